From an optimization exercise on the open Yosys and OpenROAD flow, aimed at small area and a short achievable clock period; shortcuts taken in it are not production practice.
At most, simulation tests tie the RTL to the original design; equivalence was not proved.
Order is by start time. A run may have started before the one above it ended, and the first run may already hold edits.
Some runs may be left out. An edit can pass the tests and still lose a function that they never use.
Only the layout flow was run in run 1; the RTL was not checked for function there.
The clock port is modelled as an ideal driver; clocking choices that lean on that would not hold on a real chip.

==> design.v <==
module cdb_broadcaster #(
  parameter int NUM_FU     = 8,
  parameter int NUM_CDB    = 2,
  parameter int BIT_WIDTH  = 32,
  parameter int TAG_WIDTH  = 8,
  parameter int FIFO_DEPTH = 2
) (
  input  logic                                clk,
  input  logic                                reset,
  input  logic [NUM_FU-1:0]                   fu_valid,
  output logic [NUM_FU-1:0]                   fu_ready,
  input  logic [NUM_FU-1:0][TAG_WIDTH-1:0]    fu_tag,
  input  logic [NUM_FU-1:0][BIT_WIDTH-1:0]    fu_value,
  output logic [NUM_CDB-1:0][TAG_WIDTH-1:0]   funcUnitTags,
  output logic [NUM_CDB-1:0][BIT_WIDTH-1:0]   funcUnitOut,
  output logic [NUM_CDB-1:0]                  valueReady
);
  localparam int FU_W  = (NUM_FU > 1) ? $clog2(NUM_FU) : 1;
  localparam int RES_W = TAG_WIDTH + BIT_WIDTH;
  logic [NUM_FU-1:0][RES_W-1:0] e0;    
  logic [NUM_FU-1:0][RES_W-1:0] e1;    
  logic [NUM_FU-1:0]            v0;
  logic [NUM_FU-1:0]            v1;
  logic [FU_W-1:0]              rr_ptr;
  logic [NUM_FU-1:0]            g0;    
  logic [NUM_FU-1:0]            g1;    
  logic [NUM_FU-1:0]            pop;
  logic [NUM_FU-1:0]            push;
  logic                         any0;
  logic                         any1;
  logic [NUM_FU-1:0]            last_g;
  logic [FU_W-1:0]              rr_nxt;
  logic [RES_W-1:0]             lane0_nxt;
  logic [RES_W-1:0]             lane1_nxt;
  always_comb begin
    for (int i = 0; i < NUM_FU; i++) begin
      fu_ready[i] = reset && !v1[i];
      push[i]     = fu_valid[i] && !v1[i];
    end
  end
  always_comb begin
    logic [2*NUM_FU-1:0] d;
    logic                seen1;
    logic                seen2;
    for (int i = 0; i < NUM_FU; i++) begin
      d[i]          = v0[i] && (i >= int'(rr_ptr));
      d[NUM_FU + i] = v0[i] && (i <  int'(rr_ptr));
    end
    g0    = '0;
    g1    = '0;
    seen1 = 1'b0;
    seen2 = 1'b0;
    for (int j = 0; j < 2*NUM_FU; j++) begin
      if (d[j] && !seen1)          g0[j % NUM_FU] = 1'b1;
      if (d[j] && seen1 && !seen2) g1[j % NUM_FU] = 1'b1;
      seen2 = seen2 || (seen1 && d[j]);
      seen1 = seen1 || d[j];
    end
    any0   = seen1;
    any1   = seen2;
    pop    = g0 | g1;
    last_g = any1 ? g1 : g0;
    rr_nxt = '0;
    for (int i = 0; i < NUM_FU; i++) begin
      if (last_g[i]) rr_nxt = rr_nxt | ((i == NUM_FU - 1) ? FU_W'(0) : FU_W'(i + 1));
    end
  end
  always_comb begin
    lane0_nxt = '0;
    lane1_nxt = '0;
    for (int i = 0; i < NUM_FU; i++) begin
      lane0_nxt = lane0_nxt | ({RES_W{g0[i]}} & e0[i]);
      lane1_nxt = lane1_nxt | ({RES_W{g1[i]}} & e0[i]);
    end
  end
  always_ff @(posedge clk or negedge reset) begin
    if (!reset) begin
      v0 <= '0;
      v1 <= '0;
    end else begin
      for (int i = 0; i < NUM_FU; i++) begin
        v0[i] <= v1[i] || push[i] || (v0[i] && !pop[i]);
        v1[i] <= v1[i] ? !pop[i] : (v0[i] && push[i] && !pop[i]);
      end
    end
  end
  always_ff @(posedge clk) begin
    for (int i = 0; i < NUM_FU; i++) begin
      if (!v0[i] || pop[i]) e0[i] <= v1[i] ? e1[i] : {fu_tag[i], fu_value[i]};
      if (!v1[i] || pop[i]) e1[i] <= {fu_tag[i], fu_value[i]};
    end
  end
  always_ff @(posedge clk or negedge reset) begin
    if (!reset) begin
      valueReady   <= '0;
      funcUnitTags <= '0;
      funcUnitOut  <= '0;
      rr_ptr       <= '0;
    end else begin
      valueReady[0]   <= any0;
      valueReady[1]   <= any1;
      funcUnitTags[0] <= lane0_nxt[RES_W-1:BIT_WIDTH];
      funcUnitOut[0]  <= lane0_nxt[BIT_WIDTH-1:0];
      funcUnitTags[1] <= lane1_nxt[RES_W-1:BIT_WIDTH];
      funcUnitOut[1]  <= lane1_nxt[BIT_WIDTH-1:0];
      if (any0) rr_ptr <= rr_nxt;
    end
  end
endmodule
==> run.sh <==
#!/bin/bash
# synth_recipe.tcl (not shown) runs the flow's synth.tcl, then flattens the netlist and writes it again
# the make line also repeats each setting of config.mk as NAME=value (left out here)
make -C /OpenROAD-flow-scripts/flow DESIGN_CONFIG=/design/flow/config.mk WORK_HOME=/design/flow/orfs CLKGATE_MAP_FILE= SYNTH_SCRIPT=/design/flow/synth_recipe.tcl finish
==> config.mk <==
export PLATFORM = sky130hd
export DESIGN_NAME = cdb_broadcaster
export DESIGN_NICKNAME = cdb_broadcaster
export VERILOG_FILES = /design/flow/design.v
export SDC_FILE = /design/flow/constraint.sdc
export NUM_CORES = 4
export LEC_CHECK = 0
export CAP_MARGIN = 20
export CORE_MARGIN = 2
export CORE_UTILIZATION = 40
export SLEW_MARGIN = 20
==> constraint.sdc <==
create_clock -name core_clock -period 55.0 [get_ports {clk}]
set_input_delay 11.0000 -clock core_clock [delete_from_list [all_inputs] [get_ports {clk}]]
set_output_delay 11.0000 -clock core_clock [all_outputs]
set_load 0.01 [all_outputs]
==> results of run 1 <==
==> Yosys cell counts (14+ instances only) <==
master,count
sky130_fd_sc_hd__edfxtp_1,640
sky130_fd_sc_hd__mux2_2,321
sky130_fd_sc_hd__a222oi_1,121
sky130_fd_sc_hd__dfrtp_1,101
sky130_fd_sc_hd__nand3_1,84
sky130_fd_sc_hd__a22oi_1,81
sky130_fd_sc_hd__clkbuf_1,80
sky130_fd_sc_hd__a221oi_1,39
sky130_fd_sc_hd__and2_1,39
sky130_fd_sc_hd__nand2_1,31
sky130_fd_sc_hd__nor2_1,25
sky130_fd_sc_hd__buf_2,23
sky130_fd_sc_hd__a21oi_1,17
sky130_fd_sc_hd__nor3_1,17
sky130_fd_sc_hd__inv_1,14
==> through the flow <==
stage / std cells / util (%) / hold WS (ps)
after floorplan: 1771 / - / 475
after global placement: 3057 / 47.5 / 488
after detailed placement: 3057 / 47.5 / 496
after CTS: 3201 / 50.9 / 509
after global routing: 3216 / 51.0 / 534
final: 3217 / 51.0 / 513
==> metal layers <==
layer | vias up | wire length [um]
met2 | 1431 | 50400
met5 | - | 98
met4 | 14 | 5510
li1 | 8108 | -
met3 | 377 | 10500
met1 | 10147 | 41300
==> flip-flops by register name, summed over array words and instances (netlist names) <==
register,count
rr_ptr,3
e0,320
valueReady,2
funcUnitOut,64
v1,8
funcUnitTags,16
v0,8
e1,320
==> final cells by class <==
cell class                      count  area share [%]
Antenna cell                       16           0.105
Clock buffer                      104            5.75
Clock inverter                     40            1.02
Inverter                           17           0.184
Multi-Input combinational cell    889            21.0
Sequential cell                   741            57.3
Tap cell                          969            3.19
Timing Repair Buffer              441            11.5
==> cells by family after synthesis <==
kind of cell,Yosys count,synth area share [%]
flops,741,72.1
mux,323,12.0
compound gates,318,9.26
xor+xnor,8,0.232
buf+inv,141,2.05
simple gates,240,4.34
==> final timing paths <==
check | start | end | slack, ps | cells after the start
min in group asynchronous | reset | funcUnitTags[2] | 10450 | 1
setup reg to reg | rr_ptr[2] | e0[139] | 49790 | 9
hold reg to reg | e0[45] | funcUnitOut[37] | 510 | 2
max in group asynchronous | reset | v1[6] | 43320 | 2
setup / recovery | reset | fu_ready[3] | 30880 | 4
hold / removal | e0[45] | funcUnitOut[37] | 510 | 2
==> critical path, delay by kind of cell <==
family	cells	cell delay, ps
buffers and inverters	3	1750
AND/OR/NAND/NOR	1	210
==> flow_summary.rst, run 1 <==
.. list-table::
   :header-rows: 1

   * - Metric
     - Value
   * - Element type at the critical path end
     - primary output
   * - Layout Cell Area excl Fill
     - 38,000 um2
   * - Cell types occupying the most area after synthesis
     - sky130_fd_sc_hd__edfxtp_1 (64%), sky130_fd_sc_hd__mux2_2 (12%), sky130_fd_sc_hd__dfrtp_1 (8.4%)
   * - Cells along the critical path
     - buf_6, buf_4, nor2b_1, clkdlybuf4s50_1
   * - Worst Tran Pin Value
     - 1160 ps
   * - Fin Clk Skew
     - 19.6 ps
   * - CP max stage delay
     - 610 ps
   * - Resize count post-CTS
     - 0
   * - DP Worst Slack
     - 30,870 ps
   * - Share of cells above drive strength 1
     - 23.3%
   * - Global Route met2 Usage
     - 43.6%
   * - Maximum clock insertion buffer count
     - 3
   * - Commonest cells after routing, fill and taps aside
     - sky130_fd_sc_hd__edfxtp_1 (640), sky130_fd_sc_hd__clkdlybuf4s50_1 (418), sky130_fd_sc_hd__mux2_2 (321)
   * - Worst setup margin
     - 30,880 ps
   * - Number of enable flip-flop cells after synthesis
     - 640
   * - Max-slew violation total from the final report
     - 0
   * - Vias in the first global route
     - 20,798
   * - Number of input and output port buffers inserted
     - 419
   * - Synthesized net count
     - 2,101
   * - CTS Hold Bufs
     - 0
   * - Count of distinct cell types in the synthesized netlist
     - 71
   * - Count of maximum capacitance violations
     - 0
   * - Floorplan row count
     - 100
   * - Startpoint kind of the worst setup timing path
     - input pin
   * - Layout area overhead
     - 26.0%
   * - Post-CTS setup repair buffer count
     - 0
   * - Clk Latency, worst-skew pair
     - 620 ps
   * - Met1 track utilization from global routing
     - 35.4%
   * - Worst Path Max Fanout
     - 74
   * - Core Footprint
     - 74,600 um2
   * - Chip Width
     - 279 um
   * - Required time reported for the critical path endpoint
     - 44,000 ps
   * - Number of storage elements in the synthesis netlist
     - 741
   * - Filler cells
     - 6,115
   * - Vertical die dimension
     - 279 um
   * - Top Usage Layer GRT
     - met2
   * - Area of the multi-input gates
     - 7970 um2
   * - Antenna violations before repair
     - 22
   * - Synth warnings
     - 1
   * - Number of sinks handled by clock tree synthesis
     - 741
   * - Post-synth design cell area
     - 30,200 um2
   * - Top flip-flop cell by instance count after synthesis
     - sky130_fd_sc_hd__edfxtp_1
   * - Met3 track demand over resource
     - 6.24%
   * - Largest area contributor in the synthesized netlist
     - sky130_fd_sc_hd__edfxtp_1
   * - Final number of hold-violating endpoints
     - 0
   * - Period minus WS final
     - 24,120 ps
   * - Area share of the leading cell type in the synthesized netlist
     - 63.7%
   * - Vias post-DR
     - 20,077
   * - Unrepaired setup endpoints after global routing
     - false
   * - Final routed wirelength across all metal layers
     - 108,000 um
   * - Most frequent standard cell in the layout excluding fill and tap cells
     - sky130_fd_sc_hd__edfxtp_1
   * - Total die area
     - 77,600 um2
   * - DRC violation count after routing
     - 0
   * - Global route total overflow
     - 0
   * - Starting utilization of the core area
     - 40.5%
   * - Maximum level of the CTS H-tree
     - 3
   * - Cells after synthesis
     - 1,771
   * - Post-detailed-route via-to-cell ratio
     - 6.24
   * - Wire length of the first global-routing pass
     - 151,000 um
   * - Overall fraction of global-route tracks in use
     - 27.4%
   * - TNS Setup
     - 0 ps
   * - Number of iterations in the first detailed-routing pass
     - 14
   * - CTS Root Cell
     - sky130_fd_sc_hd__clkbuf_16
   * - Final weighted congestion in routability-driven placement
     - 0.847
   * - Data arrival time of the worst path
     - 13,120 ps
   * - Number of placed I/O pins
     - 420
   * - Initial DRC Count
     - 3,018
   * - Share of synthesized registers carrying an async set or reset
     - 13.6%
   * - Post-layout net count
     - 2,499
   * - Clock slew at reported path FFs
     - 60 ps
   * - Classification of the worst-slack hold path
     - reg -> reg
   * - Run status
     - timing/DRC/antenna clean
   * - Worst setup path category
     - in -> out
   * - Final setup violation count
     - 0
   * - Total clock buffers created by CTS
     - 79
   * - Final worst path period share
     - 43.9%
   * - Hpwl dp
     - 61,500 um
   * - CTS tree
     - done
   * - Footprint of the flip-flops and latches
     - 21,800 um2
   * - Routed len/inst
     - 33.5 um
   * - Proportion of synthesized chip area in sequential cells
     - 72.1%
   * - Max-Slew Margin vs Limit
     - 22.7%
   * - Cell with the largest stage delay on the worst path
     - sky130_fd_sc_hd__buf_4
   * - Highest attainable clock frequency
     - 41.5 MHz
   * - Mean instance size in the synthesized netlist
     - 17.0 um2
   * - Post-place instance area
     - 35,400 um2
   * - Largest net degree at the start of global routing
     - 75
   * - Residual antenna-violating net count after detailed routing
     - 0
Power of run 1 is not shown: the default activity estimate is doubtful for this run.
==> run 2, diff against run 1 <==
--- a/design.v
+++ b/design.v
@@ -32,6 +32,10 @@
   logic [FU_W-1:0]              rr_nxt;
   logic [RES_W-1:0]             lane0_nxt;
   logic [RES_W-1:0]             lane1_nxt;
+  logic [NUM_FU-1:0]            e0_hold;
+  logic [NUM_FU-1:0]            e0_shift;
+  logic [NUM_FU-1:0]            e0_load;
+  logic [NUM_FU-1:0][RES_W-1:0] e0_nxt;
   always_comb begin
     for (int i = 0; i < NUM_FU; i++) begin
       fu_ready[i] = reset && !v1[i];
@@ -84,9 +88,19 @@
       end
     end
   end
+  always_comb begin
+    for (int i = 0; i < NUM_FU; i++) begin
+      e0_hold[i]  = v0[i] && !pop[i];
+      e0_shift[i] = v1[i] && pop[i];
+      e0_load[i]  = !v1[i] && !e0_hold[i];
+      e0_nxt[i]   = ({RES_W{e0_hold[i]}}  & e0[i])
+                  | ({RES_W{e0_shift[i]}} & e1[i])
+                  | ({RES_W{e0_load[i]}}  & {fu_tag[i], fu_value[i]});
+    end
+  end
   always_ff @(posedge clk) begin
     for (int i = 0; i < NUM_FU; i++) begin
-      if (!v0[i] || pop[i]) e0[i] <= v1[i] ? e1[i] : {fu_tag[i], fu_value[i]};
+      e0[i] <= e0_nxt[i];
       if (!v1[i] || pop[i]) e1[i] <= {fu_tag[i], fu_value[i]};
     end
   end
==> flow/run.sh (new file) <==
#!/bin/bash
set -euo pipefail
bash standard.sh finish BUFFER_PORTS_ARGS="-buffer_cell sky130_fd_sc_hd__buf_1" > standard_flow.log 2>&1
==> standard.sh (new file) <==
#!/bin/bash
# synth_recipe.tcl (not shown) runs the flow's synth.tcl, then flattens the netlist and writes it again
# the make line also repeats each setting of config.mk as NAME=value (left out here)
make -C /OpenROAD-flow-scripts/flow DESIGN_CONFIG=/design/flow/config.mk WORK_HOME=/design/flow/orfs CLKGATE_MAP_FILE= SYNTH_SCRIPT=/design/flow/synth_recipe.tcl "${@:-finish}"
--- a/config.mk
+++ b/config.mk
@@ -7,5 +7,5 @@
 export LEC_CHECK = 0
 export CAP_MARGIN = 20
 export CORE_MARGIN = 2
-export CORE_UTILIZATION = 40
+export CORE_UTILIZATION = 55
 export SLEW_MARGIN = 20
removed: run.sh
==> run 2 against run 1 <==
Effect of this change:
- hold slack lost 61 ps
- count of clock-buffer cells in the layout is 3 higher
- critical path depth stayed put
- global-route usage increased by 11 points
- die area down 29%
- routed wire length fell by 1.4%
- critical endpoint is now fu_ready[7]
==> flow_summary.rst, run 2 <==
.. list-table::
   :header-rows: 1

   * - Metric
     - Value
   * - Run status
     - timing/DRC/antenna clean
   * - Reg2Reg Launch Point
     - rr_ptr[2]
   * - Post-detailed-route via-to-cell ratio
     - 7.16 (+15%)
   * - Commonest cells after routing, fill and taps aside
     - sky130_fd_sc_hd__buf_1 (418), sky130_fd_sc_hd__a221o_1 (320), sky130_fd_sc_hd__dfxtp_1 (320), sky130_fd_sc_hd__edfxtp_1 (320), sky130_fd_sc_hd__nor3b_1 (241)
   * - Cells along the critical path
     - clkbuf_4, buf_4, nor2b_1, buf_1
   * - Max-Slew Margin vs Limit
     - 26.7% (+4.0 points)
   * - Final worst path period share
     - 43.5% (-0.36 points)
   * - Most frequent standard cell in the layout excluding fill and tap cells
     - sky130_fd_sc_hd__buf_1
   * - Highest attainable clock frequency
     - 41.8 MHz (+0.84%)
   * - Startpoint kind of the worst setup timing path
     - input pin
   * - Total die area
     - 54,900 um2 (-29%)
   * - Cell types with the highest counts after synthesis
     - sky130_fd_sc_hd__a221o_1 (320), sky130_fd_sc_hd__dfxtp_1 (320), sky130_fd_sc_hd__edfxtp_1 (320), sky130_fd_sc_hd__nor3b_1 (242), sky130_fd_sc_hd__clkbuf_1 (174)
   * - Number of standard cells in the final layout excluding fillers
     - 3,259 (+1.3%)
   * - Cell types occupying the most area after synthesis
     - sky130_fd_sc_hd__edfxtp_1 (33%), sky130_fd_sc_hd__dfxtp_1 (22%), sky130_fd_sc_hd__a221o_1 (11%)
   * - Top flip-flop cell by instance count after synthesis
     - sky130_fd_sc_hd__edfxtp_1
   * - Final routed wirelength across all metal layers
     - 106,000 um (-1.4%)
   * - Data arrival time of the worst path
     - 12,920 ps (-200 ps)
   * - Register-to-Register Path Depth
     - 10 (+1)
   * - Number of storage elements in the synthesis netlist
     - 741 (unchanged)
   * - Post-CTS setup repair buffer count
     - 0 (unchanged)
   * - Number of enable flip-flop cells after synthesis
     - 320 (-50%)
   * - CTS Hold Bufs
     - 0 (unchanged)
   * - Fin Clk Skew
     - 24.0 ps (+4.41 ps)
   * - Count of distinct cell types in the synthesized netlist
     - 71 (unchanged)
   * - Classification of the worst-slack hold path
     - reg -> reg
   * - CTS tree
     - done
   * - Global route total overflow
     - 0 (unchanged)
   * - Cell with the largest stage delay on the worst path
     - sky130_fd_sc_hd__buf_4
   * - Vias post-DR
     - 23,345 (+16%)
   * - Cells after synthesis
     - 2,173 (+23%)
   * - Worst setup path category
     - in -> out
   * - Main combinational cell family by area after synthesis
     - compound AO/OA/AOI/OAI gates
   * - Share of synthesized registers carrying an async set or reset
     - 13.6% (unchanged)
   * - Vertical die dimension
     - 234 um (-16%)
   * - Number of iterations in the first detailed-routing pass
     - 10 (-4)
   * - Starting utilization of the core area
     - 55.5% (+15 points)
   * - Post-synthesis share of cell area spent on full adders, half adders and majority gates
     - 0.0343% (+0.034 points)
   * - Routed len/inst
     - 32.6 um (-2.6%)
   * - TNS Setup
     - 0 ps (unchanged)
   * - Largest registers in the final layout
     - e0 (320), e1 (320), funcUnitOut (64)
   * - Count of maximum capacitance violations
     - 0 (unchanged)
   * - Clk Latency, worst-skew pair
     - 620 ps (about the same)
   * - CP max stage delay
     - 740 ps (+130 ps)
   * - Vias in the first global route
     - 22,536 (+8.4%)
   * - Total clock buffers created by CTS
     - 75 (-5.1%)
   * - Worst Tran Pin Value
     - 1100 ps (-59.3 ps)
   * - Share of cells above drive strength 1
     - 9.21% (-14 points)
   * - Launch instance of the worst min-delay path
     - e1[246]
   * - Xor/xnor cell area share of the yosys netlist
     - 0.0900% (-0.14 points)
   * - Largest area contributor in the synthesized netlist
     - sky130_fd_sc_hd__edfxtp_1
   * - Overall fraction of global-route tracks in use
     - 38.0% (+11 points)
   * - Resize count post-CTS
     - 0 (unchanged)
   * - Number of sinks handled by clock tree synthesis
     - 741 (unchanged)
   * - Period minus WS final
     - 23,920 ps (-200 ps)
   * - Number of input and output port buffers inserted
     - 419 (unchanged)
   * - Share of the synthesized area in compound gates (AO/OA/AOI/OAI)
     - 21.5% (+12 points)
   * - Maximum clock insertion buffer count
     - 3 (unchanged)
   * - Minimum setup slack among reg-to-reg paths
     - 49,460 ps (-330 ps)
   * - Largest net degree at the start of global routing
     - 77 (+2.7%)
   * - Cell count of the worst hold path
     - 1 (-1)
   * - CTS Root Cell
     - sky130_fd_sc_hd__clkbuf_16
   * - End of the worst hold path
     - e0[246]
   * - Initial DRC Count
     - 4,059 (+34%)
   * - Final weighted congestion in routability-driven placement
     - 0.883 (+4.3%)
   * - Chip Width
     - 234 um (-16%)
   * - Element type at the critical path end
     - primary output
   * - Proportion of synthesized chip area in sequential cells
     - 63.5% (-8.6 points)
   * - Final number of hold-violating endpoints
     - 0 (unchanged)
   * - Synth warnings
     - 1 (unchanged)
   * - Unrepaired setup endpoints after global routing
     - false
   * - Maximum level of the CTS H-tree
     - 3 (unchanged)
   * - Multiplexer area fraction after synthesis
     - 0.137% (-12 points)
   * - Post-layout net count
     - 2,833 (+13%)
   * - Number of placed I/O pins
     - 420 (unchanged)
   * - End of the worst register-to-register path
     - e1[216]
   * - Area share of the leading cell type in the synthesized netlist
     - 32.9% (-31 points)
   * - Floorplan row count
     - 84 (-16%)
   * - Mean instance size in the synthesized netlist
     - 13.4 um2 (-21%)
   * - Synthesized net count
     - 2,503 (+19%)
   * - Antenna violations before repair
     - 23 (+4.5%)
   * - Clock slew at reported path FFs
     - 70 ps (about the same)
   * - Layout area overhead
     - 16.0%
   * - Wire length of the first global-routing pass
     - 152,000 um (+0.88%)
   * - Worst Path Max Fanout
     - 56 (-24%)
   * - Post-synthesis simple-gate area fraction
     - 11.5% (+7.2 points)
   * - Core Footprint
     - 52,600 um2 (-30%)
   * - DRC violation count after routing
     - 0 (unchanged)
   * - DP Cell Count
     - 3,114 (+1.9%)
   * - Max-slew violation total from the final report
     - 0 (unchanged)
   * - Hpwl dp
     - 67,400 um (+9.7%)
   * - Residual antenna-violating net count after detailed routing
     - 0 (unchanged)
   * - Final setup violation count
     - 0 (unchanged)
   * - Post-synth design cell area
     - 29,200 um2 (-3.2%)
   * - Required time reported for the critical path endpoint
     - 44,000 ps (about the same)
==> run 2: final cells by class <==
type                    instances  area [um2]
fillers                      4057       18700
flip-flops and latches        741       18600
multi-input cells            1203        9930
clock buffers                 107        2190
repair buffers                473        2000
well taps                     688         861
clock inverters                30         288
inverters                       9        33.8
diodes                          8        20.0
==> run 2: worst max path at each step <==
stage               depth (start not counted)           to   from
global route                                4  fu_ready[7]  reset
CTS                                         4  fu_ready[7]  reset
global placement                            4  fu_ready[7]  reset
detailed placement                          4  fu_ready[7]  reset
floorplan                                   1  fu_ready[0]  reset
finish                                      4  fu_ready[7]  reset
==> run 2: through the flow <==
stage | util (%) | hold WS [ps] | area (um2) | setup slack (ps)
CTS | 64.4 | 457 | 33800 | 31050
global route | 64.4 | 479 | 33900 | 30850
detailed placement | 59.7 | 457 | 31400 | 31050
global placement | 59.6 | 450 | 31300 | 31090
finish | 64.5 | 452 | 33900 | 31080
floorplan | - | 448 | 29200 | 32800
==> run 2: critical path: cells and delay by family <==
family | cells | cell delay (ps)
buffers and inverters | 3 | 1570
AND/OR/NAND/NOR | 1 | 230
==> run 2: routing by layer <==
metal	routed length, um	global-route usage (%)	vias to the layer above	part of all wire [%]
met1	40500	50.8	11656	38
met5	217	0	-	0.20
li1	-	-	9720	-
met3	12200	9.58	282	11
met2	49600	60.1	1655	47
met4	3870	14.1	32	3.6
==> run 2: logic make-up after synthesis <==
group           count (synthesis)
xor+xnor                        3
compound gates                678
flops                         741
buf+inv                       229
fa+ha+maj                       1
simple gates                  517
mux                             4
Power of run 2 is not shown: the default activity estimate is doubtful for this run.
==> run 3, diff against run 2 <==
==> flow/run.sh (replaced) <==
#!/bin/bash
# The standard layout with two changes:
#  - synthesis maps the logic with an area-oriented ABC script
#    (flow/abc_area.script); everything else in synthesis is the standard flow's own
#    script, so the registers are the standard synthesis's;
#  - the port buffers use the smallest buffer cell.
set -euo pipefail
W=$(pwd)
cat "$W/flow/abc_override.tcl" "$W/synth_recipe.tcl" > "$W/my_synth.tcl"
export FLOW_ABC_SCRIPT="$W/flow/abc_area.script"
bash standard.sh finish SYNTH_SCRIPT="$W/my_synth.tcl" \
  BUFFER_PORTS_ARGS="-buffer_cell sky130_fd_sc_hd__buf_1" > standard_flow.log 2>&1
==> flow/abc_area.script (new file) <==
&get -n
&st
&syn2
&dch -f
&nf -R 1000
&put
==> flow/abc_override.tcl (new file) <==
# Map the logic with an area-oriented ABC script instead of the speed one;
# every other argument of the flow's abc call is kept.
proc abc {args} {
  set i [lsearch -exact $args -script]
  if { $i >= 0 } {
    set args [lreplace $args [expr {$i + 1}] [expr {$i + 1}] $::env(FLOW_ABC_SCRIPT)]
  }
  puts "abc override: abc $args"
  yosys abc {*}$args
}
==> run 3 against run 2 <==
Effect of this change:
- still clean
- cell area shrank 4.2%
- routed wire length shrank 0.30%
- worst setup slack gained 1000 ps
- die area shrank 7.3%
==> flow_summary.rst, run 3 <==
.. list-table::
   :header-rows: 1

   * - Metric
     - Value
   * - Floorplan row count
     - 81 (-3.6%)
   * - Number of placed I/O pins
     - 420 (unchanged)
   * - Post-synth design cell area
     - 27,000 um2 (-7.4%)
   * - Core Footprint
     - 48,700 um2 (-7.2%)
   * - Proportion of synthesized chip area in sequential cells
     - 68.6% (+5.1 points)
   * - Overall fraction of global-route tracks in use
     - 40.9% (+2.9 points)
   * - Count of maximum capacitance violations
     - 0 (unchanged)
   * - Highest attainable clock frequency
     - 43.7 MHz (+4.5%)
   * - CP max stage delay
     - 460 ps (-280 ps)
   * - Number of enable flip-flop cells after synthesis
     - 320 (unchanged)
   * - Vias post-DR
     - 23,239 (-0.45%)
   * - Clock slew at reported path FFs
     - 60 ps (about the same)
   * - Antenna violations before repair
     - 33 (+43%)
   * - Largest area contributor in the synthesized netlist
     - sky130_fd_sc_hd__edfxtp_1
   * - Share of synthesized registers carrying an async set or reset
     - 13.6% (unchanged)
   * - Fin util
     - 66.6% (+2.1 points)
   * - Required time reported for the critical path endpoint
     - 44,000 ps (about the same)
   * - Max-slew violation total from the final report
     - 0 (unchanged)
   * - Vias in the first global route
     - 22,142 (-1.7%)
   * - Run status
     - timing/DRC/antenna clean
   * - Number of sinks handled by clock tree synthesis
     - 741 (unchanged)
   * - Post-detailed-route via-to-cell ratio
     - 6.75 (-5.7%)
   * - Final routed wirelength across all metal layers
     - 106,000 um (-0.30%)
   * - Final setup violation count
     - 0 (unchanged)
   * - Final weighted congestion in routability-driven placement
     - 0.878 (-0.62%)
   * - Commonest cells after routing, fill and taps aside
     - sky130_fd_sc_hd__nand2_1 (526), sky130_fd_sc_hd__buf_1 (418), sky130_fd_sc_hd__dfxtp_1 (320), sky130_fd_sc_hd__edfxtp_1 (320), sky130_fd_sc_hd__a222oi_1 (232)
   * - Number of storage elements in the synthesis netlist
     - 741 (unchanged)
   * - Vertical die dimension
     - 226 um (-3.7%)
   * - Synthesized net count
     - 2,489 (-0.56%)
   * - Chip Width
     - 226 um (-3.7%)
   * - Cell types with the highest counts after synthesis
     - sky130_fd_sc_hd__nand2_1 (535), sky130_fd_sc_hd__dfxtp_1 (320), sky130_fd_sc_hd__edfxtp_1 (320), sky130_fd_sc_hd__a222oi_1 (232), sky130_fd_sc_hd__a22oi_1 (215)
   * - Cells after synthesis
     - 2,159 (-0.64%)
   * - Wire length of the first global-routing pass
     - 148,000 um (-2.2%)
   * - Post-layout net count
     - 3,028 (+6.9%)
   * - Maximum clock insertion buffer count
     - 3 (unchanged)
   * - Element type at the critical path end
     - primary output
   * - Initial DRC Count
     - 4,181 (+3.0%)
   * - Period minus WS final
     - 22,890 ps (-1040 ps)
   * - Most frequent standard cell in the layout excluding fill and tap cells
     - sky130_fd_sc_hd__nand2_1
   * - Hpwl dp
     - 58,100 um (-14%)
   * - Synth warnings
     - 1 (unchanged)
   * - Data arrival time of the worst path
     - 11,890 ps (-1030 ps)
   * - Layout area overhead
     - 20.1%
   * - Post-CTS setup repair buffer count
     - 0 (unchanged)
   * - Unrepaired setup endpoints after global routing
     - false
   * - Total clock buffers created by CTS
     - 76 (+1.3%)
   * - CTS Hold Bufs
     - 0 (unchanged)
   * - Area of the multi-input gates
     - 8340 um2 (-16%)
   * - DRC violation count after routing
     - 0 (unchanged)
   * - Share of cells above drive strength 1
     - 7.14% (-2.1 points)
   * - Cells along the critical path
     - clkbuf_4, nor2b_1, buf_1
   * - Maximum level of the CTS H-tree
     - 3 (unchanged)
   * - Largest registers in the final layout
     - e0 (320), e1 (320), funcUnitOut (64)
   * - Count of distinct cell types in the synthesized netlist
     - 36 (-49%)
   * - Area share of the leading cell type in the synthesized netlist
     - 35.6% (+2.6 points)
   * - Worst hold margin
     - 455 ps (+2.60 ps)
   * - Max-Slew Margin vs Limit
     - 30.8% (+4.1 points)
   * - Classification of the worst-slack hold path
     - reg -> reg
   * - Number of iterations in the first detailed-routing pass
     - 10 (unchanged)
   * - Routed len/inst
     - 30.8 um (-5.6%)
   * - Residual antenna-violating net count after detailed routing
     - 0 (unchanged)
   * - Worst Tran Pin Value
     - 1040 ps (-64.5 ps)
   * - Starting utilization of the core area
     - 55.4% (-0.10 points)
   * - Clk Latency, worst-skew pair
     - 620 ps (about the same)
   * - Final number of hold-violating endpoints
     - 0 (unchanged)
   * - Mean instance size in the synthesized netlist
     - 12.5 um2 (-6.8%)
   * - Worst setup path category
     - in -> out
   * - Cell with the largest stage delay on the worst path
     - sky130_fd_sc_hd__clkbuf_4
   * - Footprint of the flip-flops and latches
     - 18,500 um2 (about the same)
   * - Cell with the most instances after synthesis
     - sky130_fd_sc_hd__nand2_1
   * - Final worst path period share
     - 41.6% (-1.9 points)
   * - TNS Setup
     - 0 ps (unchanged)
   * - Worst Path Max Fanout
     - 39 (-30%)
   * - Filler cells
     - 3,856 (-5.0%)
   * - Cell types occupying the most area after synthesis
     - sky130_fd_sc_hd__edfxtp_1 (36%), sky130_fd_sc_hd__dfxtp_1 (24%), sky130_fd_sc_hd__dfrtp_1 (9.4%)
   * - Fin Clk Skew
     - 23.9 ps (-0.156 ps)
   * - Total die area
     - 50,900 um2 (-7.3%)
   * - CTS tree
     - done
   * - CTS Root Cell
     - sky130_fd_sc_hd__clkbuf_16
   * - Largest net degree at the start of global routing
     - 44 (-43%)
   * - Number of input and output port buffers inserted
     - 419 (unchanged)
   * - Resize count post-CTS
     - 0 (unchanged)
   * - Top flip-flop cell by instance count after synthesis
     - sky130_fd_sc_hd__edfxtp_1
   * - Startpoint kind of the worst setup timing path
     - input pin
   * - Global route total overflow
     - 0 (unchanged)
-- run 3: critical path: cells and delay by family --
| family | cells | cell delay, ps |
|---|---|---|
| buf+inv | 2 | 630 |
| simple gates | 1 | 210 |
-- run 3: metrics by stage --
stage	cells	area [um2]	setup WS [ps]
floorplan	2159	27000	32800
global placement	3284	30100	32120
detailed placement	3284	30100	32090
CTS	3422	32400	32090
global route	3434	32400	32000
finish	3442	32500	32110
-- run 3: metal layers --
metal | up-vias | GRT usage [%] | share of wire [%]
met3 | 333 | 12.8 | 14
li1 | 9680 | - | -
met2 | 1827 | 61.8 | 44
met5 | - | 0 | 0.18
met1 | 11369 | 53.5 | 37
met4 | 30 | 20.4 | 4.6
-- run 3: path summary, 6_finish.rpt --
path	startpoint	endpoint	slack (ps)	cells past startpoint
max	reset	fu_ready[2]	32110	3
min	e1[175]	e0[175]	450	2
min in group asynchronous	reset	v1[5]	10430	1
max in group asynchronous	reset	funcUnitOut[3]	42880	3
min reg2reg	e1[175]	e0[175]	450	2
max reg2reg	rr_ptr[0]	e0[263]	48610	22
-- run 3: kinds of logic (layout without fill, tap and decap cells) --
| family | count (synthesis) | in the layout | share of synthesized area (%) |
|---|---|---|---|
| flops | 741 | 741 | 68.6 |
| simple gates | 697 | 697 | 10.5 |
| compound gates | 598 | 598 | 19.2 |
| buf+inv | 122 | 721 | 1.69 |
| mux | 1 | 1 | 0.0417 |
| other cells | 0 | 20 | 0 |
-- run 3: cell type report --
class,instances,share of cell area [%]
multi-input combinational,1296,25.7
clock inverter,22,0.351
inverter,122,1.41
clock buffer,116,6.88
sequential,741,57.1
antenna,20,0.154
timing repair buffer,461,5.83
tap,664,2.56
Power of run 3 is not shown: the default activity estimate is doubtful for this run.
==> run 4, diff against run 3 <==
==> flow/run.sh (replaced) <==
#!/bin/bash
# The standard layout with three changes:
#  - synthesis maps the logic with an area-oriented ABC script
#    (flow/abc_area.script); everything else in synthesis is the standard flow's own
#    script, so the registers are the standard synthesis's;
#  - the port buffers use the smallest buffer cell;
#  - after CTS, repair_timing runs once more asking for extra setup slack, to
#    shorten the reset -> fu_ready path (flow/post_cts.tcl).
set -euo pipefail
W=$(pwd)
cat "$W/flow/abc_override.tcl" "$W/synth_recipe.tcl" > "$W/my_synth.tcl"
export FLOW_ABC_SCRIPT="$W/flow/abc_area.script"
export FLOW_EXTRA_SETUP_MARGIN=32.7
bash standard.sh finish SYNTH_SCRIPT="$W/my_synth.tcl" \
  BUFFER_PORTS_ARGS="-buffer_cell sky130_fd_sc_hd__buf_1" \
  POST_CTS_TCL="$W/flow/post_cts.tcl" > standard_flow.log 2>&1
==> flow/abc_area.script (replaced) <==
strash
dch -f
amap
==> flow/post_cts.tcl (new file) <==
# After CTS: keep optimising the paths that set the achieved period. With the
# fixed 11 ns input and output delays, reset -> fu_ready is the longest path;
# asking repair_timing for extra setup slack makes it work on that path.
log_cmd repair_timing -setup -setup_margin $::env(FLOW_EXTRA_SETUP_MARGIN) -verbose
set result [catch { detailed_placement } msg]
if { $result != 0 } {
  error "Detailed placement failed after extra repair_timing: $msg"
}
check_placement -verbose
report_checks -path_delay max -group_path_count 3 -format full_clock_expanded
--- a/config.mk
+++ b/config.mk
@@ -8,4 +8,6 @@
 export CAP_MARGIN = 20
 export CORE_MARGIN = 2
 export CORE_UTILIZATION = 55
+export CTS_BUF_LIST = sky130_fd_sc_hd__clkbuf_4 sky130_fd_sc_hd__clkbuf_8
+export CTS_CLUSTER_SIZE = 16
 export SLEW_MARGIN = 20
==> run 4 against run 3 <==
Effect of this change:
- die area is 0.42% lower
- cell count fell by 1.6%
- hold slack got worse by 16 ps
- via count decreased by 3.2%
- non-clock buffer count rose by 8
- sequential cell count unchanged
- critical path type unchanged
- sequential share of layout area down 0.21 points
- still clean on timing, DRC and antenna
- count of clock-buffer cells in the layout increased by 81
- clock skew is 1.4 ps lower
- synthesized cell count down 4.6%
- worst setup slack improved by 380 ps
- synthesized area fell by 0.43%
==> flow_summary.rst, run 4 <==
.. list-table::
   :header-rows: 1

   * - Metric
     - Value
   * - Run status
     - timing/DRC/antenna clean
   * - Required time reported for the critical path endpoint
     - 44,000 ps (about the same)
   * - Worst setup margin
     - 32,490 ps (+380 ps)
   * - Buf/Inv on CP
     - 3 (+1)
   * - Core Footprint
     - 48,600 um2 (-0.21%)
   * - Count of maximum capacitance violations
     - 0 (unchanged)
   * - Clock slew at reported path FFs
     - 70 ps (about the same)
   * - Post-synth design cell area
     - 26,900 um2 (-0.43%)
   * - Cells along the critical path
     - buf_16, clkinvlp_4, nor2_1, buf_2
   * - Initial DRC Count
     - 4,352 (+4.1%)
   * - Number of enable flip-flop cells after synthesis
     - 320 (unchanged)
   * - Share of cells above drive strength 1
     - 11.5% (+4.4 points)
   * - Cell types occupying the most area after synthesis
     - sky130_fd_sc_hd__edfxtp_1 (36%), sky130_fd_sc_hd__dfxtp_1 (24%), sky130_fd_sc_hd__a222oi_1 (13%)
   * - Synthesized net count
     - 2,390 (-4.0%)
   * - Max-Slew Margin vs Limit
     - 21.3% (-9.5 points)
   * - Largest area contributor in the synthesized netlist
     - sky130_fd_sc_hd__edfxtp_1
   * - Starting utilization of the core area
     - 55.3% (-0.12 points)
   * - Area of the multi-input gates
     - 7100 um2 (-15%)
   * - Routed len/inst
     - 28.5 um (-7.5%)
   * - Element type at the critical path end
     - primary output
   * - Cells after synthesis
     - 2,060 (-4.6%)
   * - Number of placed I/O pins
     - 420 (unchanged)
   * - Data arrival time of the worst path
     - 11,510 ps (-380 ps)
   * - Number of storage elements in the synthesis netlist
     - 741 (unchanged)
   * - Classification of the worst-slack hold path
     - reg -> reg
   * - Post-layout net count
     - 2,978 (-1.7%)
   * - Highest attainable clock frequency
     - 44.4 MHz (+1.7%)
   * - Top flip-flop cell by instance count after synthesis
     - sky130_fd_sc_hd__edfxtp_1
   * - Residual antenna-violating net count after detailed routing
     - 0 (unchanged)
   * - Synth warnings
     - 1 (unchanged)
   * - Overall fraction of global-route tracks in use
     - 37.3% (-3.6 points)
   * - Final worst path period share
     - 40.9% (-0.69 points)
   * - Largest registers in the final layout
     - e0 (320), e1 (320), funcUnitOut (64)
   * - Final number of hold-violating endpoints
     - 0 (unchanged)
   * - Post-detailed-route via-to-cell ratio
     - 6.64 (-1.6%)
   * - Startpoint kind of the worst setup timing path
     - input pin
   * - DRC violation count after routing
     - 0 (unchanged)
   * - Antenna violations before repair
     - 19 (-42%)
   * - Final weighted congestion in routability-driven placement
     - 1.03 (+17%)
   * - Category of cells accounting for the largest share of critical-path delay
     - buffers and inverters
   * - Cell types with the highest counts after synthesis
     - sky130_fd_sc_hd__clkinv_1 (408), sky130_fd_sc_hd__a222oi_1 (350), sky130_fd_sc_hd__dfxtp_1 (320), sky130_fd_sc_hd__edfxtp_1 (320), sky130_fd_sc_hd__nand2_1 (142)
   * - Commonest cells after routing, fill and taps aside
     - sky130_fd_sc_hd__clkinv_1 (411), sky130_fd_sc_hd__buf_1 (410), sky130_fd_sc_hd__a222oi_1 (350)
   * - Cell with the largest stage delay on the worst path
     - sky130_fd_sc_hd__clkinvlp_4
   * - Max-slew violation total from the final report
     - 0 (unchanged)
   * - Proportion of synthesized chip area in sequential cells
     - 68.9% (+0.30 points)
   * - Mean instance size in the synthesized netlist
     - 13.1 um2 (+4.4%)
   * - Count of distinct cell types in the synthesized netlist
     - 28 (-22%)
   * - Worst Tran Pin Value
     - 1170 ps (+133 ps)
   * - Share of synthesized registers carrying an async set or reset
     - 13.6% (unchanged)
   * - Layout area overhead
     - 21.1%
   * - Worst setup path category
     - in -> out
   * - CTS tree
     - done
   * - Cell with the most instances after synthesis
     - sky130_fd_sc_hd__clkinv_1
   * - Period minus WS final
     - 22,510 ps (-380 ps)
   * - Vias in the first global route
     - 21,159 (-4.4%)
   * - Chip Width
     - 225 um (-0.21%)
   * - Area share of the leading cell type in the synthesized netlist
     - 35.7% (+0.15 points)
   * - Total die area
     - 50,700 um2 (-0.42%)
   * - Fin Clk Skew
     - 22.4 ps (-1.42 ps)
   * - Final routed wirelength across all metal layers
     - 96,400 um (-9.1%)
   * - Vertical die dimension
     - 225 um (-0.21%)
   * - Filler cells
     - 3,814 (-1.1%)
   * - Footprint of the flip-flops and latches
     - 18,500 um2 (unchanged)
   * - Unrepaired setup endpoints after global routing
     - false
   * - CP max stage delay
     - 150 ps (-310 ps)
   * - Number of sinks handled by clock tree synthesis
     - 741 (unchanged)
   * - Vias post-DR
     - 22,484 (-3.2%)
   * - Hpwl dp
     - 63,400 um (+9.0%)
   * - Number of input and output port buffers inserted
     - 419 (unchanged)
   * - Global route total overflow
     - 0 (unchanged)
   * - Most frequent standard cell in the layout excluding fill and tap cells
     - sky130_fd_sc_hd__clkinv_1
   * - Worst Path Max Fanout
     - 8 (-79%)
   * - Number of iterations in the first detailed-routing pass
     - 11 (+1)
   * - TNS Setup
     - 0 ps (unchanged)
   * - Wire length of the first global-routing pass
     - 138,000 um (-7.0%)
   * - Final setup violation count
     - 0 (unchanged)
   * - Floorplan row count
     - 81 (unchanged)
   * - Clk Latency, worst-skew pair
     - 730 ps (+110 ps)
   * - Largest net degree at the start of global routing
     - 48 (+9.1%)
   * - DP Worst Slack
     - 31,420 ps (-672 ps)
-- run 4: changes by cell type after synthesis, sizes merged, moves of 19 or more --
cell / previous run / this run
clkinv: 122 / 408
a22o: 22 / 0
a21boi: 33 / 0
o221ai: 0 / 51
a22oi: 215 / 52
o21ai: 8 / 108
a221o: 40 / 13
nand2: 535 / 142
nor2: 34 / 55
o211ai: 2 / 21
a222oi: 232 / 350
a221oi: 20 / 72
nand3: 73 / 2
-- run 4: worst reg2reg max path: cells and delay by family, from the launching register on --
family          cells  cell delay [ps]
buf+inv             9             1730
compound gates      2             1030
simple gates       18             3730
flops               1              460
-- run 4: area by class of cell --
cell class	instances	area share, %
clock buffer	197	7.30
clock inverter	25	0.557
sequential	741	56.9
timing repair buffer	469	6.25
tap	622	2.39
inverter	408	4.71
multi-input combinational	911	21.8
antenna	13	0.0998
-- run 4: kinds of logic after synthesis --
family	synth area share, %
flip-flops	68.9
AND/OR/NAND/NOR	3.33
buffers and inverters	5.69
AO/OA/AOI/OAI	22.1
-- run 4: metal layers --
| layer | global-route usage (%) | part of all wire, % |
|---|---|---|
| met1 | 52.2 | 39 |
| met2 | 55.2 | 44 |
| met3 | 12.7 | 14 |
| met4 | 10.7 | 2.4 |
| met5 | 2.15 | 0.22 |
-- run 4: stage by stage --
| stage | hold slack [ps] | std cells | area [um2] | utilization [%] |
|---|---|---|---|---|
| final | 439 | 3386 | 32600 | 67.0 |
| after detailed placement | 432 | 3148 | 29900 | 61.5 |
| after global placement | 426 | 3147 | 29900 | 61.4 |
| after global routing | 463 | 3382 | 32600 | 67.0 |
| after floorplan | 424 | 2060 | 26900 | - |
-- run 4: worst paths after layout --
| path | cells after the start | end | startpoint | slack (ps) |
|---|---|---|---|---|
| worst max-delay path | 4 | fu_ready[0] | reset | 32490 |
| worst min-delay path | 2 | e0[149] | e1[149] | 440 |
| worst max register to register | 29 | e0[274] | rr_ptr[2] | 47900 |
| worst min register to register | 2 | e0[149] | e1[149] | 440 |
| max in group asynchronous | 3 | v1[7] | reset | 43640 |
| min in group asynchronous | 1 | funcUnitOut[0] | reset | 10120 |
Power of run 4 is not shown: the default activity estimate is doubtful for this run.
==> run 5, diff against run 4 <==
--- a/config.mk
+++ b/config.mk
@@ -7,7 +7,7 @@
 export LEC_CHECK = 0
 export CAP_MARGIN = 20
 export CORE_MARGIN = 2
-export CORE_UTILIZATION = 55
+export CORE_UTILIZATION = 45
 export CTS_BUF_LIST = sky130_fd_sc_hd__clkbuf_4 sky130_fd_sc_hd__clkbuf_8
 export CTS_CLUSTER_SIZE = 16
 export SLEW_MARGIN = 20
==> run 5 against run 4 <==
Effect of this change:
- non-clock buffer count increased by 8
- worst setup slack got worse by 85 ps
- cell count increased by 4.7%
- sequential cell count unchanged
- first-iteration DRC count decreased by 7.8%
- core utilization decreased by 11 points
- count of clock-buffer cells in the layout increased by 1
- highest routed layer unchanged
- critical endpoint unchanged
==> flow_summary.rst, run 5 <==
.. list-table::
   :header-rows: 1

   * - Metric
     - Value
   * - Number of enable flip-flop cells after synthesis
     - 320 (unchanged)
   * - Cell types occupying the most area after synthesis
     - sky130_fd_sc_hd__edfxtp_1 (36%), sky130_fd_sc_hd__dfxtp_1 (24%), sky130_fd_sc_hd__a222oi_1 (13%)
   * - Post-layout net count
     - 2,988 (+0.34%)
   * - Number of iterations in the first detailed-routing pass
     - 11 (unchanged)
   * - Worst hold margin
     - 440 ps (+1.41 ps)
   * - Post-detailed-route via-to-cell ratio
     - 6.29 (-5.3%)
   * - Top flip-flop cell by instance count after synthesis
     - sky130_fd_sc_hd__edfxtp_1
   * - Layout area overhead
     - 21.9%
   * - Total die area
     - 61,800 um2 (+22%)
   * - Cell types with the highest counts after synthesis
     - sky130_fd_sc_hd__clkinv_1 (408), sky130_fd_sc_hd__a222oi_1 (350), sky130_fd_sc_hd__dfxtp_1 (320), sky130_fd_sc_hd__edfxtp_1 (320), sky130_fd_sc_hd__nand2_1 (142)
   * - Met1 track utilization from global routing
     - 44.1% (-8.1 points)
   * - Data arrival time of the worst path
     - 11,590 ps (+80 ps)
   * - TNS Setup
     - 0 ps (unchanged)
   * - DRC violation count after routing
     - 0 (unchanged)
   * - Hpwl dp
     - 66,400 um (+4.7%)
   * - Most frequent standard cell in the layout excluding fill and tap cells
     - sky130_fd_sc_hd__clkinv_1
   * - Routed len/inst
     - 28.7 um (+0.92%)
   * - Clock slew at reported path FFs
     - 70 ps (about the same)
   * - Unrepaired setup endpoints after global routing
     - false
   * - Initial DRC Count
     - 4,013 (-7.8%)
   * - Residual antenna-violating net count after detailed routing
     - 0 (unchanged)
   * - Number of storage elements in the synthesis netlist
     - 741 (unchanged)
   * - Period minus WS final
     - 22,590 ps (+85.1 ps)
   * - Proportion of synthesized chip area in sequential cells
     - 68.9% (unchanged)
   * - Required time reported for the critical path endpoint
     - 44,000 ps (about the same)
   * - Worst Tran Pin Value
     - 1050 ps (-120 ps)
   * - Post-synth design cell area
     - 26,900 um2 (unchanged)
   * - Chip Width
     - 249 um (+10%)
   * - Fin util
     - 55.6% (-11 points)
   * - Area share of the leading cell type in the synthesized netlist
     - 35.7% (unchanged)
   * - Count of maximum capacitance violations
     - 0 (unchanged)
   * - Global route total overflow
     - 0 (unchanged)
   * - Global Route met2 Usage
     - 47.2% (-8.0 points)
   * - Largest registers in the final layout
     - e0 (320), e1 (320), funcUnitOut (64)
   * - Top Usage Layer GRT
     - met2
   * - Number of sinks handled by clock tree synthesis
     - 741 (unchanged)
   * - Cell with the most instances after synthesis
     - sky130_fd_sc_hd__clkinv_1
   * - Run status
     - timing/DRC/antenna clean
   * - Largest net degree at the start of global routing
     - 44 (-8.3%)
   * - Vertical die dimension
     - 249 um (+10%)
   * - Worst setup path category
     - in -> out
   * - Wire length of the first global-routing pass
     - 146,000 um (+6.0%)
   * - Starting utilization of the core area
     - 45.6% (-9.7 points)
   * - Max-Slew Margin vs Limit
     - 30.1% (+8.8 points)
   * - Floorplan row count
     - 89 (+9.9%)
   * - Antenna violations before repair
     - 16 (-3)
   * - Clk Latency, worst-skew pair
     - 740 ps (about the same)
   * - Vias post-DR
     - 22,308 (-0.78%)
   * - Number of placed I/O pins
     - 420 (unchanged)
   * - Synthesized net count
     - 2,390 (unchanged)
   * - Final weighted congestion in routability-driven placement
     - 0.913 (-11%)
   * - Number of input and output port buffers inserted
     - 419 (unchanged)
   * - Vias in the first global route
     - 21,711 (+2.6%)
   * - Final number of hold-violating endpoints
     - 0 (unchanged)
   * - Final routed wirelength across all metal layers
     - 102,000 um (+5.7%)
   * - Overall fraction of global-route tracks in use
     - 32.0% (-5.3 points)
   * - Share of cells above drive strength 1
     - 11.7% (+0.22 points)
   * - Final setup violation count
     - 0 (unchanged)
   * - Met3 track demand over resource
     - 8.66% (-4.0 points)
   * - Classification of the worst-slack hold path
     - reg -> reg
   * - Share of synthesized registers carrying an async set or reset
     - 13.6% (unchanged)
   * - CTS tree
     - done
   * - Commonest cells after routing, fill and taps aside
     - sky130_fd_sc_hd__clkinv_1 (413), sky130_fd_sc_hd__buf_1 (411), sky130_fd_sc_hd__a222oi_1 (350)
   * - Fin Clk Skew
     - 31.7 ps (+9.25 ps)
   * - Synth warnings
     - 1 (unchanged)
   * - Cells after synthesis
     - 2,060 (unchanged)
   * - Startpoint kind of the worst setup timing path
     - input pin
   * - Max-slew violation total from the final report
     - 0 (unchanged)
   * - Count of distinct cell types in the synthesized netlist
     - 28 (unchanged)
   * - Highest attainable clock frequency
     - 44.3 MHz (-0.38%)
   * - Element type at the critical path end
     - primary output
   * - Final worst path period share
     - 41.1% (+0.15 points)
   * - Worst Path Max Fanout
     - 5 (-3)
   * - Mean instance size in the synthesized netlist
     - 13.1 um2 (unchanged)
   * - Largest area contributor in the synthesized netlist
     - sky130_fd_sc_hd__edfxtp_1
   * - Core Footprint
     - 59,000 um2 (+21%)
[run 5: worst paths after layout]
check / depth (start not counted) / end / start / slack, ps
max reg2reg: 29 / e0[257] / rr_ptr[2] / 47900
min in group asynchronous: 1 / funcUnitOut[38] / reset / 10110
min reg2reg: 2 / e0[159] / e1[159] / 440
max in group asynchronous: 3 / v0[5] / reset / 43750
max: 5 / fu_ready[0] / reset / 32410
min: 2 / e0[159] / e1[159] / 440
[run 5: metrics by stage]
step / instances / worst slack [ps] / area, um2
floorplan: 2060 / 32670 / 26900
detailed placement: 3306 / 31200 / 30100
global route: 3543 / 32350 / 32800
finish: 3546 / 32410 / 32800
global placement: 3306 / 31270 / 30100
[run 5: cells by family after synthesis]
| logic type | after synthesis | share of synthesized area (%) |
|---|---|---|
| compound gates | 687 | 22.1 |
| buf+inv | 408 | 5.69 |
| flops | 741 | 68.9 |
| simple gates | 224 | 3.33 |
[run 5: layer usage]
layer,wire (um),part of all wire (%)
met1,40900,40
met2,44600,44
met3,12200,12
met4,4180,4.1
met5,31,0.030
[run 5: cell type report]
class,instances,area [um2]
well taps,773,967
clock inverters,25,151
multi-input cells,911,7110
inverters,408,1540
fillers,5149,26200
flip-flops and latches,741,18500
diodes,13,32.5
clock buffers,198,2400
repair buffers,477,2080
[run 5: critical path: stages]
cell	delay [ps]
sky130_fd_sc_hd__buf_16	90
sky130_fd_sc_hd__clkinvlp_4	120
sky130_fd_sc_hd__buf_6	160
sky130_fd_sc_hd__nor2_1	80
sky130_fd_sc_hd__buf_2	140
Power of run 5 is not shown: the default activity estimate is doubtful for this run.
==> run 6, diff against run 5 <==
--- a/config.mk
+++ b/config.mk
@@ -8,6 +8,7 @@
 export CAP_MARGIN = 20
 export CORE_MARGIN = 2
 export CORE_UTILIZATION = 45
-export CTS_BUF_LIST = sky130_fd_sc_hd__clkbuf_4 sky130_fd_sc_hd__clkbuf_8
-export CTS_CLUSTER_SIZE = 16
+export CTS_BUF_LIST = sky130_fd_sc_hd__clkbuf_8
+export CTS_CLUSTER_DIAMETER = 80
+export CTS_CLUSTER_SIZE = 14
 export SLEW_MARGIN = 20
==> run 6 against run 5 <==
Effect of this change:
- still clean
- die area did not move
- sequential share of layout area up 2.8 points
- global-route usage decreased by 0.45 points
- sequential cell count unchanged
- hold slack got worse by 10 ps
- core utilization down 2.6 points
- cell area fell by 4.7%
- register-to-register slack worse by 30 ps
- clock skew increased by 25 ps
- critical path type unchanged
- largest cell class unchanged
- highest routed layer unchanged
==> flow_summary.rst, run 6 <==
.. list-table::
   :header-rows: 1

   * - Metric
     - Value
   * - Run status
     - timing/DRC/antenna clean
   * - Number of storage elements in the synthesis netlist
     - 741 (unchanged)
   * - Post-detailed-route via-to-cell ratio
     - 6.40 (+1.7%)
   * - Post-place instance area
     - 30,100 um2 (unchanged)
   * - Count of maximum capacitance violations
     - 0 (unchanged)
   * - Global route total overflow
     - 0 (unchanged)
   * - Worst setup path category
     - in -> out
   * - Synth warnings
     - 1 (unchanged)
   * - Required time reported for the critical path endpoint
     - 44,000 ps (about the same)
   * - Area of the multi-input gates
     - 7110 um2 (unchanged)
   * - Filler cells
     - 5,288 (+2.7%)
   * - Fin Clk Skew
     - 56.2 ps (+24.5 ps)
   * - Vias in the first global route
     - 21,110 (-2.8%)
   * - Number of input and output port buffers inserted
     - 419 (unchanged)
   * - Category of cells accounting for the largest share of critical-path delay
     - buffers and inverters
   * - Footprint of the flip-flops and latches
     - 18,500 um2 (unchanged)
   * - Final weighted congestion in routability-driven placement
     - 0.913 (unchanged)
   * - Buf/Inv on CP
     - 4 (unchanged)
   * - Floorplan row count
     - 89 (unchanged)
   * - Synthesized net count
     - 2,390 (unchanged)
   * - Chip Width
     - 249 um (unchanged)
   * - Unrepaired setup endpoints after global routing
     - false
   * - Hpwl dp
     - 66,400 um (unchanged)
   * - Initial DRC Count
     - 4,052 (+0.97%)
   * - Minimum setup slack among reg-to-reg paths
     - 47,870 ps (-30 ps)
   * - Routed len/inst
     - 29.4 um (+2.2%)
   * - Layout Cell Area excl Fill
     - 31,300 um2 (-4.7%)
   * - Worst Path Max Fanout
     - 5 (unchanged)
   * - Clk Latency, worst-skew pair
     - 730 ps (about the same)
   * - CP max stage delay
     - 160 ps (about the same)
   * - Largest registers in the final layout
     - e0 (320), e1 (320), funcUnitOut (64)
   * - Final setup violation count
     - 0 (unchanged)
   * - Post-layout net count
     - 2,927 (-2.0%)
   * - Number of enable flip-flop cells after synthesis
     - 320 (unchanged)
   * - Top flip-flop cell by instance count after synthesis
     - sky130_fd_sc_hd__edfxtp_1
   * - Data arrival time of the worst path
     - 11,590 ps (about the same)
   * - Largest area contributor in the synthesized netlist
     - sky130_fd_sc_hd__edfxtp_1
   * - Number of placed I/O pins
     - 420 (unchanged)
   * - Count of distinct cell types in the synthesized netlist
     - 28 (unchanged)
   * - Worst setup margin
     - 32,410 ps (-4.00 ps)
   * - Core Footprint
     - 59,000 um2 (unchanged)
   * - Largest net degree at the start of global routing
     - 44 (unchanged)
   * - Cells after synthesis
     - 2,060 (unchanged)
   * - Most frequent standard cell in the layout excluding fill and tap cells
     - sky130_fd_sc_hd__buf_1
   * - Max-slew violation total from the final report
     - 0 (unchanged)
   * - Total die area
     - 61,800 um2 (unchanged)
   * - DP Worst Slack
     - 31,200 ps (unchanged)
   * - Proportion of synthesized chip area in sequential cells
     - 68.9% (unchanged)
   * - Overall fraction of global-route tracks in use
     - 31.5% (-0.45 points)
   * - Final routed wirelength across all metal layers
     - 101,000 um (-1.0%)
   * - Antenna violations before repair
     - 19 (+3)
   * - Period minus WS final
     - 22,590 ps (+4.00 ps)
   * - CTS tree
     - done
   * - Share of synthesized registers carrying an async set or reset
     - 13.6% (unchanged)
   * - Classification of the worst-slack hold path
     - reg -> reg
   * - Final worst path period share
     - 41.1% (about the same)
   * - Cell with the largest stage delay on the worst path
     - sky130_fd_sc_hd__buf_6
   * - Wire length of the first global-routing pass
     - 144,000 um (-1.3%)
   * - Max-Slew Margin vs Limit
     - 33.8% (+3.7 points)
   * - Worst Tran Pin Value
     - 992 ps (-55.5 ps)
   * - Vias post-DR
     - 21,967 (-1.5%)
   * - Cells along the critical path
     - buf_16, clkinvlp_4, buf_6, nor2_1, buf_2
   * - DRC violation count after routing
     - 0 (unchanged)
   * - Cell types occupying the most area after synthesis
     - sky130_fd_sc_hd__edfxtp_1 (36%), sky130_fd_sc_hd__dfxtp_1 (24%), sky130_fd_sc_hd__a222oi_1 (13%)
   * - Highest attainable clock frequency
     - 44.3 MHz (about the same)
   * - Element type at the critical path end
     - primary output
   * - Number of sinks handled by clock tree synthesis
     - 741 (unchanged)
   * - Cell types with the highest counts after synthesis
     - sky130_fd_sc_hd__clkinv_1 (408), sky130_fd_sc_hd__a222oi_1 (350), sky130_fd_sc_hd__dfxtp_1 (320), sky130_fd_sc_hd__edfxtp_1 (320), sky130_fd_sc_hd__nand2_1 (142)
   * - Layout area overhead
     - 16.2%
   * - Cell with the most instances after synthesis
     - sky130_fd_sc_hd__clkinv_1
   * - Mean instance size in the synthesized netlist
     - 13.1 um2 (unchanged)
   * - Area share of the leading cell type in the synthesized netlist
     - 35.7% (unchanged)
   * - Residual antenna-violating net count after detailed routing
     - 0 (unchanged)
   * - Clock slew at reported path FFs
     - 100 ps (+30 ps)
   * - Startpoint kind of the worst setup timing path
     - input pin
   * - Share of cells above drive strength 1
     - 6.35% (-5.4 points)
   * - Commonest cells after routing, fill and taps aside
     - sky130_fd_sc_hd__buf_1 (411), sky130_fd_sc_hd__clkinv_1 (406), sky130_fd_sc_hd__a222oi_1 (350)
   * - Post-synth design cell area
     - 26,900 um2 (unchanged)
   * - Starting utilization of the core area
     - 45.6% (unchanged)
   * - Worst hold margin
     - 430 ps (-10.0 ps)
   * - Number of iterations in the first detailed-routing pass
     - 11 (unchanged)
   * - TNS Setup
     - 0 ps (unchanged)
   * - Final number of hold-violating endpoints
     - 0 (unchanged)
   * - Vertical die dimension
     - 249 um (unchanged)
-- run 6: cell counts after synthesis --
Identical to the previous run, type by type.
-- run 6: worst paths after layout --
check,endpoint,start,cells past startpoint
setup / recovery,fu_ready[0],reset,5
hold / removal,e0[87],e1[87],2
setup reg to reg,e0[257],rr_ptr[2],29
hold reg to reg,e0[87],e1[87],2
max in group asynchronous,funcUnitOut[50],reset,3
min in group asynchronous,funcUnitTags[15],reset,1
-- run 6: per-layer routing --
layer  part of all wire (%)  up-vias  wire length (um)  GRT usage, %
li1                       -     9430                 -             -
met1                     40    10935             40600          44.3
met2                     44     1414             44700          47.2
met3                     12      186             11800          7.84
met4                    3.8        2              3800          12.0
met5                  0.013        -                13             0
-- run 6: logic make-up (layout without fill, tap and decap cells) --
logic type	after synthesis	in the layout	share of synthesized area (%)
AO/OA/AOI/OAI	687	687	22.1
buffers and inverters	408	992	5.69
flip-flops	741	741	68.9
other	0	17	0
AND/OR/NAND/NOR	224	224	3.33
-- run 6: final cells by class --
class / instances / share of cell area, %
timing repair buffer: 477 / 6.65
tap: 773 / 3.09
clock inverter: 48 / 0.588
inverter: 408 / 4.91
antenna: 17 / 0.136
multi-input combinational: 911 / 22.7
sequential: 741 / 59.3
clock buffer: 59 / 2.60
-- run 6: tightest hold or removal path, cell delays in order (launching register included) --
cell and delay, ps:
sky130_fd_sc_hd__edfxtp_1 330, sky130_fd_sc_hd__a222oi_1 60, sky130_fd_sc_hd__clkinv_1 40
-- run 6: through the flow --
step / util, % / cells
after floorplan: - / 2060
after global placement: 51.0 / 3306
after detailed placement: 51.0 / 3306
after global routing: 53.0 / 3431
final: 53.0 / 3434
Power of run 6 is not shown: the default activity estimate is doubtful for this run.
==> run 7, diff against run 6 <==
--- a/flow/run.sh
+++ b/flow/run.sh
@@ -10,7 +10,7 @@
 W=$(pwd)
 cat "$W/flow/abc_override.tcl" "$W/synth_recipe.tcl" > "$W/my_synth.tcl"
 export FLOW_ABC_SCRIPT="$W/flow/abc_area.script"
-export FLOW_EXTRA_SETUP_MARGIN=32.7
+export FLOW_EXTRA_SETUP_MARGIN=33.0
 bash standard.sh finish SYNTH_SCRIPT="$W/my_synth.tcl" \
   BUFFER_PORTS_ARGS="-buffer_cell sky130_fd_sc_hd__buf_1" \
   POST_CTS_TCL="$W/flow/post_cts.tcl" > standard_flow.log 2>&1
--- a/config.mk
+++ b/config.mk
@@ -5,10 +5,10 @@
 export SDC_FILE = /design/flow/constraint.sdc
 export NUM_CORES = 4
 export LEC_CHECK = 0
-export CAP_MARGIN = 20
+export CAP_MARGIN = 10
 export CORE_MARGIN = 2
 export CORE_UTILIZATION = 45
 export CTS_BUF_LIST = sky130_fd_sc_hd__clkbuf_8
 export CTS_CLUSTER_DIAMETER = 80
 export CTS_CLUSTER_SIZE = 14
-export SLEW_MARGIN = 20
+export SLEW_MARGIN = 10
==> run 7 against run 6 <==
Effect of this change:
- still clean on timing, DRC and antenna
- sequential cell count is the same
- die area is the same
- worst setup slack is the same
- count of clock-buffer cells in the layout is the same
- via count is the same
- register-to-register slack is essentially flat
- clock skew is the same
- core utilization is the same
- critical path type unchanged
- critical endpoint unchanged
- largest cell class unchanged
==> flow_summary.rst, run 7 <==
.. list-table::
   :header-rows: 1

   * - Metric
     - Value
   * - Run status
     - timing/DRC/antenna clean
   * - Chip Width
     - 249 um (unchanged)
   * - Number of placed I/O pins
     - 420 (unchanged)
   * - Number of iterations in the first detailed-routing pass
     - 11 (unchanged)
   * - TNS Setup
     - 0 ps (unchanged)
   * - Final routed wirelength across all metal layers
     - 101,000 um (unchanged)
   * - Vertical die dimension
     - 249 um (unchanged)
   * - Total die area
     - 61,800 um2 (unchanged)
   * - Global route total overflow
     - 0 (unchanged)
   * - Synth warnings
     - 1 (unchanged)
   * - Initial DRC Count
     - 4,052 (unchanged)
   * - Top flip-flop cell by instance count after synthesis
     - sky130_fd_sc_hd__edfxtp_1
   * - Share of cells above drive strength 1
     - 6.35% (unchanged)
   * - Most frequent standard cell in the layout excluding fill and tap cells
     - sky130_fd_sc_hd__buf_1
   * - Number of storage elements in the synthesis netlist
     - 741 (unchanged)
   * - Proportion of synthesized chip area in sequential cells
     - 68.9% (unchanged)
   * - Residual antenna-violating net count after detailed routing
     - 0 (unchanged)
   * - Number of sinks handled by clock tree synthesis
     - 741 (unchanged)
   * - Clock slew at reported path FFs
     - 100 ps (about the same)
   * - Required time reported for the critical path endpoint
     - 44,000 ps (about the same)
   * - Largest net degree at the start of global routing
     - 44 (unchanged)
   * - Fin Clk Skew
     - 56.2 ps (unchanged)
   * - Synthesized net count
     - 2,390 (unchanged)
   * - Mean instance size in the synthesized netlist
     - 13.1 um2 (unchanged)
   * - Cell types with the highest counts after synthesis
     - sky130_fd_sc_hd__clkinv_1 (408), sky130_fd_sc_hd__a222oi_1 (350), sky130_fd_sc_hd__dfxtp_1 (320), sky130_fd_sc_hd__edfxtp_1 (320), sky130_fd_sc_hd__nand2_1 (142)
   * - Clk Latency, worst-skew pair
     - 730 ps (about the same)
   * - Post-detailed-route via-to-cell ratio
     - 6.40 (unchanged)
   * - Cell with the largest stage delay on the worst path
     - sky130_fd_sc_hd__buf_6
   * - Filler cells
     - 5,288 (unchanged)
   * - Wire length of the first global-routing pass
     - 144,000 um (unchanged)
   * - Final weighted congestion in routability-driven placement
     - 0.913 (unchanged)
   * - Antenna violations before repair
     - 19 (unchanged)
   * - Starting utilization of the core area
     - 45.6% (unchanged)
   * - Largest registers in the final layout
     - e0 (320), e1 (320), funcUnitOut (64)
   * - Floorplan row count
     - 89 (unchanged)
   * - Number of input and output port buffers inserted
     - 419 (unchanged)
   * - Classification of the worst-slack hold path
     - reg -> reg
   * - Number of enable flip-flop cells after synthesis
     - 320 (unchanged)
   * - Launch point of the worst path
     - reset
   * - Cell types occupying the most area after synthesis
     - sky130_fd_sc_hd__edfxtp_1 (36%), sky130_fd_sc_hd__dfxtp_1 (24%), sky130_fd_sc_hd__a222oi_1 (13%)
   * - Reg2Reg Launch Point
     - rr_ptr[2]
   * - DRC violation count after routing
     - 0 (unchanged)
   * - Count of distinct cell types in the synthesized netlist
     - 28 (unchanged)
   * - Worst Tran Pin Value
     - 992 ps (unchanged)
   * - Final setup violation count
     - 0 (unchanged)
   * - Area share of the leading cell type in the synthesized netlist
     - 35.7% (unchanged)
   * - Unrepaired setup endpoints after global routing
     - false
   * - Worst Path Max Fanout
     - 5 (unchanged)
   * - Worst setup path category
     - in -> out
   * - Buf/Inv on CP
     - 4 (unchanged)
   * - Category of cells accounting for the largest share of critical-path delay
     - buffers and inverters
   * - Met3 track demand over resource
     - 7.84% (unchanged)
   * - Highest attainable clock frequency
     - 44.3 MHz (unchanged)
   * - Overall fraction of global-route tracks in use
     - 31.5% (unchanged)
   * - Top Usage Layer GRT
     - met2
   * - Routed len/inst
     - 29.4 um (unchanged)
   * - Max-Slew Margin vs Limit
     - 33.8% (unchanged)
   * - Met1 track utilization from global routing
     - 44.3% (unchanged)
   * - Core Footprint
     - 59,000 um2 (unchanged)
   * - Data arrival time of the worst path
     - 11,590 ps (about the same)
   * - Commonest cells after routing, fill and taps aside
     - sky130_fd_sc_hd__buf_1 (411), sky130_fd_sc_hd__clkinv_1 (406), sky130_fd_sc_hd__a222oi_1 (350)
   * - Launch instance of the worst min-delay path
     - e1[87]
   * - Cells along the critical path
     - buf_16, clkinvlp_4, buf_6, nor2_1, buf_2
   * - CTS tree
     - done
   * - Share of synthesized registers carrying an async set or reset
     - 13.6% (unchanged)
   * - Vias post-DR
     - 21,967 (unchanged)
   * - CP max stage delay
     - 160 ps (about the same)
   * - Vias in the first global route
     - 21,110 (unchanged)
   * - Hpwl dp
     - 66,400 um (unchanged)
   * - Startpoint kind of the worst setup timing path
     - input pin
   * - Layout area overhead
     - 16.2% (unchanged)
   * - Period minus WS final
     - 22,590 ps (unchanged)
   * - Cells after synthesis
     - 2,060 (unchanged)
   * - Post-synth design cell area
     - 26,900 um2 (unchanged)
   * - Final number of hold-violating endpoints
     - 0 (unchanged)
   * - Element type at the critical path end
     - primary output
   * - Cell with the most instances after synthesis
     - sky130_fd_sc_hd__clkinv_1
   * - Largest area contributor in the synthesized netlist
     - sky130_fd_sc_hd__edfxtp_1
   * - Post-layout net count
     - 2,927 (unchanged)
   * - Final worst path period share
     - 41.1% (unchanged)
   * - Max-slew violation total from the final report
     - 0 (unchanged)
   * - Global Route met2 Usage
     - 47.2% (unchanged)
   * - Count of maximum capacitance violations
     - 0 (unchanged)
## run 7: cell counts after synthesis
No cell type changed its count.
## run 7: per-layer routing
| layer | vias up | wire [um] |
|---|---|---|
| li1 | 9430 | - |
| met1 | 10935 | 40600 |
| met2 | 1414 | 44700 |
| met3 | 186 | 11800 |
| met4 | 2 | 3800 |
| met5 | - | 13 |
## run 7: worst min-delay path: cells and delay by family, from the launching register on
family	cells	cell delay [ps]
flops	1	330
compound gates	1	60
buf+inv	1	40
## run 7: layout make-up
class | instances | area (um2) | area share, %
timing repair buffer | 477 | 2080 | 6.65
antenna | 17 | 42.5 | 0.136
sequential | 741 | 18500 | 59.3
clock inverter | 48 | 184 | 0.588
tap | 773 | 967 | 3.09
inverter | 408 | 1540 | 4.91
clock buffer | 59 | 812 | 2.60
multi-input combinational | 911 | 7110 | 22.7
## run 7: cells by family after synthesis
family | count (synthesis) | share of synthesized area (%)
and+or+nand+nor | 224 | 3.33
DFF | 741 | 68.9
buffers and inverters | 408 | 5.69
AOI/OAI and AO/OA | 687 | 22.1
## run 7: final timing paths
path / to / slack [ps] / cells after the start
setup reg to reg: e0[257] / 47870 / 29
min in group asynchronous: funcUnitTags[15] / 10120 / 1
hold / removal: e0[87] / 430 / 2
setup / recovery: fu_ready[0] / 32410 / 5
hold reg to reg: e0[87] / 430 / 2
max in group asynchronous: funcUnitOut[50] / 43730 / 3
## run 7: through the flow
| step | utilization, % | instances | area [um2] | hold slack (ps) | worst slack [ps] |
|---|---|---|---|---|---|
| after global routing | 53.0 | 3431 | 31300 | 455 | 32350 |
| after floorplan | - | 2060 | 26900 | 424 | 32670 |
| final | 53.0 | 3434 | 31300 | 430 | 32410 |
| after detailed placement | 51.0 | 3306 | 30100 | 431 | 31200 |
| after global placement | 51.0 | 3306 | 30100 | 426 | 31270 |
Power of run 7 is not shown: the default activity estimate is doubtful for this run.
==> run 8, diff against run 7 <==
--- a/config.mk
+++ b/config.mk
@@ -5,10 +5,10 @@
 export SDC_FILE = /design/flow/constraint.sdc
 export NUM_CORES = 4
 export LEC_CHECK = 0
-export CAP_MARGIN = 10
+export CAP_MARGIN = 0
 export CORE_MARGIN = 2
 export CORE_UTILIZATION = 45
 export CTS_BUF_LIST = sky130_fd_sc_hd__clkbuf_8
 export CTS_CLUSTER_DIAMETER = 80
 export CTS_CLUSTER_SIZE = 14
-export SLEW_MARGIN = 10
+export SLEW_MARGIN = 0
==> run 8 against run 7 <==
Effect of this change:
- synthesized cell count is the same
- sequential cell count did not move
- register-to-register slack hardly changed
- non-clock buffer count is the same
- count of clock-buffer cells in the layout unchanged
- via count is the same
- die area did not move
- cell count unchanged
- critical path type unchanged
- highest routed layer unchanged
==> flow_summary.rst, run 8 <==
.. list-table::
   :header-rows: 1

   * - Metric
     - Value
   * - Run status
     - timing/DRC/antenna clean
   * - Filler cells
     - 5,288 (unchanged)
   * - DRC violation count after routing
     - 0 (unchanged)
   * - Worst Path Max Fanout
     - 5 (unchanged)
   * - Element type at the critical path end
     - primary output
   * - Data arrival time of the worst path
     - 11,590 ps (about the same)
   * - Post-synthesis share of cell area spent on full adders, half adders and majority gates
     - 0% (unchanged)
   * - Post-detailed-route via-to-cell ratio
     - 6.40 (unchanged)
   * - Required time reported for the critical path endpoint
     - 44,000 ps (about the same)
   * - Cell with the largest stage delay on the worst path
     - sky130_fd_sc_hd__buf_6
   * - Core Footprint
     - 59,000 um2 (unchanged)
   * - Cell with the most instances after synthesis
     - sky130_fd_sc_hd__clkinv_1
   * - Clock slew at reported path FFs
     - 100 ps (about the same)
   * - Max-slew violation total from the final report
     - 0 (unchanged)
   * - Clk Latency, worst-skew pair
     - 730 ps (about the same)
   * - Final worst path period share
     - 41.1% (unchanged)
   * - Final setup violation count
     - 0 (unchanged)
   * - Cell types occupying the most area after synthesis
     - sky130_fd_sc_hd__edfxtp_1 (36%), sky130_fd_sc_hd__dfxtp_1 (24%), sky130_fd_sc_hd__a222oi_1 (13%)
   * - Cells along the critical path
     - buf_16, clkinvlp_4, buf_6, nor2_1, buf_2
   * - Unrepaired setup endpoints after global routing
     - false
   * - Highest attainable clock frequency
     - 44.3 MHz (unchanged)
   * - Largest registers in the final layout
     - e0 (320), e1 (320), funcUnitOut (64)
   * - Overall fraction of global-route tracks in use
     - 31.5% (unchanged)
   * - Cell types with the highest counts after synthesis
     - sky130_fd_sc_hd__clkinv_1 (408), sky130_fd_sc_hd__a222oi_1 (350), sky130_fd_sc_hd__dfxtp_1 (320), sky130_fd_sc_hd__edfxtp_1 (320), sky130_fd_sc_hd__nand2_1 (142)
   * - Share of cells above drive strength 1
     - 6.35% (unchanged)
   * - Residual antenna-violating net count after detailed routing
     - 0 (unchanged)
   * - Multiplexer area fraction after synthesis
     - 0% (unchanged)
   * - CTS tree
     - done
   * - Final weighted congestion in routability-driven placement
     - 0.913 (unchanged)
   * - Number of storage elements in the synthesis netlist
     - 741 (unchanged)
   * - Classification of the worst-slack hold path
     - reg -> reg
   * - Footprint of the flip-flops and latches
     - 18,500 um2 (unchanged)
   * - Number of iterations in the first detailed-routing pass
     - 11 (unchanged)
   * - Global route total overflow
     - 0 (unchanged)
   * - Synthesized net count
     - 2,390 (unchanged)
   * - Count of maximum capacitance violations
     - 0 (unchanged)
   * - Area share of the leading cell type in the synthesized netlist
     - 35.7% (unchanged)
   * - Startpoint kind of the worst setup timing path
     - input pin
   * - Share of synthesized registers carrying an async set or reset
     - 13.6% (unchanged)
   * - Xor/xnor cell area share of the yosys netlist
     - 0% (unchanged)
   * - Post-synthesis simple-gate area fraction
     - 3.33% (unchanged)
   * - Vias in the first global route
     - 21,110 (unchanged)
   * - Mean instance size in the synthesized netlist
     - 13.1 um2 (unchanged)
   * - Wire length of the first global-routing pass
     - 144,000 um (unchanged)
   * - Share of the synthesized area in compound gates (AO/OA/AOI/OAI)
     - 22.1% (unchanged)
   * - Max-Slew Margin vs Limit
     - 33.8% (unchanged)
   * - Number of enable flip-flop cells after synthesis
     - 320 (unchanged)
   * - Number of sinks handled by clock tree synthesis
     - 741 (unchanged)
   * - Final routed wirelength across all metal layers
     - 101,000 um (unchanged)
   * - Vias post-DR
     - 21,967 (unchanged)
   * - Layout area overhead
     - 16.2% (unchanged)
   * - TNS Setup
     - 0 ps (unchanged)
   * - Top flip-flop cell by instance count after synthesis
     - sky130_fd_sc_hd__edfxtp_1
   * - Cells after synthesis
     - 2,060 (unchanged)
   * - Number of input and output port buffers inserted
     - 419 (unchanged)
   * - Proportion of synthesized chip area in sequential cells
     - 68.9% (unchanged)
   * - Vertical die dimension
     - 249 um (unchanged)
   * - Count of distinct cell types in the synthesized netlist
     - 28 (unchanged)
   * - Number of placed I/O pins
     - 420 (unchanged)
   * - Post-layout net count
     - 2,927 (unchanged)
   * - Area of the multi-input gates
     - 7110 um2 (unchanged)
   * - Final number of hold-violating endpoints
     - 0 (unchanged)
   * - Post-synth design cell area
     - 26,900 um2 (unchanged)
   * - Category of cells accounting for the largest share of critical-path delay
     - buffers and inverters
   * - Most frequent standard cell in the layout excluding fill and tap cells
     - sky130_fd_sc_hd__buf_1
   * - Largest area contributor in the synthesized netlist
     - sky130_fd_sc_hd__edfxtp_1
   * - Synth warnings
     - 1 (unchanged)
   * - Largest net degree at the start of global routing
     - 44 (unchanged)
   * - Buf/Inv on CP
     - 4 (unchanged)
   * - Fin Clk Skew
     - 56.2 ps (unchanged)
   * - Worst Tran Pin Value
     - 992 ps (unchanged)
   * - Commonest cells after routing, fill and taps aside
     - sky130_fd_sc_hd__buf_1 (411), sky130_fd_sc_hd__clkinv_1 (406), sky130_fd_sc_hd__a222oi_1 (350)
   * - Total die area
     - 61,800 um2 (unchanged)
   * - Period minus WS final
     - 22,590 ps (unchanged)
   * - Floorplan row count
     - 89 (unchanged)
   * - Starting utilization of the core area
     - 45.6% (unchanged)
   * - Antenna violations before repair
     - 19 (unchanged)
   * - Initial DRC Count
     - 4,052 (unchanged)
   * - Hpwl dp
     - 66,400 um (unchanged)
   * - Routed len/inst
     - 29.4 um (unchanged)
   * - Main combinational cell family by area after synthesis
     - compound AO/OA/AOI/OAI gates
   * - Chip Width
     - 249 um (unchanged)
   * - Worst setup path category
     - in -> out
   * - CP max stage delay
     - 160 ps (about the same)
==> run 8: cell counts after synthesis <==
No cell type changed its count.
==> run 8: path summary, 6_finish.rpt <==
path | start | to | slack [ps] | cells after the start
worst max-delay path | reset | fu_ready[0] | 32410 | 5
worst min-delay path | e1[87] | e0[87] | 430 | 2
worst max register to register | rr_ptr[2] | e0[257] | 47870 | 29
worst min register to register | e1[87] | e0[87] | 430 | 2
max in group asynchronous | reset | funcUnitOut[50] | 43730 | 3
min in group asynchronous | reset | funcUnitTags[15] | 10120 | 1
==> run 8: routing by layer <==
| layer | track usage, % | share of wire (%) | vias to the layer above |
|---|---|---|---|
| li1 | - | - | 9430 |
| met1 | 44.3 | 40 | 10935 |
| met2 | 47.2 | 44 | 1414 |
| met3 | 7.84 | 12 | 186 |
| met4 | 12.0 | 3.8 | 2 |
| met5 | 0 | 0.013 | - |
==> run 8: cell type report <==
cell class	instances	area share [%]
Inverter	408	4.91
Sequential cell	741	59.3
Multi-Input combinational cell	911	22.7
Clock inverter	48	0.588
Clock buffer	59	2.60
Tap cell	773	3.09
Antenna cell	17	0.136
Timing Repair Buffer	477	6.65
==> run 8: per-stage QoR <==
| step | setup slack, ps | cells | hold slack, ps | area, um2 | utilization [%] |
|---|---|---|---|---|---|
| final | 32410 | 3434 | 430 | 31300 | 53.0 |
| after global routing | 32350 | 3431 | 455 | 31300 | 53.0 |
| after detailed placement | 31200 | 3306 | 431 | 30100 | 51.0 |
| after global placement | 31270 | 3306 | 426 | 30100 | 51.0 |
| after floorplan | 32670 | 2060 | 424 | 26900 | - |
==> run 8: cell families after synthesis <==
kind of cell / count (synthesis)
AO/OA/AOI/OAI: 687
flip-flops: 741
buffers and inverters: 408
AND/OR/NAND/NOR: 224
==> run 8: worst register-to-register path, delay by kind of cell (launching register included) <==
kind,cells,cell delay (ps)
AOI/OAI and AO/OA,2,1100
buffers and inverters,9,1780
DFF,1,460
and+or+nand+nor,18,3680
Power of run 8 is not shown: the default activity estimate is doubtful for this run.
==> run 9, diff against run 8 <==
--- a/flow/run.sh
+++ b/flow/run.sh
@@ -10,7 +10,7 @@
 W=$(pwd)
 cat "$W/flow/abc_override.tcl" "$W/synth_recipe.tcl" > "$W/my_synth.tcl"
 export FLOW_ABC_SCRIPT="$W/flow/abc_area.script"
-export FLOW_EXTRA_SETUP_MARGIN=33.0
+export FLOW_EXTRA_SETUP_MARGIN=32.7
 bash standard.sh finish SYNTH_SCRIPT="$W/my_synth.tcl" \
   BUFFER_PORTS_ARGS="-buffer_cell sky130_fd_sc_hd__buf_1" \
   POST_CTS_TCL="$W/flow/post_cts.tcl" > standard_flow.log 2>&1
--- a/config.mk
+++ b/config.mk
@@ -5,10 +5,10 @@
 export SDC_FILE = /design/flow/constraint.sdc
 export NUM_CORES = 4
 export LEC_CHECK = 0
-export CAP_MARGIN = 0
+export CAP_MARGIN = 20
 export CORE_MARGIN = 2
 export CORE_UTILIZATION = 45
 export CTS_BUF_LIST = sky130_fd_sc_hd__clkbuf_8
 export CTS_CLUSTER_DIAMETER = 80
-export CTS_CLUSTER_SIZE = 14
-export SLEW_MARGIN = 0
+export CTS_CLUSTER_SIZE = 17
+export SLEW_MARGIN = 20
==> run 9 against run 8 <==
Effect of this change:
- synthesized cell count did not move
- via count barely moved
- hold slack improved by 19 ps
- critical endpoint unchanged
- critical path depth did not move
- non-clock buffer count did not move
- clock skew fell by 19 ps
- sequential cell count did not move
- first-iteration DRC count rose by 4.9%
- core utilization fell by 0.20 points
==> flow_summary.rst, run 9 <==
.. list-table::
   :header-rows: 1

   * - Metric
     - Value
   * - Reg2Reg Launch Point
     - rr_ptr[2]
   * - Overall fraction of global-route tracks in use
     - 31.3% (-0.25 points)
   * - Post-detailed-route via-to-cell ratio
     - 6.42 (+0.42%)
   * - Number of sinks handled by clock tree synthesis
     - 741 (unchanged)
   * - Register-to-Register Path Depth
     - 29 (unchanged)
   * - Final weighted congestion in routability-driven placement
     - 0.913 (unchanged)
   * - Synth warnings
     - 1 (unchanged)
   * - Global route total overflow
     - 0 (unchanged)
   * - Core Footprint
     - 59,000 um2 (unchanged)
   * - Cell with the most instances after synthesis
     - sky130_fd_sc_hd__clkinv_1
   * - Worst Tran Pin Value
     - 999 ps (+6.88 ps)
   * - Chip Width
     - 249 um (unchanged)
   * - Largest registers in the final layout
     - e0 (320), e1 (320), funcUnitOut (64)
   * - Final setup violation count
     - 0 (unchanged)
   * - DRC violation count after routing
     - 0 (unchanged)
   * - Number of standard cells in the final layout excluding fillers
     - 3,418 (-0.47%)
   * - Element type at the critical path end
     - primary output
   * - Required time reported for the critical path endpoint
     - 44,000 ps (about the same)
   * - Number of input and output port buffers inserted
     - 419 (unchanged)
   * - Initial DRC Count
     - 4,251 (+4.9%)
   * - Final number of hold-violating endpoints
     - 0 (unchanged)
   * - Launch point of the worst path
     - reset
   * - Clock slew at reported path FFs
     - 110 ps (about the same)
   * - Vias post-DR
     - 21,956 (-0.050%)
   * - Period minus WS final
     - 22,590 ps (-0.700 ps)
   * - Post-synth design cell area
     - 26,900 um2 (unchanged)
   * - Unrepaired setup endpoints after global routing
     - false
   * - Cell types with the highest counts after synthesis
     - sky130_fd_sc_hd__clkinv_1 (408), sky130_fd_sc_hd__a222oi_1 (350), sky130_fd_sc_hd__dfxtp_1 (320), sky130_fd_sc_hd__edfxtp_1 (320), sky130_fd_sc_hd__nand2_1 (142)
   * - Number of placed I/O pins
     - 420 (unchanged)
   * - Antenna violations before repair
     - 19 (unchanged)
   * - Vertical die dimension
     - 249 um (unchanged)
   * - Share of cells above drive strength 1
     - 6.20% (-0.15 points)
   * - Cell count of the worst hold path
     - 2 (unchanged)
   * - Largest net degree at the start of global routing
     - 44 (unchanged)
   * - Worst setup path category
     - in -> out
   * - Starting utilization of the core area
     - 45.6% (unchanged)
   * - CTS tree
     - done
   * - Highest attainable clock frequency
     - 44.3 MHz (about the same)
   * - Launch instance of the worst min-delay path
     - e1[89]
   * - Area share of the leading cell type in the synthesized netlist
     - 35.7% (unchanged)
   * - Worst Path Max Fanout
     - 5 (unchanged)
   * - Cell types occupying the most area after synthesis
     - sky130_fd_sc_hd__edfxtp_1 (36%), sky130_fd_sc_hd__dfxtp_1 (24%), sky130_fd_sc_hd__a222oi_1 (13%)
   * - Filler cells
     - 5,285 (-0.057%)
   * - Post-layout net count
     - 2,918 (-0.31%)
   * - Floorplan row count
     - 89 (unchanged)
   * - Synthesized net count
     - 2,390 (unchanged)
   * - Startpoint kind of the worst setup timing path
     - input pin
   * - Proportion of synthesized chip area in sequential cells
     - 68.9% (unchanged)
   * - Most frequent standard cell in the layout excluding fill and tap cells
     - sky130_fd_sc_hd__buf_1
   * - Data arrival time of the worst path
     - 11,590 ps (about the same)
   * - Residual antenna-violating net count after detailed routing
     - 0 (unchanged)
   * - Total die area
     - 61,800 um2 (unchanged)
   * - Cells after synthesis
     - 2,060 (unchanged)
   * - Count of maximum capacitance violations
     - 0 (unchanged)
   * - Largest area contributor in the synthesized netlist
     - sky130_fd_sc_hd__edfxtp_1
   * - Count of distinct cell types in the synthesized netlist
     - 28 (unchanged)
   * - Number of iterations in the first detailed-routing pass
     - 14 (+3)
   * - Final routed wirelength across all metal layers
     - 100,000 um (-0.79%)
   * - TNS Setup
     - 0 ps (unchanged)
   * - End of the worst hold path
     - e0[89]
   * - Mean instance size in the synthesized netlist
     - 13.1 um2 (unchanged)
   * - End of the worst register-to-register path
     - e0[253]
   * - Classification of the worst-slack hold path
     - reg -> reg
   * - Top flip-flop cell by instance count after synthesis
     - sky130_fd_sc_hd__edfxtp_1
   * - Hpwl dp
     - 66,400 um (unchanged)
   * - Commonest cells after routing, fill and taps aside
     - sky130_fd_sc_hd__buf_1 (411), sky130_fd_sc_hd__clkinv_1 (406), sky130_fd_sc_hd__a222oi_1 (350)
   * - Number of storage elements in the synthesis netlist
     - 741 (unchanged)
   * - Routed len/inst
     - 29.3 um (-0.32%)
   * - Share of synthesized registers carrying an async set or reset
     - 13.6% (unchanged)
   * - Run status
     - timing/DRC/antenna clean
   * - Max-slew violation total from the final report
     - 0 (unchanged)
   * - Number of enable flip-flop cells after synthesis
     - 320 (unchanged)
   * - Final worst path period share
     - 41.1% (about the same)
   * - Wire length of the first global-routing pass
     - 143,000 um (-0.81%)
   * - Minimum setup slack among reg-to-reg paths
     - 47,950 ps (+80 ps)
   * - Fin Clk Skew
     - 37.3 ps (-19.0 ps)
   * - Clk Latency, worst-skew pair
     - 710 ps (-20 ps)
   * - Layout area overhead
     - 15.8%
   * - Max-Slew Margin vs Limit
     - 33.4% (-0.46 points)
   * - DP Cell Count
     - 3,306 (unchanged)
   * - Vias in the first global route
     - 20,954 (-0.74%)
[run 9: cell types whose count changed in the layout (fill, tap and decap cells not counted), sizes merged]
| cell | previous run | this run |
|---|---|---|
| clkbuf | 63 | 57 |
| clkinv | 406 | 407 |
| diode | 17 | 16 |
| inv | 48 | 38 |
[run 9: cells by family after synthesis]
family / after synthesis / share of synthesized area (%)
compound gates: 687 / 22.1
buf+inv: 408 / 5.69
flops: 741 / 68.9
simple gates: 224 / 3.33
[run 9: worst max-delay path: stages]
cell and delay [ps]:
sky130_fd_sc_hd__buf_16 90, sky130_fd_sc_hd__clkinvlp_4 120, sky130_fd_sc_hd__buf_6 160, sky130_fd_sc_hd__nor2_1 80
sky130_fd_sc_hd__buf_2 140
[run 9: layout make-up]
cell class,count,area (um2),area share [%]
inverters,408,1540,4.93
clock buffers,53,729,2.34
well taps,773,967,3.10
flip-flops and latches,741,18500,59.5
repair buffers,477,2080,6.67
clock inverters,39,151,0.486
diodes,16,40.0,0.129
multi-input cells,911,7110,22.8
[run 9: routing by layer]
layer  wire, um  track usage (%)
met3      11900             7.35
met4       3210             11.1
met2      44500             46.6
met5         55                0
met1      40400             44.7
[run 9: worst max path at each step]
stage / cells past startpoint / slack (ps) / end
after floorplan: 2 / 32670 / fu_ready[0]
after global placement: 4 / 31270 / fu_ready[3]
after detailed placement: 4 / 31200 / fu_ready[3]
after global routing: 5 / 32340 / fu_ready[2]
final: 5 / 32410 / fu_ready[0]
[run 9: metrics by stage]
step | utilization [%] | setup WS, ps | area (um2) | hold slack, ps
final | 52.8 | 32410 | 31200 | 449
after global routing | 52.8 | 32340 | 31100 | 470
after global placement | 51.0 | 31270 | 30100 | 426
after floorplan | - | 32670 | 26900 | 424
after detailed placement | 51.0 | 31200 | 30100 | 431
Power of run 9 is not shown: the default activity estimate is doubtful for this run.
==> run 10, diff against run 9 <==
==> flow/abc_area.script (replaced) <==
&get -n
&st
&syn2
&dch -f
&nf -R 1000
&put
--- a/config.mk
+++ b/config.mk
@@ -10,5 +10,5 @@
 export CORE_UTILIZATION = 45
 export CTS_BUF_LIST = sky130_fd_sc_hd__clkbuf_8
 export CTS_CLUSTER_DIAMETER = 80
-export CTS_CLUSTER_SIZE = 17
+export CTS_CLUSTER_SIZE = 14
 export SLEW_MARGIN = 20
==> run 10 against run 9 <==
Effect of this change:
- still clean on timing, DRC and antenna
- global-route usage up 2.2 points
- first-iteration DRC count down 4.0%
- hold slack better by 8.9 ps
- routed wire length up 6.8%
- critical path depth down 1
- sequential cell count unchanged
- non-clock buffer count down 14
- synthesized area up 0.43%
- cell area up 0.84%
- highest routed layer unchanged
==> flow_summary.rst, run 10 <==
.. list-table::
   :header-rows: 1

   * - Metric
     - Value
   * - Largest area contributor in the synthesized netlist
     - sky130_fd_sc_hd__edfxtp_1
   * - Largest registers in the final layout
     - e0 (320), e1 (320), funcUnitOut (64)
   * - Max-slew violation total from the final report
     - 0 (unchanged)
   * - Number of storage elements in the synthesis netlist
     - 741 (unchanged)
   * - Commonest cells after routing, fill and taps aside
     - sky130_fd_sc_hd__nand2_1 (526), sky130_fd_sc_hd__buf_1 (412), sky130_fd_sc_hd__dfxtp_1 (320), sky130_fd_sc_hd__edfxtp_1 (320), sky130_fd_sc_hd__a222oi_1 (232)
   * - Run status
     - timing/DRC/antenna clean
   * - Global route total overflow
     - 0 (unchanged)
   * - CTS tree
     - done
   * - Number of input and output port buffers inserted
     - 419 (unchanged)
   * - Fin Clk Skew
     - 31.7 ps (-5.54 ps)
   * - Data arrival time of the worst path
     - 11,520 ps (-70 ps)
   * - Post-detailed-route via-to-cell ratio
     - 6.43 (+0.10%)
   * - Worst setup path category
     - in -> out
   * - Highest attainable clock frequency
     - 44.4 MHz (+0.33%)
   * - Worst Path Max Fanout
     - 9 (+4)
   * - Count of distinct cell types in the synthesized netlist
     - 36 (+29%)
   * - Routed len/inst
     - 30.3 um (+3.5%)
   * - Mean instance size in the synthesized netlist
     - 12.5 um2 (-4.2%)
   * - TNS Setup
     - 0 ps (unchanged)
   * - Most frequent standard cell in the layout excluding fill and tap cells
     - sky130_fd_sc_hd__nand2_1
   * - Number of enable flip-flop cells after synthesis
     - 320 (unchanged)
   * - Proportion of synthesized chip area in sequential cells
     - 68.6% (-0.30 points)
   * - Startpoint kind of the worst setup timing path
     - input pin
   * - Filler cells
     - 5,355 (+1.3%)
   * - Core Footprint
     - 59,200 um2 (+0.38%)
   * - Starting utilization of the core area
     - 45.6% (about the same)
   * - Hpwl dp
     - 59,600 um (-10%)
   * - Final worst path period share
     - 40.9% (-0.14 points)
   * - Cell with the most instances after synthesis
     - sky130_fd_sc_hd__nand2_1
   * - Count of maximum capacitance violations
     - 0 (unchanged)
   * - Share of cells above drive strength 1
     - 5.86% (-0.34 points)
   * - Number of placed I/O pins
     - 420 (unchanged)
   * - Area of the multi-input gates
     - 8360 um2 (+18%)
   * - Cell types occupying the most area after synthesis
     - sky130_fd_sc_hd__edfxtp_1 (36%), sky130_fd_sc_hd__dfxtp_1 (24%), sky130_fd_sc_hd__dfrtp_1 (9.4%)
   * - Top flip-flop cell by instance count after synthesis
     - sky130_fd_sc_hd__edfxtp_1
   * - Cell types with the highest counts after synthesis
     - sky130_fd_sc_hd__nand2_1 (535), sky130_fd_sc_hd__dfxtp_1 (320), sky130_fd_sc_hd__edfxtp_1 (320), sky130_fd_sc_hd__a222oi_1 (232), sky130_fd_sc_hd__a22oi_1 (215)
   * - Largest net degree at the start of global routing
     - 44 (unchanged)
   * - Unrepaired setup endpoints after global routing
     - false
   * - Post-layout net count
     - 3,012 (+3.2%)
   * - Vertical die dimension
     - 249 um (+0.21%)
   * - Number of iterations in the first detailed-routing pass
     - 13 (-1)
   * - Post-synth design cell area
     - 27,000 um2 (+0.43%)
   * - Total die area
     - 62,000 um2 (+0.43%)
   * - Number of sinks handled by clock tree synthesis
     - 741 (unchanged)
   * - Share of synthesized registers carrying an async set or reset
     - 13.6% (unchanged)
   * - Vias in the first global route
     - 21,964 (+4.8%)
   * - Final weighted congestion in routability-driven placement
     - 0.894 (-2.0%)
   * - Cell count of the worst hold path
     - 2 (unchanged)
   * - Register-to-Register Path Depth
     - 22 (-24%)
   * - Initial DRC Count
     - 4,083 (-4.0%)
   * - Antenna violations before repair
     - 26 (+7)
   * - Cells after synthesis
     - 2,159 (+4.8%)
   * - Clock slew at reported path FFs
     - 90 ps (-20 ps)
   * - Chip Width
     - 249 um (+0.21%)
   * - DRC violation count after routing
     - 0 (unchanged)
   * - Final number of hold-violating endpoints
     - 0 (unchanged)
   * - Required time reported for the critical path endpoint
     - 44,000 ps (about the same)
   * - Area share of the leading cell type in the synthesized netlist
     - 35.6% (-0.15 points)
   * - Residual antenna-violating net count after detailed routing
     - 0 (unchanged)
   * - Period minus WS final
     - 22,520 ps (-74.3 ps)
   * - Classification of the worst-slack hold path
     - reg -> reg
   * - Layout area overhead
     - 16.2%
   * - Worst Tran Pin Value
     - 1020 ps (+17.4 ps)
   * - Floorplan row count
     - 89 (unchanged)
   * - Element type at the critical path end
     - primary output
   * - Synthesized net count
     - 2,489 (+4.1%)
   * - Vias post-DR
     - 22,686 (+3.3%)
   * - Footprint of the flip-flops and latches
     - 18,500 um2 (unchanged)
   * - Final setup violation count
     - 0 (unchanged)
   * - Final routed wirelength across all metal layers
     - 107,000 um (+6.8%)
   * - Clk Latency, worst-skew pair
     - 730 ps (+20 ps)
   * - Wire length of the first global-routing pass
     - 151,000 um (+5.4%)
   * - Overall fraction of global-route tracks in use
     - 33.5% (+2.2 points)
   * - Synth warnings
     - 1 (unchanged)
   * - Max-Slew Margin vs Limit
     - 32.2% (-1.2 points)
run 10: per-stage QoR:
| stage | utilization (%) | setup slack [ps] | instance area, um2 | std cells | hold slack, ps |
|---|---|---|---|---|---|
| global placement | 51.0 | 31160 | 30200 | 3389 | 431 |
| finish | 53.0 | 32480 | 31400 | 3528 | 458 |
| detailed placement | 51.0 | 31070 | 30200 | 3389 | 436 |
| global route | 53.0 | 32470 | 31400 | 3522 | 480 |
| floorplan | - | 32800 | 27000 | 2159 | 428 |
run 10: worst paths after layout:
| check | startpoint | to | slack, ps |
|---|---|---|---|
| setup / recovery | reset | fu_ready[2] | 32480 |
| max in group asynchronous | reset | funcUnitOut[19] | 44190 |
| min in group asynchronous | reset | funcUnitOut[21] | 10120 |
| setup reg to reg | rr_ptr[0] | e0[164] | 47920 |
| hold / removal | e1[181] | e0[181] | 460 |
| hold reg to reg | e1[181] | e0[181] | 460 |
run 10: logic make-up after synthesis:
logic type / after synthesis / synth area share, %
compound gates: 598 / 19.2
buf+inv: 122 / 1.69
flops: 741 / 68.6
mux: 1 / 0.0417
simple gates: 697 / 10.5
run 10: worst max-delay path, stage by stage:
cell and delay [ps]:
sky130_fd_sc_hd__buf_16 120, sky130_fd_sc_hd__buf_16 130, sky130_fd_sc_hd__nor2b_1 120, sky130_fd_sc_hd__clkbuf_2 140
run 10: metal layers:
metal  track usage (%)  vias to the layer above  wire length, um
met4              14.7                       14             4360
met1              44.3                    11122            41300
met3              8.76                      303            12700
li1                  -                     9617                -
met5                 0                        -               94
met2              52.0                     1630            48400
run 10: cell type report:
type                            instances  area share [%]
Multi-Input combinational cell       1296            26.6
Inverter                              122            1.46
Clock inverter                         52           0.661
Antenna cell                           23           0.183
Sequential cell                       741            59.0
Clock buffer                           58            2.54
Timing Repair Buffer                  463            6.44
Tap cell                              773            3.08
Power of run 10 is not shown: the default activity estimate is doubtful for this run.

## separate check: timing with driven ports
The flow's constraints put no driver on any port. The routed layouts listed below were extracted and timed again, unchanged, in two steps. Step 1 sets driving cells, clkbuf_16 on the clock port and buf_2 on the other inputs (assumed; they add their load-dependent delay and slew). Step 2 times the ports against the registers' clock, not the clock port: input delays grow and output delays shrink by t, the midpoint of the rising clock arrivals with the driver on. a / b / c = ideal ports / drivers / drivers and shift; a / b = the first two.
run	shift t [ns]	setup slack, ns	hold WS [ns]	worst setup path at the end	cell pins on the clock port's net
run 1	0.677	30.878 / 30.838 / 30.838	0.513 / 0.513 / 0.513	input to output	1
run 2	0.675	31.078 / 31.052 / 31.052	0.452 / 0.452 / 0.452	input to output	1
run 3	0.674	32.115 / 32.076 / 32.076	0.455 / 0.455 / 0.455	input to output	1
run 4	0.778	32.495 / 32.171 / 32.171	0.439 / 0.439 / 0.439	input to output	1
run 5	0.777	32.409 / 32.119 / 32.119	0.440 / 0.440 / 0.440	input to output	1
run 6	0.752	32.406 / 32.117 / 32.117	0.430 / 0.430 / 0.430	input to output	1
run 7	0.752	32.406 / 32.117 / 32.117	0.430 / 0.430 / 0.430	input to output	1
run 8	0.752	32.406 / 32.117 / 32.117	0.430 / 0.430 / 0.430	input to output	1
run 9	0.748	32.406 / 32.127 / 32.127	0.449 / 0.449 / 0.449	input to output	1
run 10	0.780	32.481 / 32.241 / 32.241	0.458 / 0.458 / 0.458	input to output	1
After both steps setup and hold are still met in every run listed. The setup slack of run 4, which loses most, moves by -0.324 ns with the drivers and by -0.324 ns with both steps.
